Source: an optimization exercise on an open RTL-to-GDS flow (aim: small area). Production flows keep margins and buffers that such runs may drop.
RTL that was checked went through simulation tests only; none was proved equivalent to the original.
Runs are listed by start time; runs that overlapped did not see each other's results, and the first one shown may already differ from the original design.
The series may have gaps, and a smaller design here may also do less where the tests do not look.
No functional check of the RTL was part of runs 1 to 4.
Power and IR drop assume default switching activity.

--- flow/config.mk ---
export PLATFORM = sky130hd
export DESIGN_NAME = usbAudio
export DESIGN_NICKNAME = usbAudio
export VERILOG_FILES = /design/flow/design.v
export SDC_FILE = /design/flow/constraint.sdc
export NUM_CORES = 8
export LEC_CHECK = 0
export CAP_MARGIN = 20
export CORE_MARGIN = 2
export CORE_UTILIZATION = 60
export CTS_BUF_LIST = sky130_fd_sc_hd__clkbuf_8
export CTS_CLUSTER_DIAMETER = 60
export CTS_CLUSTER_SIZE = 30
export SLEW_MARGIN = 20
export SYNTH_MEMORY_MAX_BITS = 16384
--- flow/constraint.sdc ---
create_clock -name core_clock -period 10.0 [get_ports {Clk}]
set_input_delay 2.0000 -clock core_clock [delete_from_list [all_inputs] [get_ports {Clk}]]
set_output_delay 2.0000 -clock core_clock [all_outputs]
set_load 0.01 [all_outputs]
--- flow/design.v ---
package usbAudioPkg;
   typedef struct packed {
      logic       valid;       
      logic       sop;         
      logic       eop;         
      logic       setup;       
      logic [7:0] data;
   } rxPktT;
   typedef struct packed {
      logic       ready;       
      logic       seq;         
      logic       zeroLength;  
      logic [7:0] data;
   } txPktT;
   typedef struct packed {
      logic        direction;   
      logic [1:0]  reqType;     
      logic [4:0]  recipient;
      logic [7:0]  request;
      logic [15:0] value;       
      logic [15:0] index;       
   } setupT;
   typedef struct packed {
      logic signed [15:0] right;
      logic signed [15:0] left;
   } sampleT;
   typedef struct packed {
      logic [15:0] right;
      logic [15:0] left;
   } volumeT;
endpackage
`timescale 1ns/100ps
module setupParser (
   input  logic                Clk,
   input  logic                rst,
   input  logic [3:0]          endpoint,
   input  usbAudioPkg::rxPktT  rx,
   output usbAudioPkg::rxPktT  ep0Rx,
   output usbAudioPkg::setupT  setup,
   output logic                setupDone
);
   logic [3:0] byteCount;    
   logic       startSetup;
   always_comb begin
      ep0Rx       = rx;
      ep0Rx.valid = rx.valid && (endpoint == 4'd0);
   end
   assign startSetup = ep0Rx.valid && ep0Rx.sop && ep0Rx.setup;
   assign setupDone  = ep0Rx.valid && ep0Rx.eop && (byteCount == 4'd8);
   always_ff @(posedge Clk) begin
      if (rst) begin
         byteCount <= 4'd0;
      end else if (startSetup) begin
         byteCount <= 4'd1;                  
      end else if (ep0Rx.valid && byteCount != 4'd0) begin
         if (ep0Rx.eop)
            byteCount <= 4'd0;               
         else if (byteCount != 4'd8)
            byteCount <= byteCount + 4'd1;
      end
   end
   always_ff @(posedge Clk) begin
      if (startSetup) begin
         {setup.direction, setup.reqType, setup.recipient} <= ep0Rx.data;
      end else if (ep0Rx.valid && !ep0Rx.eop) begin
         case (byteCount)
            4'd1:    setup.request      <= ep0Rx.data;
            4'd2:    setup.value[7:0]   <= ep0Rx.data;
            4'd3:    setup.value[15:8]  <= ep0Rx.data;
            4'd4:    setup.index[7:0]   <= ep0Rx.data;
            4'd5:    setup.index[15:8]  <= ep0Rx.data;
            default: ;                       
         endcase
      end
   end
endmodule
`timescale 1ns/100ps
module controlEndpoint (
   input  logic                 Clk,
   input  logic                 rst,
   input  logic                 busReset,
   input  usbAudioPkg::rxPktT   ep0Rx,
   input  usbAudioPkg::setupT   setup,
   input  logic                 setupDone,
   input  logic                 inWaitRequest,
   input  logic                 inAck,
   input  logic                 error,
   output usbAudioPkg::txPktT   tx,
   output logic                 stall,
   output logic [6:0]           address,
   output logic                 active,
   output logic                 mute,
   output usbAudioPkg::volumeT  volume
);
   typedef enum logic [2:0] {
      IDLE, DECODE, SET_DATA, STATUS, SEND, WAIT_ACK, GET_STATUS
   } stateT;
   stateT       state;
   logic        busResetQ;
   logic        ctlRst;
   logic [7:0]  shiftReg;         
   logic [1:0]  bytesLeft;
   logic [15:0] setValue;         
   logic        gotLow;
   logic [15:0] reply;
   logic [1:0]  replyLen;
   logic        getOk, stdOk;
   logic        isStd, isClass, toUnit;
   logic        selMute, selVolL, selVolR, selVol;
   assign isStd   = setup.reqType == 2'b00;
   assign isClass = setup.reqType == 2'b01;
   assign toUnit  = setup.index == {8'd2, 8'd0};    
   assign selMute = toUnit && setup.value == {8'd1, 8'd0};
   assign selVolL = toUnit && setup.value == {8'd2, 8'd1};
   assign selVolR = toUnit && setup.value == {8'd2, 8'd2};
   assign selVol  = selVolL || selVolR;
   assign stdOk = isStd && (setup.request == 8'd5 ||
                            setup.request == 8'd9 ||
                            setup.request == 8'd11);
   always_comb begin
      reply    = 16'h0000;
      replyLen = 2'd2;
      getOk    = 1'b0;
      if (isClass) begin
         case (setup.request)
            8'h81: begin
               getOk = selMute || selVol;
               if (selMute) begin
                  reply    = {15'd0, mute};
                  replyLen = 2'd1;           
               end else if (selVolL) begin
                  reply = volume.left;
               end else begin
                  reply = volume.right;
               end
            end
            8'h82: begin getOk = selVol; reply = 16'h0000; end
            8'h83: begin getOk = selVol; reply = 16'h7FFF; end
            8'h84: begin getOk = selVol; reply = 16'h0001; end
            default: ;
         endcase
      end
   end
   always_ff @(posedge Clk) begin
      if (rst) busResetQ <= 1'b0;
      else     busResetQ <= busReset;
   end
   assign ctlRst = rst || busResetQ;
   always_ff @(posedge Clk) begin
      if (ctlRst) begin
         state         <= IDLE;
         stall         <= 1'b0;
         address       <= 7'd0;
         active        <= 1'b0;                  
         mute          <= 1'b0;
         volume        <= {16'd868, 16'd868};    
         tx.ready      <= 1'b0;
         tx.seq        <= 1'b0;
         tx.zeroLength <= 1'b0;
      end else if (setupDone) begin
         state    <= DECODE;                     
         stall    <= 1'b0;
         tx.ready <= 1'b0;
         tx.seq   <= 1'b1;                       
      end else begin
         case (state)
            IDLE: ;
            DECODE: begin
               gotLow <= 1'b0;
               if (stdOk) begin
                  tx.ready      <= 1'b1;         
                  tx.zeroLength <= 1'b1;
                  state         <= STATUS;
               end else if (isClass && setup.request == 8'h01 && (selMute || selVol)) begin
                  state <= SET_DATA;
               end else if (getOk) begin
                  {shiftReg, tx.data} <= reply;
                  bytesLeft           <= replyLen;
                  tx.ready            <= 1'b1;
                  tx.zeroLength       <= 1'b0;
                  state               <= SEND;
               end else begin
                  stall <= 1'b1;                 
                  state <= IDLE;
               end
            end
            SET_DATA: begin
               if (ep0Rx.valid && ep0Rx.eop) begin
                  if (selMute)      mute         <= setValue[0];
                  else if (selVolL) volume.left  <= setValue;
                  else              volume.right <= setValue;
                  tx.ready      <= 1'b1;
                  tx.zeroLength <= 1'b1;
                  state         <= STATUS;
               end else if (ep0Rx.valid) begin
                  if (!gotLow) setValue[7:0]  <= ep0Rx.data;   
                  else         setValue[15:8] <= ep0Rx.data;
                  gotLow <= 1'b1;
               end
            end
            STATUS: begin
               if (inAck) begin
                  if (isStd && setup.request == 8'd5)
                     address <= setup.value[6:0];
                  if (isStd && setup.request == 8'd11 &&
                      setup.index == {8'd0, 8'd1})
                     active <= setup.value[0];
                  tx.ready <= 1'b0;
                  state    <= IDLE;
               end
            end
            SEND: begin
               if (ep0Rx.valid && ep0Rx.eop) begin
                  tx.ready <= 1'b0;              
                  state    <= IDLE;
               end else if (error) begin
                  {shiftReg, tx.data} <= reply;  
                  bytesLeft           <= replyLen;
               end else if (!inWaitRequest) begin
                  if (bytesLeft == 2'd1) begin
                     tx.ready <= 1'b0;
                     state    <= WAIT_ACK;
                  end else begin
                     {shiftReg, tx.data} <= {8'd0, shiftReg};
                     bytesLeft           <= bytesLeft - 2'd1;
                  end
               end
            end
            WAIT_ACK: begin
               if (error) begin
                  {shiftReg, tx.data} <= reply;
                  bytesLeft           <= replyLen;
                  tx.ready            <= 1'b1;
                  state               <= SEND;
               end else if (inAck) begin
                  tx.seq        <= ~tx.seq;
                  tx.zeroLength <= 1'b1;
                  tx.ready      <= 1'b1;
                  state         <= GET_STATUS;
               end
            end
            GET_STATUS: begin
               if (ep0Rx.valid && ep0Rx.eop) begin
                  tx.ready <= 1'b0;              
                  state    <= IDLE;
               end else if (inAck) begin
                  tx.seq <= ~tx.seq;
               end
            end
            default: state <= IDLE;
         endcase
      end
   end
endmodule
`timescale 1ns/100ps
module audioFifo (
   input  logic                Clk,
   input  logic                rst,
   input  logic                active,
   input  logic [3:0]          endpoint,
   input  usbAudioPkg::rxPktT  rx,
   input  logic                audioClk,      
   output usbAudioPkg::sampleT sample         
);
   localparam int AW = 8;
   localparam int NW = 2**AW;
   logic [32*NW-1:0]    mem;          
   logic                phase;        
   logic [31:0]         memQ;
   logic [AW+1:0]       wrAddr;       
   logic [AW+1:0]       wrAddrN;      
   logic [AW+1:0]       wrNext;
   logic [AW-1:0]       rdAddr;       
   logic [AW-1:0]       level;
   logic                fifoReady;
   logic [1:0]          audioSync;
   logic                ep1Byte, ep1Eop, audioFall;
   logic [7:0]          wrData;
   logic [4*NW-1:0]     wrOn;         
   logic [4*NW-1:0]     wrOff;        
   logic [NW-1:0]       rdSel;        
   logic [31:0]         rdWord;
   assign ep1Byte   = active && (endpoint == 4'd1) && rx.valid && !rx.eop;
   assign ep1Eop    = (endpoint == 4'd1) && rx.valid && rx.eop;
   assign audioFall = audioSync == 2'b10;
   always_ff @(posedge Clk)
      phase <= !rst && !phase;
   assign wrData = rx.data ^ {8{phase}};
   always_comb begin
      for (int w = 0; w < NW; w++)
         for (int l = 0; l < 4; l++) begin
            wrOn[4*w+l]  =   ep1Byte && wrAddr  == (AW+2)'(4*w+l);
            wrOff[4*w+l] = !(ep1Byte && wrAddrN == ~(AW+2)'(4*w+l));
         end
   end
   for (genvar i = 0; i < 32*NW; i++) begin : g_bit
      always_ff @(posedge Clk)
         mem[i] <= ~((mem[i] | wrOn[i/8]) & (wrData[i%8] | wrOff[i/8]));
   end
   always_comb begin
      for (int w = 0; w < NW; w++)
         rdSel[w] = rdAddr == AW'(w);
      rdWord = '0;
      for (int w = 0; w < NW; w++)
         rdWord = rdWord | (mem[32*w +: 32] & {32{rdSel[w]}});
   end
   always_ff @(posedge Clk)
      memQ <= rdWord ^ {32{phase}};
   always_comb begin
      wrNext = wrAddr;
      if (rst || !active)
         wrNext = '0;
      else if (ep1Byte)
         wrNext = wrAddr + 1'b1;
      else if (ep1Eop)
         wrNext[1:0] = 2'd0;         
   end
   always_ff @(posedge Clk) begin
      wrAddr  <= wrNext;
      wrAddrN <= ~wrNext;
   end
   always_ff @(posedge Clk) begin
      level <= wrAddr[AW+1:2] - rdAddr;    
      if (rst) audioSync <= 2'b00;
      else     audioSync <= {audioSync[0], audioClk};
   end
   always_ff @(posedge Clk) begin
      if (rst || !active) begin
         rdAddr    <= '0;
         fifoReady <= 1'b0;
         sample    <= '0;
      end else begin
         if (fifoReady && level < 8'h20)
            fifoReady <= 1'b0;
         else if (!fifoReady && level > 8'h80)
            fifoReady <= 1'b1;
         if (!fifoReady) begin
            sample <= '0;                    
         end else if (audioFall) begin
            sample <= memQ;
            rdAddr <= rdAddr + 1'b1;
         end
      end
   end
endmodule
`timescale 1ns/100ps
module usbAudio (
   input  logic                 Clk,
   input  logic                 rst,
   input  logic                 busReset,
   input  logic [3:0]           endpoint,
   input  usbAudioPkg::rxPktT   rx,
   input  logic                 inWaitRequest,
   input  logic                 inAck,
   input  logic                 error,
   input  logic                 audioClk,
   output usbAudioPkg::txPktT   tx,
   output logic                 stall,
   output logic [6:0]           address,
   output logic                 active,
   output logic                 mute,
   output usbAudioPkg::volumeT  volume,
   output usbAudioPkg::sampleT  sample
);
   usbAudioPkg::rxPktT ep0Rx;      
   usbAudioPkg::setupT setup;
   logic               setupDone;
   setupParser parser (
      .Clk       (Clk),
      .rst       (rst),
      .endpoint  (endpoint),
      .rx        (rx),
      .ep0Rx     (ep0Rx),
      .setup     (setup),
      .setupDone (setupDone)
   );
   controlEndpoint control (
      .Clk           (Clk),
      .rst           (rst),
      .busReset      (busReset),
      .ep0Rx         (ep0Rx),
      .setup         (setup),
      .setupDone     (setupDone),
      .inWaitRequest (inWaitRequest),
      .inAck         (inAck),
      .error         (error),
      .tx            (tx),
      .stall         (stall),
      .address       (address),
      .active        (active),
      .mute          (mute),
      .volume        (volume)
   );
   audioFifo fifo (
      .Clk      (Clk),
      .rst      (rst),
      .active   (active),
      .endpoint (endpoint),
      .rx       (rx),
      .audioClk (audioClk),
      .sample   (sample)
   );
endmodule
--- flow/run.sh ---
#!/bin/bash
# synth_recipe.tcl (not shown) runs the flow's synth.tcl, then flattens the netlist and writes it again
# the make line also repeats each setting of config.mk as NAME=value (left out here)
make -C /OpenROAD-flow-scripts/flow DESIGN_CONFIG=/design/flow/config.mk WORK_HOME=/design/flow/orfs CLKGATE_MAP_FILE= SYNTH_SCRIPT=/design/flow/synth_recipe.tcl finish
==> flow_summary.toml, run 1 <==
[place]
port_buffers = 107
gp_congestion = 1.775
hpwl_um = 2207000
dp.cells = 34210
dp_slack_ps = 3284
place_area_um2 = 309100

[logic_synthesis]
synth-seq-cells = 8426
synth.avg_cell_area_um2 = 10.12
yosysWarnings = 3
synth_sequential_area_ratio = 0.5890
synth_cells = 28430
synth_edf_count = 77
synthArstFlopShare = 0
syn-num-nets = 28470
netlist_area_um2 = 287700
ys_types = 78
synth_flop_cell = "dfxtp_1"

[clock_network]
cts_resized = 0
h-tree-depth = 6
cts_setup_buffers = 0
hold_buffers = 0
cts_buffer_depth = 4
root_buffer = "clkbuf_8"
cts_inserted_buffers = 560
cts.sinks = 8426

[grt]
grt_max_degree = 197
grt_pass1_vias = 347400
grt_use_total = 1.308
grt_pass1_wl_um = 4135000
grt_overflow = 122200

[floorplan]
start_util = 0.6019
die_y_um = 696.4
placementRows = 254
dieWidth_um = 696.4
io_pins = 108

[outcome]
stop_stage = "global routing (5_1_grt)"
outcome = "did not finish"
error = "[ERROR GRT-0116] Global routing finished with congestion. Check the congestion regions in the DRC Viewer."
-- cells in the mapped netlist, types with 11 or more instances --
| cell type | instances | area [um2] |
|---|---|---|
| inv_1 | 30 | 112.6 |
| edfxtp_1 | 77 | 2312 |
| nand3b_1 | 15 | 112.6 |
| nor3_1 | 178 | 890.9 |
| dfxtp_1 | 8349 | 167100 |
| nor2b_1 | 32 | 200.2 |
| nor4b_1 | 14 | 122.6 |
| a21oi_1 | 261 | 1306 |
| nand4_1 | 511 | 3197 |
| nand2b_1 | 31 | 193.9 |
| o22ai_1 | 8390 | 52490 |
| a2111oi_0 | 75 | 656.9 |
| nor4_1 | 219 | 1370 |
| a221oi_1 | 193 | 1690 |
| a22o_1 | 357 | 3127 |
| o2111ai_1 | 11 | 96.34 |
| clkbuf_1 | 2381 | 8937 |
| or4_1 | 68 | 510.5 |
| mux2_2 | 41 | 461.7 |
| a222oi_1 | 132 | 1321 |
| nor2_1 | 1546 | 5803 |
| or3_1 | 11 | 68.82 |
| nand3_1 | 319 | 1597 |
| and4_1 | 38 | 332.8 |
| a2bb2oi_1 | 13 | 113.9 |
| o21ai_0 | 90 | 450.4 |
| ha_1 | 20 | 250.2 |
| mux2i_1 | 96 | 960.9 |
| buf_2 | 115 | 575.6 |
| a32oi_1 | 52 | 455.4 |
| o211ai_1 | 39 | 292.8 |
| o22a_1 | 23 | 201.4 |
| xor2_1 | 27 | 236.5 |
| a22oi_1 | 2900 | 21770 |
| nand2_1 | 1151 | 4320 |
| buf_1 | 146 | 548.0 |
| a31oi_1 | 12 | 75.07 |
| xnor2_1 | 36 | 315.3 |
| and3_1 | 276 | 1727 |
-- cells by family after synthesis --
family                     synth area share
AOI/OAI and AO/OA                    0.2945
DFF                                  0.5890
and+or+nand+nor                     0.07327
buffers and inverters               0.03543
muxes                              0.004945
xor gates and xnor gates           0.001918
adders and majority gates         0.0009394
-- per-stage QoR --
| stage | util | hold slack (ps) |
|---|---|---|
| 2_1_floorplan | - | 403.1 |
| 3_3_place_gp | 0.6447 | 411.2 |
| 3_5_place_dp | 0.6466 | 418.1 |
| 4_1_cts | 0.6739 | 434.5 |
-- power by group through the flow --
stage | sequential [mW] | combinational, mW | clock [mW]
after floorplan | 34.4 | 0.104 | 0
after global placement | 34.4 | 0.403 | 0
after detailed placement | 34.4 | 0.408 | 0
after CTS | 33.6 | 0.408 | 19.6
-- metal layers --
layer	global-route usage	GRT overflow
met1	1.273	35830
met2	1.616	62690
met3	1.107	13300
met5	1.024	1456
met4	1.125	8954
-- worst max path at each step --
stage / cells after the start / to / slack, ps
2_1_floorplan: 5 / control.bytesLeft[0]$_DFFE_PP_ / 5030
3_5_place_dp: 9 / fifo.mem[1689]$_DFF_P_ / 3280
4_1_cts: 12 / fifo.memQ[3]$_DFF_P_ / 3480
3_3_place_gp: 10 / fifo.mem[6225]$_DFF_P_ / 2960
==> run 2, diff against run 1 <==
--- a/flow/design.v
+++ b/flow/design.v
@@ -268,6 +268,7 @@
    logic                phase;        
-   logic [31:0]         memQ;
    logic [AW+1:0]       wrAddr;       
    logic [AW+1:0]       wrAddrN;      
-   logic [AW+1:0]       wrNext;
+   logic                wrClr, wrInc, wrEop;    
+   logic [7:0]          wrByte;       
+   logic [AW+1:0]       wrPtr;        
    logic [AW-1:0]       rdAddr;       
@@ -277,5 +278,5 @@
    logic                ep1Byte, ep1Eop, audioFall;
-   logic [7:0]          wrData;
-   logic [4*NW-1:0]     wrOn;         
-   logic [4*NW-1:0]     wrOff;        
+   logic [31:0]         col;          
+   logic [4*NW-1:0]     laneWr;       
+   logic [NW-1:0]       wordWrN;      
    logic [NW-1:0]       rdSel;        
@@ -287,9 +288,27 @@
       phase <= !rst && !phase;
-   assign wrData = rx.data ^ {8{phase}};
    always_comb begin
-      for (int w = 0; w < NW; w++)
-         for (int l = 0; l < 4; l++) begin
-            wrOn[4*w+l]  =   ep1Byte && wrAddr  == (AW+2)'(4*w+l);
-            wrOff[4*w+l] = !(ep1Byte && wrAddrN == ~(AW+2)'(4*w+l));
-         end
+      wrPtr = wrAddr;
+      if (wrClr)
+         wrPtr = '0;
+      else if (wrInc)
+         wrPtr = wrAddr + 1'b1;
+      else if (wrEop)
+         wrPtr[1:0] = 2'd0;          
+   end
+   always_ff @(posedge Clk) begin
+      wrClr   <= rst || !active;
+      wrInc   <= ep1Byte;
+      wrEop   <= ep1Eop;
+      wrByte  <= rx.data;
+      wrAddr  <= wrPtr;
+      wrAddrN <= ~wrPtr;
+   end
+   always_comb begin
+      for (int l = 0; l < 4; l++)
+         col[8*l +: 8] = (wrAddr[1:0] == 2'(l)) ? wrByte ^ {8{phase}} : 8'hFF;
+      for (int w = 0; w < NW; w++) begin
+         wordWrN[w] = !(wrInc && wrAddrN[AW+1:2] == ~AW'(w));
+         for (int l = 0; l < 4; l++)
+            laneWr[4*w+l] = wrInc && wrAddr == (AW+2)'(4*w+l);
+      end
    end
@@ -297,3 +316,3 @@
       always_ff @(posedge Clk)
-         mem[i] <= ~((mem[i] | wrOn[i/8]) & (wrData[i%8] | wrOff[i/8]));
+         mem[i] <= ~((mem[i] | laneWr[i/8]) & (col[i%32] | wordWrN[i/32]));
    end
@@ -306,19 +325,4 @@
    end
-   always_ff @(posedge Clk)
-      memQ <= rdWord ^ {32{phase}};
-   always_comb begin
-      wrNext = wrAddr;
-      if (rst || !active)
-         wrNext = '0;
-      else if (ep1Byte)
-         wrNext = wrAddr + 1'b1;
-      else if (ep1Eop)
-         wrNext[1:0] = 2'd0;         
-   end
-   always_ff @(posedge Clk) begin
-      wrAddr  <= wrNext;
-      wrAddrN <= ~wrNext;
-   end
    always_ff @(posedge Clk) begin
-      level <= wrAddr[AW+1:2] - rdAddr;    
+      level <= wrPtr[AW+1:2] - rdAddr;     
       if (rst) audioSync <= 2'b00;
@@ -339,3 +343,3 @@
          end else if (audioFall) begin
-            sample <= memQ;
+            sample <= rdWord ^ {32{phase}};
             rdAddr <= rdAddr + 1'b1;
--- a/flow/config.mk
+++ b/flow/config.mk
@@ -9,3 +9,3 @@
 export CORE_MARGIN = 2
-export CORE_UTILIZATION = 60
+export CORE_UTILIZATION = 40
 export CTS_BUF_LIST = sky130_fd_sc_hd__clkbuf_8
==> flow_summary.toml, run 2 <==
[outcome]
outcome = "did not finish"
stop_stage = "global routing (5_1_grt)"
error = "[ERROR GRT-0116] Global routing finished with congestion. Check the congestion regions in the DRC Viewer."

[logic_synthesis]
synthArstFlopShare = 0
yosysWarnings = 3
synth_fa_ha_area_frac = 0.0009158
netlist_area_um2 = 295100
synth_flop_cell = "dfxtp_1"
synth_sequential_area_ratio = 0.5726
muxShareOfSynthArea = 0.006008
synth_cells = 29850
synth_comb_area_leader = "compound AO/OA/AOI/OAI gates"
yosys-top-cells-area = "dfxtp_1, o22ai_1, a22oi_1, clkbuf_1, nand3_1"
syn-num-nets = 29900
synth_xor_area_frac = 0.0009497
yosysMostFrequentCell = "o22ai_1"
synth.avg_cell_area_um2 = 9.886
synth_edf_count = 77
synth_compound_area_frac = 0.2855
synth_top_area_cell = "dfxtp_1"
synth-seq-cells = 8403
synth_top_area_share = 0.5648
ys_types = 89
synthSimpleGateAreaFrac = 0.09128
ys_top_cells_by_count = "o22ai_1, dfxtp_1, clkbuf_1"

[clock_network]
h-tree-depth = 6
cts_buffer_depth = 4
cts_setup_buffers = 0
cts_inserted_buffers = 630
cts.sinks = 8403
cts_resized = 0
hold_buffers = 0
root_buffer = "clkbuf_8"

[floorplan]
placementRows = 315
dieWidth_um = 862.9
io_pins = 108
die_y_um = 862.9
start_util = 0.4013

[grt]
grt_pass1_vias = 338700
grt_pass1_wl_um = 4139000
grt_use_total = 0.8521
grt_max_degree = 170
grt_overflow = 4

[place]
dp_slack_ps = 3547
dp.cells = 38260
gp_congestion = 1.295
hpwl_um = 2125000
place_area_um2 = 318500
port_buffers = 107
[run 2: routing by layer]
layer  GRT overflow  GRT usage
met1              1     0.8631
met2              3     0.9155
met3              0     0.8003
met4              0     0.8070
met5              0     0.6974
[run 2: power by group through the flow]
stage / Clock [mW] / Sequential (mW) / Combinational, mW
after global placement: 0 / 34.3 / 0.635
after CTS: 22.1 / 33.5 / 0.638
after floorplan: 0 / 34.3 / 0.313
after detailed placement: 0 / 34.3 / 0.637
[run 2: worst max-delay path by stage]
| stage | start | cells after the start | end |
|---|---|---|---|
| after floorplan | rx[11] | 6 | control.bytesLeft[0]$_DFFE_PP_ |
| after global placement | fifo.rdAddr[7]$_SDFFE_PP0P_ | 11 | fifo.sample[3]$_SDFFE_PP0N_ |
| after detailed placement | fifo.rdAddr[6]$_SDFFE_PP0P_ | 11 | fifo.sample[27]$_SDFFE_PP0N_ |
| after CTS | fifo.rdAddr[6]$_SDFFE_PP0P_ | 11 | fifo.sample[27]$_SDFFE_PP0N_ |
[run 2: kinds of logic after synthesis]
group                    after synthesis
AO/OA/AOI/OAI                      12550
XOR/XNOR                              32
adder cells (fa/ha/maj)               21
buffers and inverters               3210
flip-flops                          8403
multiplexers                         169
AND/OR/NAND/NOR                     5464
==> run 3, diff against run 2 <==
--- a/flow/design.v
+++ b/flow/design.v
@@ -266,6 +266,4 @@
    localparam int NW = 2**AW;
-   logic [32*NW-1:0]    mem;          
    logic                phase;        
    logic [AW+1:0]       wrAddr;       
-   logic [AW+1:0]       wrAddrN;      
    logic                wrClr, wrInc, wrEop;    
@@ -281,3 +279,4 @@
    logic [NW-1:0]       wordWrN;      
-   logic [NW-1:0]       rdSel;        
+   logic [NW-1:0]       rdSelN;       
+   logic [32*NW/2-1:0]  pairBits;     
    logic [31:0]         rdWord;
@@ -298,8 +297,7 @@
    always_ff @(posedge Clk) begin
-      wrClr   <= rst || !active;
-      wrInc   <= ep1Byte;
-      wrEop   <= ep1Eop;
-      wrByte  <= rx.data;
-      wrAddr  <= wrPtr;
-      wrAddrN <= ~wrPtr;
+      wrClr  <= rst || !active;
+      wrInc  <= ep1Byte;
+      wrEop  <= ep1Eop;
+      wrByte <= rx.data;
+      wrAddr <= wrPtr;
    end
@@ -309,17 +307,22 @@
       for (int w = 0; w < NW; w++) begin
-         wordWrN[w] = !(wrInc && wrAddrN[AW+1:2] == ~AW'(w));
+         wordWrN[w] = !(wrInc && wrAddr[AW+1:2] == AW'(w));
+         rdSelN[w]  = rdAddr != AW'(w);
          for (int l = 0; l < 4; l++)
-            laneWr[4*w+l] = wrInc && wrAddr == (AW+2)'(4*w+l);
+            laneWr[4*w+l] = !wordWrN[w] && wrAddr[1:0] == 2'(l);
       end
    end
-   for (genvar i = 0; i < 32*NW; i++) begin : g_bit
-      always_ff @(posedge Clk)
-         mem[i] <= ~((mem[i] | laneWr[i/8]) & (col[i%32] | wordWrN[i/32]));
+   for (genvar p = 0; p < NW/2; p++) begin : g_pair
+      fifoPair pair (
+         .Clk     (Clk),
+         .laneWr  (laneWr[8*p +: 8]),
+         .wordWrN (wordWrN[2*p +: 2]),
+         .col     (col),
+         .rdSelN  (rdSelN[2*p +: 2]),
+         .rdBits  (pairBits[32*p +: 32])
+      );
    end
    always_comb begin
-      for (int w = 0; w < NW; w++)
-         rdSel[w] = rdAddr == AW'(w);
       rdWord = '0;
-      for (int w = 0; w < NW; w++)
-         rdWord = rdWord | (mem[32*w +: 32] & {32{rdSel[w]}});
+      for (int p = 0; p < NW/2; p++)
+         rdWord = rdWord | pairBits[32*p +: 32];
    end
@@ -343,3 +346,3 @@
          end else if (audioFall) begin
-            sample <= rdWord ^ {32{phase}};
+            sample <= ~(rdWord ^ {32{phase}});
             rdAddr <= rdAddr + 1'b1;
@@ -349,2 +352,19 @@
 endmodule
+module fifoPair (
+   input  logic        Clk,
+   input  logic [7:0]  laneWr,        
+   input  logic [1:0]  wordWrN,       
+   input  logic [31:0] col,           
+   input  logic [1:0]  rdSelN,        
+   output logic [31:0] rdBits         
+);
+   logic [31:0] q0, q1;               
+   for (genvar i = 0; i < 32; i++) begin : g_bit
+      always_ff @(posedge Clk) begin
+         q0[i] <= ~((q0[i] | laneWr[i/8])     & (col[i] | wordWrN[0]));
+         q1[i] <= ~((q1[i] | laneWr[4 + i/8]) & (col[i] | wordWrN[1]));
+      end
+   end
+   assign rdBits = ~((q0 | {32{rdSelN[0]}}) & (q1 | {32{rdSelN[1]}}));
+endmodule
 `timescale 1ns/100ps
==> flow/flow/run.sh (new file) <==
#!/bin/bash
# The standard layout, with the sample buffer placed as a regular array
# (flow/place_array.tcl) before global placement. Runs in the standard flow's work folder.
set -euo pipefail
here=$(pwd)
export PRE_GLOBAL_PLACE_SKIP_IO_TCL=$here/flow/place_array.tcl
export PRE_GLOBAL_PLACE_TCL=$here/flow/place_array.tcl
export POST_GLOBAL_PLACE_TCL=$here/flow/unfix.tcl
bash standard.sh > $here/standard_flow.log 2>&1
==> flow/flow/place_array.tcl (new file) <==
# Place the sample buffer as a regular array before global placement.
# Word w of the buffer (pair p = w/2, half j = w%2) gets row ARRAY_ROW0 + w.
# Each row holds 16 bit-pair columns of 60 sites after a strip of LEFT_SITES
# sites kept free for the decoders. In a column, for bits b0 = 2c, b1 = 2c+1:
#   even row (word 2p):   flop b0, gate b0, read b0, flop b1, gate b1
#   odd row  (word 2p+1): flop b0, gate b0, flop b1, gate b1, read b1
# where gate is the cell driving the flop's D and read the first stage of
# the read multiplexer, shared by the two words of the pair.
# The cells are placed FIRM so global placement fits the rest around them.

set left_sites [expr {[info exists ::env(ARRAY_LEFT_SITES)] ? $::env(ARRAY_LEFT_SITES) : 40}]
set col_pitch  [expr {[info exists ::env(ARRAY_COL_PITCH)] ? $::env(ARRAY_COL_PITCH) : 60}]
set row0       [expr {[info exists ::env(ARRAY_ROW0)] ? $::env(ARRAY_ROW0) : 8}]

set block [ord::get_db_block]
set rows [lsort -command {apply {{a b} {expr {[lindex [$a getOrigin] 1] - [lindex [$b getOrigin] 1]}}}} [$block getRows]]
set site_w [[[lindex $rows 0] getSite] getWidth]

# Sites taken by fixed cells (tap cells), per row
array set used {}
set ridx 0
foreach r $rows {
  set ry($ridx) [lindex [$r getOrigin] 1]
  set rx($ridx) [lindex [$r getOrigin] 0]
  set rn($ridx) [$r getSiteCount]
  set ro($ridx) [$r getOrient]
  set rowOfY($ry($ridx)) $ridx
  incr ridx
}
foreach inst [$block getInsts] {
  set st [$inst getPlacementStatus]
  if {$st ne "LOCKED" && $st ne "FIRM" && $st ne "COVER"} { continue }
  lassign [$inst getLocation] x y
  if {![info exists rowOfY($y)]} { continue }
  set r $rowOfY($y)
  set s0 [expr {($x - $rx($r)) / $site_w}]
  set n [expr {[[$inst getMaster] getWidth] / $site_w}]
  for {set s $s0} {$s < $s0 + $n} {incr s} { set used($r,$s) 1 }
}

proc put {inst r s} {
  global used rx ry rn ro site_w
  set n [expr {[[$inst getMaster] getWidth] / $site_w}]
  while 1 {
    set ok 1
    for {set k 0} {$k < $n} {incr k} {
      if {[info exists used($r,[expr {$s + $k}])]} { set ok 0; set s [expr {$s + $k + 1}]; break }
    }
    if {$ok} break
  }
  if {$s + $n > $rn($r)} { error "array row $r overflows" }
  for {set k 0} {$k < $n} {incr k} { set used($r,[expr {$s + $k}]) 1 }
  $inst setOrient $ro($r)
  $inst setLocation [expr {$rx($r) + $s * $site_w}] $ry($r)
  $inst setPlacementStatus FIRM
  return [expr {$s + $n}]
}

proc flop {p j b} {
  global block
  set name "fifo.g_pair\\\[$p\\\].pair.q$j\\\[$b\\\]\$_DFF_P_"
  set inst [$block findInst $name]
  if {$inst eq "NULL"} { error "no flop $name" }
  return $inst
}

proc driver {inst pin} {
  set net [[$inst findITerm $pin] getNet]
  foreach it [$net getITerms] {
    if {[$it isOutputSignal]} { return [$it getInst] }
  }
  error "no driver for [$inst getName]/$pin"
}

# The read gate of bit b of pair p: the cell that both words' flops feed,
# other than their own D gates.
proc readgate {f0 f1 g0 g1} {
  set a {}
  foreach it [[[$f0 findITerm Q] getNet] getITerms] {
    if {[$it isInputSignal]} { lappend a [[$it getInst] getName] }
  }
  foreach it [[[$f1 findITerm Q] getNet] getITerms] {
    if {![$it isInputSignal]} continue
    set i [$it getInst]
    if {$i ne $g0 && $i ne $g1 && [lsearch -exact $a [$i getName]] >= 0} { return $i }
  }
  error "no read gate for [$f0 getName]"
}

set first [flop 0 0 0]
if {[$first getPlacementStatus] eq "FIRM"} {
  puts "place_array: array already placed"
  return
}

set placed 0
for {set p 0} {$p < 128} {incr p} {
  set r0 [expr {$row0 + 2 * $p}]
  set r1 [expr {$r0 + 1}]
  for {set c 0} {$c < 16} {incr c} {
    set base [expr {$left_sites + $c * $col_pitch}]
    set b0 [expr {2 * $c}]
    set b1 [expr {2 * $c + 1}]
    foreach b [list $b0 $b1] {
      set f0($b) [flop $p 0 $b]
      set f1($b) [flop $p 1 $b]
      set g0($b) [driver $f0($b) D]
      set g1($b) [driver $f1($b) D]
      set rd($b) [readgate $f0($b) $f1($b) $g0($b) $g1($b)]
    }
    set s $base
    foreach inst [list $f0($b0) $g0($b0) $rd($b0) $f0($b1) $g0($b1)] { set s [put $inst $r0 $s] }
    set s $base
    foreach inst [list $f1($b0) $g1($b0) $f1($b1) $g1($b1) $rd($b1)] { set s [put $inst $r1 $s] }
    incr placed 10
  }
}
puts "place_array: placed $placed cells in rows $row0 .. [expr {$row0 + 255}]"
==> flow/flow/unfix.tcl (new file) <==
# After global placement, let the array cells move again so that the
# standard legalization and repair steps treat them like any other cell.
set n 0
foreach inst [[ord::get_db_block] getInsts] {
  if {[$inst getPlacementStatus] eq "FIRM"} {
    $inst setPlacementStatus PLACED
    incr n
  }
}
puts "unfix: $n cells released"
==> flow/standard.sh (new file) <==
#!/bin/bash
# synth_recipe.tcl (not shown) runs the flow's synth.tcl, then flattens the netlist and writes it again
# the make line also repeats each setting of config.mk as NAME=value (left out here)
make -C /OpenROAD-flow-scripts/flow DESIGN_CONFIG=/design/flow/config.mk WORK_HOME=/design/flow/orfs CLKGATE_MAP_FILE= SYNTH_SCRIPT=/design/flow/synth_recipe.tcl "${@:-finish}"
--- a/flow/config.mk
+++ b/flow/config.mk
@@ -8,4 +8,3 @@
 export CAP_MARGIN = 20
-export CORE_MARGIN = 2
-export CORE_UTILIZATION = 40
+export CORE_AREA = 5.06 5.44 465.06 723.52
 export CTS_BUF_LIST = sky130_fd_sc_hd__clkbuf_8
@@ -13,3 +12,4 @@
 export CTS_CLUSTER_SIZE = 30
+export DIE_AREA = 0 0 470.12 728.96
 export SLEW_MARGIN = 20
-export SYNTH_MEMORY_MAX_BITS = 16384
+export SYNTH_HIERARCHICAL = 1
removed: flow/run.sh
==> flow_summary.toml, run 3 <==
[outcome]
error = "Error: global_place_skip_io.tcl, 4 can't read \"block\": no such variable"
outcome = "did not finish"
stop_stage = "global placement without I/O (3_1_place_gp_skip_io)"

[logic_synthesis]
yosysWarnings = 10
syn-num-nets = 27390
synth.avg_cell_area_um2 = 10.53
netlist_area_um2 = 288000
synth_cells = 27340

[floorplan]
die_y_um = 729.0
placementRows = 264
start_util = 0.8720
dieWidth_um = 470.1
==> run 4, diff against run 3 <==
--- a/flow/design.v
+++ b/flow/design.v
@@ -14,9 +14,17 @@
    } txPktT;
+   typedef enum logic [3:0] {
+      REQ_OTHER, REQ_SET_ADDRESS, REQ_SET_CONFIGURATION, REQ_SET_INTERFACE,
+      REQ_SET_CUR, REQ_GET_CUR, REQ_GET_MIN, REQ_GET_MAX, REQ_GET_RES
+   } requestT;
    typedef struct packed {
-      logic        direction;   
-      logic [1:0]  reqType;     
-      logic [4:0]  recipient;
-      logic [7:0]  request;
-      logic [15:0] value;       
-      logic [15:0] index;       
+      logic        isStd;       
+      logic        isClass;     
+      requestT     request;
+      logic [7:0]  valueLo;     
+      logic        valueHi1;    
+      logic        valueHi2;    
+      logic        indexLo0;    
+      logic        indexLo1;    
+      logic        indexHi0;    
+      logic        indexHi2;    
    } setupT;
@@ -63,10 +71,32 @@
       if (startSetup) begin
-         {setup.direction, setup.reqType, setup.recipient} <= ep0Rx.data;
+         setup.isStd   <= ep0Rx.data[6:5] == 2'b00;
+         setup.isClass <= ep0Rx.data[6:5] == 2'b01;
       end else if (ep0Rx.valid && !ep0Rx.eop) begin
          case (byteCount)
-            4'd1:    setup.request      <= ep0Rx.data;
-            4'd2:    setup.value[7:0]   <= ep0Rx.data;
-            4'd3:    setup.value[15:8]  <= ep0Rx.data;
-            4'd4:    setup.index[7:0]   <= ep0Rx.data;
-            4'd5:    setup.index[15:8]  <= ep0Rx.data;
+            4'd1: begin
+               case (ep0Rx.data)
+                  8'd5:       setup.request <= usbAudioPkg::REQ_SET_ADDRESS;
+                  8'd9: setup.request <= usbAudioPkg::REQ_SET_CONFIGURATION;
+                  8'd11:     setup.request <= usbAudioPkg::REQ_SET_INTERFACE;
+                  8'h01:           setup.request <= usbAudioPkg::REQ_SET_CUR;
+                  8'h81:           setup.request <= usbAudioPkg::REQ_GET_CUR;
+                  8'h82:           setup.request <= usbAudioPkg::REQ_GET_MIN;
+                  8'h83:           setup.request <= usbAudioPkg::REQ_GET_MAX;
+                  8'h84:           setup.request <= usbAudioPkg::REQ_GET_RES;
+                  default:            setup.request <= usbAudioPkg::REQ_OTHER;
+               endcase
+            end
+            4'd2: setup.valueLo <= ep0Rx.data;
+            4'd3: begin
+               setup.valueHi1 <= ep0Rx.data == 8'd1;
+               setup.valueHi2 <= ep0Rx.data == 8'd2;
+            end
+            4'd4: begin
+               setup.indexLo0 <= ep0Rx.data == 8'd0;
+               setup.indexLo1 <= ep0Rx.data == 8'd1;
+            end
+            4'd5: begin
+               setup.indexHi0 <= ep0Rx.data == 8'd0;
+               setup.indexHi2 <= ep0Rx.data == 8'd2;
+            end
             default: ;                       
@@ -109,12 +139,12 @@
    logic        selMute, selVolL, selVolR, selVol;
-   assign isStd   = setup.reqType == 2'b00;
-   assign isClass = setup.reqType == 2'b01;
-   assign toUnit  = setup.index == {8'd2, 8'd0};    
-   assign selMute = toUnit && setup.value == {8'd1, 8'd0};
-   assign selVolL = toUnit && setup.value == {8'd2, 8'd1};
-   assign selVolR = toUnit && setup.value == {8'd2, 8'd2};
+   assign isStd   = setup.isStd;
+   assign isClass = setup.isClass;
+   assign toUnit  = setup.indexHi2 && setup.indexLo0;           
+   assign selMute = toUnit && setup.valueHi1 && setup.valueLo == 8'd0;
+   assign selVolL = toUnit && setup.valueHi2 && setup.valueLo == 8'd1;
+   assign selVolR = toUnit && setup.valueHi2 && setup.valueLo == 8'd2;
    assign selVol  = selVolL || selVolR;
-   assign stdOk = isStd && (setup.request == 8'd5 ||
-                            setup.request == 8'd9 ||
-                            setup.request == 8'd11);
+   assign stdOk = isStd && (setup.request == usbAudioPkg::REQ_SET_ADDRESS ||
+                            setup.request == usbAudioPkg::REQ_SET_CONFIGURATION ||
+                            setup.request == usbAudioPkg::REQ_SET_INTERFACE);
    always_comb begin
@@ -125,3 +155,3 @@
          case (setup.request)
-            8'h81: begin
+            usbAudioPkg::REQ_GET_CUR: begin
                getOk = selMute || selVol;
@@ -136,5 +166,5 @@
             end
-            8'h82: begin getOk = selVol; reply = 16'h0000; end
-            8'h83: begin getOk = selVol; reply = 16'h7FFF; end
-            8'h84: begin getOk = selVol; reply = 16'h0001; end
+            usbAudioPkg::REQ_GET_MIN: begin getOk = selVol; reply = 16'h0000; end
+            usbAudioPkg::REQ_GET_MAX: begin getOk = selVol; reply = 16'h7FFF; end
+            usbAudioPkg::REQ_GET_RES: begin getOk = selVol; reply = 16'h0001; end
             default: ;
@@ -173,3 +203,3 @@
                   state         <= STATUS;
-               end else if (isClass && setup.request == 8'h01 && (selMute || selVol)) begin
+               end else if (isClass && setup.request == usbAudioPkg::REQ_SET_CUR && (selMute || selVol)) begin
                   state <= SET_DATA;
@@ -202,7 +232,7 @@
                if (inAck) begin
-                  if (isStd && setup.request == 8'd5)
-                     address <= setup.value[6:0];
-                  if (isStd && setup.request == 8'd11 &&
-                      setup.index == {8'd0, 8'd1})
-                     active <= setup.value[0];
+                  if (isStd && setup.request == usbAudioPkg::REQ_SET_ADDRESS)
+                     address <= setup.valueLo[6:0];
+                  if (isStd && setup.request == usbAudioPkg::REQ_SET_INTERFACE &&
+                      setup.indexHi0 && setup.indexLo1)    
+                     active <= setup.valueLo[0];
                   tx.ready <= 1'b0;
==> flow/flow/run.sh (replaced) <==
#!/bin/bash
# The standard layout, with the sample buffer placed as a regular array
# (flow/place_array.tcl) before global placement, and a clock tree without
# dummy loads. Runs in the standard flow's work folder.
set -euo pipefail
here=$(pwd)
export PRE_GLOBAL_PLACE_SKIP_IO_TCL=$here/flow/place_array.tcl
export PRE_GLOBAL_PLACE_TCL=$here/flow/place_array.tcl
export POST_GLOBAL_PLACE_TCL=$here/flow/unfix.tcl
export ARRAY_CELL_GAP=1
export CTS_ARGS="-sink_clustering_enable -repair_clock_nets -dont_use_dummy_load -buf_list sky130_fd_sc_hd__clkbuf_8 -sink_clustering_size 16 -sink_clustering_max_diameter 50"
bash standard.sh > $here/standard_flow.log 2>&1
==> flow/flow/array_impl.tcl (new file) <==
# Place the sample buffer as a regular array before global placement.
# Word w of the buffer (pair p = w/2, half j = w%2) gets row ARRAY_ROW0 + w.
# Each row holds 16 bit-pair columns of 60 sites after a strip of LEFT_SITES
# sites kept free for the decoders. In a column, for bits b0 = 2c, b1 = 2c+1:
#   even row (word 2p):   flop b0, gate b0, read b0, flop b1, gate b1
#   odd row  (word 2p+1): flop b0, gate b0, flop b1, gate b1, read b1
# where gate is the cell driving the flop's D and read the first stage of
# the read multiplexer, shared by the two words of the pair.
# ARRAY_CELL_GAP empty sites are left after each cell for pin access.
# The cells are placed FIRM so global placement fits the rest around them.

set left_sites [expr {[info exists ::env(ARRAY_LEFT_SITES)] ? $::env(ARRAY_LEFT_SITES) : 40}]
set col_pitch  [expr {[info exists ::env(ARRAY_COL_PITCH)] ? $::env(ARRAY_COL_PITCH) : 60}]
set row0       [expr {[info exists ::env(ARRAY_ROW0)] ? $::env(ARRAY_ROW0) : 8}]
set cell_gap   [expr {[info exists ::env(ARRAY_CELL_GAP)] ? $::env(ARRAY_CELL_GAP) : 0}]

set block [ord::get_db_block]
set rows [lsort -command {apply {{a b} {expr {[lindex [$a getOrigin] 1] - [lindex [$b getOrigin] 1]}}}} [$block getRows]]
set site_w [[[lindex $rows 0] getSite] getWidth]

# Sites taken by fixed cells (tap cells), per row
array set used {}
set ridx 0
foreach r $rows {
  set ry($ridx) [lindex [$r getOrigin] 1]
  set rx($ridx) [lindex [$r getOrigin] 0]
  set rn($ridx) [$r getSiteCount]
  set ro($ridx) [$r getOrient]
  set rowOfY($ry($ridx)) $ridx
  incr ridx
}
foreach inst [$block getInsts] {
  set st [$inst getPlacementStatus]
  if {$st ne "LOCKED" && $st ne "FIRM" && $st ne "COVER"} { continue }
  lassign [$inst getLocation] x y
  if {![info exists rowOfY($y)]} { continue }
  set r $rowOfY($y)
  set s0 [expr {($x - $rx($r)) / $site_w}]
  set n [expr {[[$inst getMaster] getWidth] / $site_w}]
  for {set s $s0} {$s < $s0 + $n} {incr s} { set used($r,$s) 1 }
}

proc put {inst r s} {
  global used rx ry rn ro site_w cell_gap
  set n [expr {[[$inst getMaster] getWidth] / $site_w}]
  while 1 {
    set ok 1
    for {set k 0} {$k < $n} {incr k} {
      if {[info exists used($r,[expr {$s + $k}])]} { set ok 0; set s [expr {$s + $k + 1}]; break }
    }
    if {$ok} break
  }
  if {$s + $n > $rn($r)} { error "array row $r overflows" }
  for {set k 0} {$k < $n} {incr k} { set used($r,[expr {$s + $k}]) 1 }
  $inst setOrient $ro($r)
  $inst setLocation [expr {$rx($r) + $s * $site_w}] $ry($r)
  $inst setPlacementStatus FIRM
  return [expr {$s + $n + $cell_gap}]
}

proc flop {p j b} {
  global block
  set name "fifo.g_pair\\\[$p\\\].pair.q$j\\\[$b\\\]\$_DFF_P_"
  set inst [$block findInst $name]
  if {$inst eq "NULL"} { error "no flop $name" }
  return $inst
}

proc driver {inst pin} {
  set net [[$inst findITerm $pin] getNet]
  foreach it [$net getITerms] {
    if {[$it isOutputSignal]} { return [$it getInst] }
  }
  error "no driver for [$inst getName]/$pin"
}

# The read gate of bit b of pair p: the cell that both words' flops feed,
# other than their own D gates.
proc readgate {f0 f1 g0 g1} {
  set a {}
  foreach it [[[$f0 findITerm Q] getNet] getITerms] {
    if {[$it isInputSignal]} { lappend a [[$it getInst] getName] }
  }
  foreach it [[[$f1 findITerm Q] getNet] getITerms] {
    if {![$it isInputSignal]} continue
    set i [$it getInst]
    if {$i ne $g0 && $i ne $g1 && [lsearch -exact $a [$i getName]] >= 0} { return $i }
  }
  error "no read gate for [$f0 getName]"
}

set first [flop 0 0 0]
if {[$first getPlacementStatus] eq "FIRM"} {
  puts "place_array: array already placed"
  return
}

set placed 0
for {set p 0} {$p < 128} {incr p} {
  set r0 [expr {$row0 + 2 * $p}]
  set r1 [expr {$r0 + 1}]
  for {set c 0} {$c < 16} {incr c} {
    set base [expr {$left_sites + $c * $col_pitch}]
    set b0 [expr {2 * $c}]
    set b1 [expr {2 * $c + 1}]
    foreach b [list $b0 $b1] {
      set f0($b) [flop $p 0 $b]
      set f1($b) [flop $p 1 $b]
      set g0($b) [driver $f0($b) D]
      set g1($b) [driver $f1($b) D]
      set rd($b) [readgate $f0($b) $f1($b) $g0($b) $g1($b)]
    }
    set s $base
    foreach inst [list $f0($b0) $g0($b0) $rd($b0) $f0($b1) $g0($b1)] { set s [put $inst $r0 $s] }
    set s $base
    foreach inst [list $f1($b0) $g1($b0) $f1($b1) $g1($b1) $rd($b1)] { set s [put $inst $r1 $s] }
    incr placed 10
  }
}
puts "place_array: placed $placed cells in rows $row0 .. [expr {$row0 + 255}]"
==> flow/flow/place_array.tcl (replaced) <==
# ORFS hook: sources array_impl.tcl at global level (hooks are sourced
# inside a proc).
uplevel #0 [list source [file join [file dirname [info script]] array_impl.tcl]]
==> flow_summary.toml, run 4 <==
[outcome]
outcome = "did not finish"
stop_stage = "global routing (5_1_grt)"
error = "[ERROR GRT-0116] Global routing finished with congestion. Check the congestion regions in the DRC Viewer."

[logic_synthesis]
synth_cells = 27330
syn-num-nets = 27370
netlist_area_um2 = 287400
synth.avg_cell_area_um2 = 10.52
yosysWarnings = 10

[grt]
grt_max_degree = 190
grt_use_total = 0.7000
grt_overflow = 13
grt_pass1_vias = 270100
grt_pass1_wl_um = 1818000

[floorplan]
io_pins = 108
placementRows = 264
die_y_um = 729.0
start_util = 0.8701
dieWidth_um = 470.1

[clock_network]
cts_setup_buffers = 0
cts_resized = 0
root_buffer = "clkbuf_8"
hold_buffers = 0
cts.sinks = 8373
cts_inserted_buffers = 600
h-tree-depth = 6
cts_buffer_depth = 4

[place]
dp_slack_ps = 4402
port_buffers = 107
hpwl_um = 802900
dp.cells = 29540
## run 4: power by group through the flow
stage / sequential [mW] / combinational, mW / clock [mW]
after global placement: 34.1 / 0.454 / 0
after floorplan: 34.1 / 0.339 / 0
after detailed placement: 34.1 / 0.477 / 0
after CTS: 33.4 / 0.479 / 15.0
## run 4: worst max-delay path by stage
stage / from / to / cells past startpoint
after floorplan: fifo.wrAddr[0]$_SDFFE_PP0P_ / fifo.g_pair[0].pair.q1[24]$_DFF_P_ / 6
after global placement: fifo.rdAddr[2]$_SDFFE_PP0P_ / fifo.sample[17]$_SDFFE_PP0N_ / 12
after detailed placement: fifo.rdAddr[1]$_SDFFE_PP0P_ / fifo.sample[20]$_SDFFE_PP0N_ / 13
after CTS: fifo.rdAddr[0]$_SDFFE_PP0P_ / fifo.sample[8]$_SDFFE_PP0N_ / 13
## run 4: metrics by stage
stage / cell area, um2 / util
3_5_place_dp: 280200 / 0.8484
2_1_floorplan: 287400 / -
4_1_cts: 288500 / 0.8734
3_3_place_gp: 280100 / 0.8480
## run 4: metal layers
metal | overflow | track usage
met3 | 1 | 0.5513
met4 | 10 | 0.6238
met2 | 1 | 0.8086
met1 | 0 | 0.7846
met5 | 1 | 0.1674
==> run 5, diff against run 4 <==
--- a/flow/design.v
+++ b/flow/design.v
@@ -307,6 +307,9 @@
    logic [31:0]         col;          
-   logic [4*NW-1:0]     laneWr;       
-   logic [NW-1:0]       wordWrN;      
-   logic [NW-1:0]       rdSelN;       
-   logic [32*NW/2-1:0]  pairBits;     
+   logic [NW/8-1:0]     grpWr;        
+   logic [7:0]          locWr;        
+   logic [3:0]          laneN;        
+   logic [NW/8-1:0]     rdGrp;        
+   logic [7:0]          rdLoc;        
+   logic [32*NW/8-1:0]  grpN;         
+   logic [32*NW/32-1:0] supBits;      
    logic [31:0]         rdWord;
@@ -334,19 +337,34 @@
    always_comb begin
-      for (int l = 0; l < 4; l++)
+      for (int l = 0; l < 4; l++) begin
          col[8*l +: 8] = (wrAddr[1:0] == 2'(l)) ? wrByte ^ {8{phase}} : 8'hFF;
-      for (int w = 0; w < NW; w++) begin
-         wordWrN[w] = !(wrInc && wrAddr[AW+1:2] == AW'(w));
-         rdSelN[w]  = rdAddr != AW'(w);
-         for (int l = 0; l < 4; l++)
-            laneWr[4*w+l] = !wordWrN[w] && wrAddr[1:0] == 2'(l);
+         laneN[l]      = wrAddr[1:0] != 2'(l);
+      end
+      for (int k = 0; k < 8; k++) begin
+         locWr[k] = wrAddr[4:2] == 3'(k);
+         rdLoc[k] = rdAddr[2:0] == 3'(k);
+      end
+      for (int g = 0; g < NW/8; g++) begin
+         grpWr[g] = wrInc && wrAddr[AW+1:5] == (AW-3)'(g);
+         rdGrp[g] = rdAddr[AW-1:3] == (AW-3)'(g);
       end
    end
-   for (genvar p = 0; p < NW/2; p++) begin : g_pair
-      fifoPair pair (
-         .Clk     (Clk),
-         .laneWr  (laneWr[8*p +: 8]),
-         .wordWrN (wordWrN[2*p +: 2]),
-         .col     (col),
-         .rdSelN  (rdSelN[2*p +: 2]),
-         .rdBits  (pairBits[32*p +: 32])
+   for (genvar g = 0; g < NW/8; g++) begin : g_grp
+      fifoGroup grp (
+         .Clk   (Clk),
+         .grpWr (grpWr[g]),
+         .locWr (locWr),
+         .laneN (laneN),
+         .col   (col),
+         .rdGrp (rdGrp[g]),
+         .rdLoc (rdLoc),
+         .grpN  (grpN[32*g +: 32])
+      );
+   end
+   for (genvar s = 0; s < NW/32; s++) begin : g_sup
+      fifoNand4 sup (
+         .a (grpN[128*s +: 32]),
+         .b (grpN[128*s + 32 +: 32]),
+         .c (grpN[128*s + 64 +: 32]),
+         .d (grpN[128*s + 96 +: 32]),
+         .y (supBits[32*s +: 32])
       );
@@ -355,4 +373,4 @@
       rdWord = '0;
-      for (int p = 0; p < NW/2; p++)
-         rdWord = rdWord | pairBits[32*p +: 32];
+      for (int s = 0; s < NW/32; s++)
+         rdWord = rdWord | supBits[32*s +: 32];
    end
@@ -382,3 +400,65 @@
 endmodule
-module fifoPair (
+module fifoGroup (
+   input  logic        Clk,
+   input  logic        grpWr,         
+   input  logic [7:0]  locWr,         
+   input  logic [3:0]  laneN,         
+   input  logic [31:0] col,           
+   input  logic        rdGrp,         
+   input  logic [7:0]  rdLoc,         
+   output logic [31:0] grpN           
+);
+   logic [127:0] pairBits;
+   for (genvar p = 0; p < 4; p++) begin : g_pair
+      logic [1:0] wordWrN, rdSelN;
+      logic [7:0] laneWr;
+      fifoDec2 dec (
+         .grpWr   (grpWr),
+         .locWr   (locWr[2*p +: 2]),
+         .laneN   (laneN),
+         .rdGrp   (rdGrp),
+         .rdLoc   (rdLoc[2*p +: 2]),
+         .wordWrN (wordWrN),
+         .laneWr  (laneWr),
+         .rdSelN  (rdSelN)
+      );
+      fifoStore2 store (
+         .Clk     (Clk),
+         .laneWr  (laneWr),
+         .wordWrN (wordWrN),
+         .col     (col),
+         .rdSelN  (rdSelN),
+         .rdBits  (pairBits[32*p +: 32])
+      );
+   end
+   assign grpN = ~(pairBits[31:0] | pairBits[63:32] | pairBits[95:64] | pairBits[127:96]);
+endmodule
+module fifoDec2 (
+   input  logic       grpWr,
+   input  logic [1:0] locWr,
+   input  logic [3:0] laneN,
+   input  logic       rdGrp,
+   input  logic [1:0] rdLoc,
+   output logic [1:0] wordWrN,        
+   output logic [7:0] laneWr,         
+   output logic [1:0] rdSelN          
+);
+   for (genvar j = 0; j < 2; j++) begin : g_word
+      assign wordWrN[j] = ~(grpWr & locWr[j]);
+      assign rdSelN[j]  = ~(rdGrp & rdLoc[j]);
+      fifoLaneDec lane (
+         .wordWrN (wordWrN[j]),
+         .laneN   (laneN),
+         .laneWr  (laneWr[4*j +: 4])
+      );
+   end
+endmodule
+module fifoLaneDec (
+   input  logic       wordWrN,
+   input  logic [3:0] laneN,
+   output logic [3:0] laneWr
+);
+   assign laneWr = ~({4{wordWrN}} | laneN);
+endmodule
+module fifoStore2 (
    input  logic        Clk,
@@ -399,2 +479,8 @@
 endmodule
+module fifoNand4 (
+   input  logic [31:0] a, b, c, d,
+   output logic [31:0] y
+);
+   assign y = ~(a & b & c & d);
+endmodule
 `timescale 1ns/100ps
--- a/flow/flow/run.sh
+++ b/flow/flow/run.sh
@@ -9,3 +9,2 @@
 export POST_GLOBAL_PLACE_TCL=$here/flow/unfix.tcl
-export ARRAY_CELL_GAP=1
 export CTS_ARGS="-sink_clustering_enable -repair_clock_nets -dont_use_dummy_load -buf_list sky130_fd_sc_hd__clkbuf_8 -sink_clustering_size 16 -sink_clustering_max_diameter 50"
==> flow/flow/array_impl.tcl (replaced) <==
# Place the sample buffer as a regular array before global placement.
#
# Word w of the buffer (group g = w/8, pair p = (w%8)/2, half j = w%2) gets
# row ARRAY_ROW0 + w. Each row holds a strip of ARRAY_LEFT_SITES sites for
# the word's two NAND2 strobes (write, read), then 16 bit-pair columns of
# ARRAY_COL_PITCH sites. In column c, for bits b0 = 2c and b1 = 2c+1:
#   even row (word 2p):   [lane], flop b0, gate b0, read b0, flop b1, gate b1
#   odd row  (word 2p+1): [lane], flop b0, gate b0, flop b1, gate b1, read b1
# where gate is the cell driving the flop's D, read the first stage of the
# read multiplexer shared by the two words of the pair, and lane the NOR2
# byte-lane strobe of the word, at the first column of each lane (c%4 == 0).
# The second read stage (NOR4 per bit and group) goes into the group's rows
# 2(c%4) and 2(c%4)+1 for bits 2c and 2c+1, the third (NAND4 per bit and
# four groups) into rows 8+2((c+1)%4) and the next of its 32 rows, each at
# the end of the column of its bit. ARRAY_CELL_GAP empty sites
# follow each cell, for pin access. Cells are placed FIRM so that global
# placement fits the rest of the design around them.

set left_sites [expr {[info exists ::env(ARRAY_LEFT_SITES)] ? $::env(ARRAY_LEFT_SITES) : 24}]
set col_pitch  [expr {[info exists ::env(ARRAY_COL_PITCH)] ? $::env(ARRAY_COL_PITCH) : 64}]
set row0       [expr {[info exists ::env(ARRAY_ROW0)] ? $::env(ARRAY_ROW0) : 7}]
set cell_gap   [expr {[info exists ::env(ARRAY_CELL_GAP)] ? $::env(ARRAY_CELL_GAP) : 1}]

set block [ord::get_db_block]
set rows [lsort -command {apply {{a b} {expr {[lindex [$a getOrigin] 1] - [lindex [$b getOrigin] 1]}}}} [$block getRows]]
set site_w [[[lindex $rows 0] getSite] getWidth]

proc esc {s} { return [string map {\[ \\\[ \] \\\]} $s] }

proc flop {g p j b} {
  global block
  set name [esc "fifo.g_grp\[$g\].grp.g_pair\[$p\].store.q$j\[$b\]"]\$_DFF_P_
  set inst [$block findInst $name]
  if {$inst eq "NULL"} { error "no flop $name" }
  return $inst
}

# The cell driving the first of the named nets that exists (Yosys names a
# net after one of the wires it joins, from any level of the hierarchy)
proc netdrv {args} {
  global block
  foreach name $args {
    set net [$block findNet [esc $name]]
    if {$net eq "NULL"} continue
    foreach it [$net getITerms] {
      if {[$it isOutputSignal]} { return [$it getInst] }
    }
    error "no driver for net $name"
  }
  error "no net [lindex $args 0]"
}

proc driver {inst pin} {
  set net [[$inst findITerm $pin] getNet]
  foreach it [$net getITerms] {
    if {[$it isOutputSignal]} { return [$it getInst] }
  }
  error "no driver for [$inst getName]/$pin"
}

# The read gate of a bit of a pair: the cell that both words' flops feed,
# other than their own D gates.
proc readgate {f0 f1 g0 g1} {
  set a {}
  foreach it [[[$f0 findITerm Q] getNet] getITerms] {
    if {[$it isInputSignal]} { lappend a [[$it getInst] getName] }
  }
  foreach it [[[$f1 findITerm Q] getNet] getITerms] {
    if {![$it isInputSignal]} continue
    set i [$it getInst]
    if {$i ne $g0 && $i ne $g1 && [lsearch -exact $a [$i getName]] >= 0} { return $i }
  }
  error "no read gate for [$f0 getName]"
}

set first [flop 0 0 0 0]
if {[$first getPlacementStatus] eq "FIRM"} {
  puts "place_array: array already placed"
  return
}

# Sites taken by fixed cells (tap cells), per row
array set used {}
set ridx 0
foreach r $rows {
  set ry($ridx) [lindex [$r getOrigin] 1]
  set rx($ridx) [lindex [$r getOrigin] 0]
  set rn($ridx) [$r getSiteCount]
  set ro($ridx) [$r getOrient]
  set rowOfY($ry($ridx)) $ridx
  incr ridx
}
foreach inst [$block getInsts] {
  set st [$inst getPlacementStatus]
  if {$st ne "LOCKED" && $st ne "FIRM" && $st ne "COVER"} { continue }
  lassign [$inst getLocation] x y
  if {![info exists rowOfY($y)]} { continue }
  set r $rowOfY($y)
  set s0 [expr {($x - $rx($r)) / $site_w}]
  set n [expr {[[$inst getMaster] getWidth] / $site_w}]
  for {set s $s0} {$s < $s0 + $n} {incr s} { set used($r,$s) 1 }
}

proc put {inst r s} {
  global used rx ry rn ro site_w cell_gap
  set n [expr {[[$inst getMaster] getWidth] / $site_w}]
  while 1 {
    set ok 1
    for {set k 0} {$k < $n} {incr k} {
      if {[info exists used($r,[expr {$s + $k}])]} { set ok 0; set s [expr {$s + $k + 1}]; break }
    }
    if {$ok} break
  }
  if {$s + $n > $rn($r)} { error "array row $r overflows" }
  for {set k 0} {$k < $n + $cell_gap} {incr k} { set used($r,[expr {$s + $k}]) 1 }
  $inst setOrient $ro($r)
  $inst setLocation [expr {$rx($r) + $s * $site_w}] $ry($r)
  $inst setPlacementStatus FIRM
  return [expr {$s + $n + $cell_gap}]
}

set placed 0
for {set g 0} {$g < 32} {incr g} {
  for {set p 0} {$p < 4} {incr p} {
    set pre "fifo.g_grp\[$g\].grp.g_pair\[$p\]"
    for {set j 0} {$j < 2} {incr j} {
      set rr($j) [expr {$row0 + 8 * $g + 2 * $p + $j}]
      set s 0
      set s [put [netdrv "$pre.wordWrN\[$j\]" "$pre.dec.g_word\[$j\].lane.wordWrN" "$pre.dec.wordWrN\[$j\]"] $rr($j) $s]
      set s [put [netdrv "$pre.rdSelN\[$j\]" "$pre.dec.rdSelN\[$j\]" "$pre.store.rdSelN\[$j\]"] $rr($j) $s]
      incr placed 2
    }
    for {set c 0} {$c < 16} {incr c} {
      set base [expr {$left_sites + $c * $col_pitch}]
      set b0 [expr {2 * $c}]
      set b1 [expr {2 * $c + 1}]
      foreach b [list $b0 $b1] {
        set f0($b) [flop $g $p 0 $b]
        set f1($b) [flop $g $p 1 $b]
        set g0($b) [driver $f0($b) D]
        set g1($b) [driver $f1($b) D]
        set rd($b) [readgate $f0($b) $f1($b) $g0($b) $g1($b)]
      }
      set l0 {}
      set l1 {}
      if {$c % 4 == 0} {
        set l0 [list [netdrv "$pre.laneWr\[[expr {$c / 4}]\]" "$pre.dec.g_word\[0\].lane.laneWr\[[expr {$c / 4}]\]"]]
        set l1 [list [netdrv "$pre.laneWr\[[expr {4 + $c / 4}]\]" "$pre.dec.g_word\[1\].lane.laneWr\[[expr {$c / 4}]\]"]]
      }
      set s $base
      foreach inst [concat $l0 [list $f0($b0) $g0($b0) $rd($b0) $f0($b1) $g0($b1)]] { set s [put $inst $rr(0) $s]; incr placed }
      set s $base
      foreach inst [concat $l1 [list $f1($b0) $g1($b0) $f1($b1) $g1($b1) $rd($b1)]] { set s [put $inst $rr(1) $s]; incr placed }
    }
  }
  # Second read stage of the group
  for {set b 0} {$b < 32} {incr b} {
    set base [expr {$left_sites + ($b / 2) * $col_pitch}]
    put [netdrv "fifo.grpN\[[expr {32 * $g + $b}]\]" "fifo.g_grp\[$g\].grp.grpN\[$b\]"] [expr {$row0 + 8 * $g + 2 * (($b / 2) % 4) + $b % 2}] $base
    incr placed
  }
}
# Third read stage
for {set sp 0} {$sp < 8} {incr sp} {
  for {set b 0} {$b < 32} {incr b} {
    set base [expr {$left_sites + ($b / 2) * $col_pitch}]
    put [netdrv "fifo.supBits\[[expr {32 * $sp + $b}]\]" "fifo.g_sup\[$sp\].sup.y\[$b\]"] [expr {$row0 + 32 * $sp + 8 + 2 * (($b / 2 + 1) % 4) + $b % 2}] $base
    incr placed
  }
}
puts "place_array: placed $placed cells in rows $row0 .. [expr {$row0 + 255}]"
==> flow/flow/downsize.tcl (new file) <==
# Swap each combinational cell for the smallest cell of its family (same
# function, other drive strength), since synthesis sizes for speed and the
# clock period leaves plenty of slack. The resizer then upsizes or buffers
# only what the layout needs. Flip-flops, buffers, inverters, clock and
# physical cells are left alone.
set db [ord::get_db]
set dont_use {}
if {[info exists ::env(DONT_USE_CELLS)]} { set dont_use $::env(DONT_USE_CELLS) }
array set fam {}
foreach lib [$db getLibs] {
  foreach m [$lib getMasters] {
    set n [$m getName]
    if {![regexp {^(sky130_fd_sc_hd__[a-z0-9]+)_([0-9]+)$} $n -> base drive]} continue
    set skip 0
    foreach pat $dont_use { if {[string match $pat $n]} { set skip 1 } }
    if {$skip} continue
    lappend fam($base) [list $m [expr {[$m getWidth] * [$m getHeight]}] $drive]
  }
}
set swapped 0
set saved 0
foreach inst [[ord::get_db_block] getInsts] {
  set m [$inst getMaster]
  set n [$m getName]
  if {![regexp {^(sky130_fd_sc_hd__([a-z0-9]+))_([0-9]+)$} $n -> base short drive]} continue
  if {[regexp {^(df|edf|sdf|sedf|dl|buf|clk|inv|tap|fill|decap|conb|diode|lpflow|probe|ebuf|einv|bufinv|dly)} $short]} continue
  if {![info exists fam($base)]} continue
  set best $m
  set barea [expr {[$m getWidth] * [$m getHeight]}]
  set bdrive $drive
  foreach c $fam($base) {
    lassign $c cm ca cd
    if {$ca < $barea || ($ca == $barea && $cd > $bdrive && $cd <= $drive)} {
      set best $cm; set barea $ca; set bdrive $cd
    }
  }
  if {$best ne $m} {
    set saved [expr {$saved + [$m getWidth] * [$m getHeight] - $barea}]
    $inst swapMaster $best
    incr swapped
  }
}
puts "downsize: $swapped cells, [expr {$saved / 1e6}] um2"
==> flow/flow/place_array.tcl (replaced) <==
# ORFS hook before global placement: downsize the synthesised cells, then
# place the sample buffer array. Both run once, at global level (hooks are
# sourced inside a proc).
set here [file dirname [info script]]
set first [[ord::get_db_block] findInst {fifo.g_grp\[0\].grp.g_pair\[0\].store.q0\[0\]$_DFF_P_}]
if {$first ne "NULL" && [$first getPlacementStatus] ne "FIRM"} {
  uplevel #0 [list source [file join $here downsize.tcl]]
}
uplevel #0 [list source [file join $here array_impl.tcl]]
==> flow/config.mk (replaced) <==
export PLATFORM = sky130hd
export DESIGN_NAME = usbAudio
export DESIGN_NICKNAME = usbAudio
export VERILOG_FILES = /design/flow/design.v
export SDC_FILE = /design/flow/constraint.sdc
export NUM_CORES = 8
export LEC_CHECK = 0
export CAP_MARGIN = 20
export CORE_AREA = 5.06 5.44 487.14 723.52
export DIE_AREA = 0 0 492.2 728.96
export SLEW_MARGIN = 20
export SYNTH_HIERARCHICAL = 1
==> flow_summary.toml, run 5 <==
[outcome]
outcome = "did not finish"
stop_stage = "global placement without I/O (3_1_place_gp_skip_io)"
error = "[ERROR GPL-0305] RePlAce diverged during gradient descent calculation, resulting in an invalid step length (Inf or NaN). This is often caused by numerical instability ..."

[logic_synthesis]
syn-num-nets = 26970
netlist_area_um2 = 289600
synth_cells = 26930
yosysWarnings = 10
synth.avg_cell_area_um2 = 10.75

[floorplan]
placementRows = 264
dieWidth_um = 492.2
start_util = 0.8366
die_y_um = 729.0
==> run 6, diff against run 5 <==
==> flow/run.sh (new file) <==
#!/bin/bash
# synth_recipe.tcl (not shown) runs the flow's synth.tcl, then flattens the netlist and writes it again
# the make line also repeats each setting of config.mk as NAME=value (left out here)
make -C /OpenROAD-flow-scripts/flow DESIGN_CONFIG=/design/flow/config.mk WORK_HOME=/design/flow/orfs CLKGATE_MAP_FILE= SYNTH_SCRIPT=/design/flow/synth_recipe.tcl finish
--- a/flow/config.mk
+++ b/flow/config.mk
@@ -8,4 +8,4 @@
 export CAP_MARGIN = 20
-export CORE_AREA = 5.06 5.44 487.14 723.52
-export DIE_AREA = 0 0 492.2 728.96
+export CORE_MARGIN = 2
+export CORE_UTILIZATION = 34
 export SLEW_MARGIN = 20
removed: flow/flow/run.sh
removed: flow/flow/array_impl.tcl
removed: flow/flow/downsize.tcl
removed: flow/flow/place_array.tcl
removed: flow/flow/unfix.tcl
removed: flow/standard.sh
==> flow_summary.toml, run 6 <==
[power]
p_leak_nw = 110.9
p_clk_frac = 0.478
combPwrFrac = 0.011
p_sw_frac = 0.2155
p_seq_frac = 0.511
power.density_nw_per_um2 = 205.0
switching_power_mw = 14.09
ir_drop_mv = 0.2113
p_int_mw = 51.29

[sta]
fin_skew_ps = 136.2
slew_violations = 0
max_clock_freq_mhz = 160.9
tightest_slew_ps = 1333
hold_viol = 0
min_period_ps = 6216
setup_viol = 0
rsz0062_at_grt = "no"
timing.hold.ws_ps = 433.3
period_share = 0.6216
fin_setup_tns_ps = 0
slew_headroom = 0.1037

[drt]
drc_errors = 0
viasPerCell = 6.523
finalWirelength_um = 1121000
firstDrtPassIters = 6
via_count = 247200
drtAntennaViolNets = 0
drt-initial-drc-count = 29960
drt-wirelength-per-cell_um = 29.57

[cells_and_area]
drive_gt1_frac = 0.1194
fin_nets = 25980
largestRegisters = "fifo.g_grp.grp.g_pair.store.q0 (4096), fifo.g_grp.grp.g_pair.store.q1 (4096)"
area_growth_pct = 10.13
final_common_cell = "o22ai_1"
layout_common_cells = "o22ai_1, dfxtp_1, nor2_1, nor4_2, clkbuf_16"
final_util = 0.3751
final_cells = 37900

[worst_setup_path]
crit_buf_inv = 4
cpLargestDelayFamily = "simple AND/OR/NAND/NOR gates"
cpMaxStageDelayCell = "nor4_1"
worstPathCellList = "inv_1, ha_1, and2_4, buf_4, buf_4, nand2_1, buf_4, o22ai_1, nor4_2, nand4_1, nor4_1, nand2_1, xor2_1, a211oi_1"
worst-setup-path-type = "reg2reg"
worstPathRequired_ps = 11120
worstPathArrival_ps = 7330
end_kind = "register"
cp_slowest_stage_delay_ps = 1130
r2r_slack_ps = 3780
crit_fanout = 32
cp-start-kind = "register"
crit_top_cell = "buf_4"

[grt]
grt_overflow = 0
grt_pass1_vias = 230800
grt_pass1_wl_um = 1602000
grt_max_degree = 129
antenna_found_initial = 85
use_met1 = 0.3162
grtUsageMet3 = 0.06795
use_met2 = 0.3556
grt_use_total = 0.2438
grt.busiest_layer = "met2"

[place]
port_buffers = 107
gp_congestion = 0.9438
hpwl_um = 725700
dp.cells = 36390

[clock_network]
cts_buffer_depth = 4
root_buffer = "clkbuf_16"
hold_buffers = 0
insertion_delay_ps = 1230
cts_tree = "built"
cts_resized = 0
clk_pin_slew_worst_paths_ps = 60
h-tree-depth = 6
cts.sinks = 8373
cts_inserted_buffers = 795
cts_setup_buffers = 0

[logic_synthesis]
netlist_area_um2 = 289600
synth_cells = 26930
yosysWarnings = 10
syn-num-nets = 26970
synth.avg_cell_area_um2 = 10.75

[hold_path]
hp-class = "reg2reg"

[floorplan]
dieArea_um2 = 859200
io_pins = 108
start_util = 0.3405
die_y_um = 926.9
core_area_um2 = 850400
dieWidth_um = 926.9
placementRows = 339

[outcome]
outcome = "no timing/DRC/antenna violations"

[run]
drv_cap = 0
## run 6: layout make-up
cell class,count,area (um2)
antenna,45,112.6
clock buffer,1160,23310
clock inverter,297,3774
fill,82370,531500
inverter,31,148.9
multi-input combinational,15900,102600
sequential,8373,168200
tap,11250,14080
timing repair buffer,837,6758
## run 6: layer usage
| metal | wire [um] | vias up |
|---|---|---|
| met2 | 469000 | 14880 |
| met1 | 438400 | 122500 |
| met3 | 129100 | 3076 |
| met4 | 83810 | 60 |
| met5 | 402 | - |
| li1 | - | 106600 |
## run 6: path summary, 6_finish.rpt
kind / from / endpoint / depth (start not counted)
setup / recovery: fifo.rdAddr[0]$_SDFFE_PP0P_ / fifo.sample[6]$_SDFFE_PP0N_ / 14
hold / removal: fifo.g_grp[7].grp.g_pair[0].store.q1[14]$_DFF_P_ / fifo.g_grp[7].grp.g_pair[0].store.q1[14]$_DFF_P_ / 1
setup reg to reg: fifo.rdAddr[0]$_SDFFE_PP0P_ / fifo.sample[6]$_SDFFE_PP0N_ / 14
hold reg to reg: fifo.g_grp[7].grp.g_pair[0].store.q1[14]$_DFF_P_ / fifo.g_grp[7].grp.g_pair[0].store.q1[14]$_DFF_P_ / 1
## run 6: through the flow
stage,setup WS [ps],cell area (um2),power (mW)
2_1_floorplan,4554,289600,34.47
3_3_place_gp,3395,291500,34.82
3_5_place_dp,4194,291700,34.82
4_1_cts,4190,318800,65.51
5_1_grt,3949,318900,66.90
6_report,3784,319000,65.38
## run 6: power groups by stage
stage | logic, mW | registers [mW] | clock network, mW
2_1_floorplan | 0.338 | 34.1 | 0
3_3_place_gp | 0.676 | 34.1 | 0
3_5_place_dp | 0.678 | 34.1 | 0
4_1_cts | 0.678 | 33.4 | 31.4
5_1_grt | 0.700 | 33.4 | 32.8
6_report | 0.712 | 33.4 | 31.3
==> run 7, diff against run 6 <==
==> flow/flow/run.sh (new file) <==
#!/bin/bash
# The standard layout, with the sample buffer placed as a regular array
# (flow/place_array.tcl) before global placement, and a clock tree without
# dummy loads. Runs in the standard flow's work folder.
set -euo pipefail
here=$(pwd)
export PRE_GLOBAL_PLACE_SKIP_IO_TCL=$here/flow/place_array.tcl
export PRE_GLOBAL_PLACE_TCL=$here/flow/place_array.tcl
export POST_GLOBAL_PLACE_TCL=$here/flow/unfix.tcl
export CTS_ARGS="-sink_clustering_enable -repair_clock_nets -dont_use_dummy_load -buf_list sky130_fd_sc_hd__clkbuf_8 -sink_clustering_size 16 -sink_clustering_max_diameter 50"
bash standard.sh > $here/standard_flow.log 2>&1
==> flow/flow/array_impl.tcl (new file) <==
# Place the sample buffer as a regular array before global placement.
#
# The array is transposed: each bit of the word has a band of 4 rows, and
# each row of a band holds that bit of 64 consecutive words (sub-row k holds
# words 64k .. 64k+63), as 32 pair columns of ARRAY_COL_PITCH sites. So the
# per-word strobes (write, lane, read) run vertically through all bands and
# the per-bit lines (write data, read tree) run along the rows.
#
# Rows, bottom up: ARRAY_ROW0 free rows for the control logic, bands 0-15,
# three decoder rows (the word write and read NAND2 strobes, below the
# word's pair column), bands 16-31, then the free top row.
#
# In pair column c of a row, for the pair's words w0 = 2c', w1 = 2c'+1:
#   flop w0, gate w0, read, flop w1, gate w1
# where gate is the cell driving the flop's D and read the first stage of
# the read multiplexer shared by the pair. After the 4th pair of a group of
# 8 words comes the group's NOR4 (second read stage), after the 9th pair of
# 16 (32 words) their NAND4 (third read stage). The lane NOR2 strobe of word
# j of a pair for byte lane l sits in band 8l + (c + 4j)%8, after the pair.
# With the default left strip and pitch, the tap cells (every 60 sites,
# offset by 30 in alternate rows) fall right after a pair's first gate or
# after its last cell. ARRAY_CELL_GAP empty sites follow each cell. Cells are
# placed FIRM so that global placement fits the rest of the design around
# them.

set left_sites [expr {[info exists ::env(ARRAY_LEFT_SITES)] ? $::env(ARRAY_LEFT_SITES) : 39}]
set col_pitch  [expr {[info exists ::env(ARRAY_COL_PITCH)] ? $::env(ARRAY_COL_PITCH) : 60}]
set row0       [expr {[info exists ::env(ARRAY_ROW0)] ? $::env(ARRAY_ROW0) : 6}]
set cell_gap   [expr {[info exists ::env(ARRAY_CELL_GAP)] ? $::env(ARRAY_CELL_GAP) : 0}]
set dec_rows 3

set block [ord::get_db_block]
set rows [lsort -command {apply {{a b} {expr {[lindex [$a getOrigin] 1] - [lindex [$b getOrigin] 1]}}}} [$block getRows]]
set site_w [[[lindex $rows 0] getSite] getWidth]

proc esc {s} { return [string map {\[ \\\[ \] \\\]} $s] }

proc flop {g p j b} {
  global block
  set name [esc "fifo.g_grp\[$g\].grp.g_pair\[$p\].store.q$j\[$b\]"]\$_DFF_P_
  set inst [$block findInst $name]
  if {$inst eq "NULL"} { error "no flop $name" }
  return $inst
}

# The cell driving the first of the named nets that exists (Yosys names a
# net after one of the wires it joins, from any level of the hierarchy)
proc netdrv {args} {
  global block
  foreach name $args {
    set net [$block findNet [esc $name]]
    if {$net eq "NULL"} continue
    foreach it [$net getITerms] {
      if {[$it isOutputSignal]} { return [$it getInst] }
    }
    error "no driver for net $name"
  }
  error "no net [lindex $args 0]"
}

proc driver {inst pin} {
  set net [[$inst findITerm $pin] getNet]
  foreach it [$net getITerms] {
    if {[$it isOutputSignal]} { return [$it getInst] }
  }
  error "no driver for [$inst getName]/$pin"
}

# The read gate of a bit of a pair: the cell that both words' flops feed,
# other than their own D gates.
proc readgate {f0 f1 g0 g1} {
  set a {}
  foreach it [[[$f0 findITerm Q] getNet] getITerms] {
    if {[$it isInputSignal]} { lappend a [[$it getInst] getName] }
  }
  foreach it [[[$f1 findITerm Q] getNet] getITerms] {
    if {![$it isInputSignal]} continue
    set i [$it getInst]
    if {$i ne $g0 && $i ne $g1 && [lsearch -exact $a [$i getName]] >= 0} { return $i }
  }
  error "no read gate for [$f0 getName]"
}

set first [flop 0 0 0 0]
if {[$first getPlacementStatus] eq "FIRM"} {
  puts "place_array: array already placed"
  return
}

# Sites taken by fixed cells (tap cells), per row
array set used {}
set ridx 0
foreach r $rows {
  set ry($ridx) [lindex [$r getOrigin] 1]
  set rx($ridx) [lindex [$r getOrigin] 0]
  set rn($ridx) [$r getSiteCount]
  set ro($ridx) [$r getOrient]
  set rowOfY($ry($ridx)) $ridx
  incr ridx
}
foreach inst [$block getInsts] {
  set st [$inst getPlacementStatus]
  if {$st ne "LOCKED" && $st ne "FIRM" && $st ne "COVER"} { continue }
  lassign [$inst getLocation] x y
  if {![info exists rowOfY($y)]} { continue }
  set r $rowOfY($y)
  set s0 [expr {($x - $rx($r)) / $site_w}]
  set n [expr {[[$inst getMaster] getWidth] / $site_w}]
  for {set s $s0} {$s < $s0 + $n} {incr s} { set used($r,$s) 1 }
}

proc put {inst r s} {
  global used rx ry rn ro site_w cell_gap
  set n [expr {[[$inst getMaster] getWidth] / $site_w}]
  while 1 {
    set ok 1
    for {set k 0} {$k < $n} {incr k} {
      if {[info exists used($r,[expr {$s + $k}])]} { set ok 0; set s [expr {$s + $k + 1}]; break }
    }
    if {$ok} break
  }
  if {$s + $n > $rn($r)} { error "array row $r overflows" }
  for {set k 0} {$k < $n + $cell_gap} {incr k} { set used($r,[expr {$s + $k}]) 1 }
  $inst setOrient $ro($r)
  $inst setLocation [expr {$rx($r) + $s * $site_w}] $ry($r)
  $inst setPlacementStatus FIRM
  return [expr {$s + $n + $cell_gap}]
}

proc bandrow {b k} {
  global row0 dec_rows
  if {$b < 16} { return [expr {$row0 + 4 * $b + $k}] }
  return [expr {$row0 + 64 + $dec_rows + 4 * ($b - 16) + $k}]
}

set placed 0
for {set b 0} {$b < 32} {incr b} {
  set lane [expr {$b / 8}]
  for {set k 0} {$k < 4} {incr k} {
    set r [bandrow $b $k]
    set s 0
    for {set c 0} {$c < 32} {incr c} {
      set pg [expr {32 * $k + $c}]
      set g [expr {$pg / 4}]
      set p [expr {$pg % 4}]
      set s [expr {max($s, $left_sites + $c * $col_pitch)}]
      set f0 [flop $g $p 0 $b]
      set f1 [flop $g $p 1 $b]
      set g0 [driver $f0 D]
      set g1 [driver $f1 D]
      set rd [readgate $f0 $f1 $g0 $g1]
      foreach inst [list $f0 $g0 $rd $f1 $g1] { set s [put $inst $r $s]; incr placed }
      foreach j {0 1} {
        if {($c + 4 * $j) % 8 == $b % 8} {
          set pre "fifo.g_grp\[$g\].grp.g_pair\[$p\]"
          set s [put [netdrv "$pre.laneWr\[[expr {4 * $j + $lane}]\]" "$pre.dec.g_word\[$j\].lane.laneWr\[$lane\]"] $r $s]
          incr placed
        }
      }
      if {$c % 4 == 3} {
        set s [put [netdrv "fifo.grpN\[[expr {32 * $g + $b}]\]" "fifo.g_grp\[$g\].grp.grpN\[$b\]"] $r $s]
        incr placed
      }
      if {$c % 16 == 8} {
        set sp [expr {$pg / 16}]
        set s [put [netdrv "fifo.supBits\[[expr {32 * $sp + $b}]\]" "fifo.g_sup\[$sp\].sup.y\[$b\]"] $r $s]
        incr placed
      }
    }
  }
}

# Decoder rows: below pair column c, the write strobes of its eight words
# (four sub-rows) in the first row, the read strobes in the second.
set rdec [expr {$row0 + 64}]
for {set c 0} {$c < 32} {incr c} {
  set s0 [expr {$left_sites + $c * $col_pitch}]
  set s1 $s0
  for {set k 0} {$k < 4} {incr k} {
    set pg [expr {32 * $k + $c}]
    set g [expr {$pg / 4}]
    set p [expr {$pg % 4}]
    set pre "fifo.g_grp\[$g\].grp.g_pair\[$p\]"
    foreach j {0 1} {
      set s0 [put [netdrv "$pre.wordWrN\[$j\]" "$pre.dec.g_word\[$j\].lane.wordWrN" "$pre.dec.wordWrN\[$j\]"] $rdec $s0]
      set s1 [put [netdrv "$pre.rdSelN\[$j\]" "$pre.dec.rdSelN\[$j\]" "$pre.store.rdSelN\[$j\]"] [expr {$rdec + 1}] $s1]
      incr placed 2
    }
  }
}
puts "place_array: placed $placed cells in rows $row0 .. [bandrow 31 3]"
==> flow/flow/downsize.tcl (new file) <==
# Swap each combinational cell for the smallest cell of its family (same
# function, other drive strength), since synthesis sizes for speed and the
# clock period leaves plenty of slack. The resizer then upsizes or buffers
# only what the layout needs. Flip-flops, buffers, inverters, clock and
# physical cells are left alone.
set db [ord::get_db]
set dont_use {}
if {[info exists ::env(DONT_USE_CELLS)]} { set dont_use $::env(DONT_USE_CELLS) }
array set fam {}
foreach lib [$db getLibs] {
  foreach m [$lib getMasters] {
    set n [$m getName]
    if {![regexp {^(sky130_fd_sc_hd__[a-z0-9]+)_([0-9]+)$} $n -> base drive]} continue
    set skip 0
    foreach pat $dont_use { if {[string match $pat $n]} { set skip 1 } }
    if {$skip} continue
    lappend fam($base) [list $m [expr {[$m getWidth] * [$m getHeight]}] $drive]
  }
}
set swapped 0
set saved 0
foreach inst [[ord::get_db_block] getInsts] {
  set m [$inst getMaster]
  set n [$m getName]
  if {![regexp {^(sky130_fd_sc_hd__([a-z0-9]+))_([0-9]+)$} $n -> base short drive]} continue
  if {[regexp {^(df|edf|sdf|sedf|dl|buf|clk|inv|tap|fill|decap|conb|diode|lpflow|probe|ebuf|einv|bufinv|dly)} $short]} continue
  if {![info exists fam($base)]} continue
  set best $m
  set barea [expr {[$m getWidth] * [$m getHeight]}]
  set bdrive $drive
  foreach c $fam($base) {
    lassign $c cm ca cd
    if {$ca < $barea || ($ca == $barea && $cd > $bdrive && $cd <= $drive)} {
      set best $cm; set barea $ca; set bdrive $cd
    }
  }
  if {$best ne $m} {
    set saved [expr {$saved + [$m getWidth] * [$m getHeight] - $barea}]
    $inst swapMaster $best
    incr swapped
  }
}
puts "downsize: $swapped cells, [expr {$saved / 1e6}] um2"
==> flow/flow/place_array.tcl (new file) <==
# ORFS hook before global placement: remove the synthesis buffers, downsize
# the synthesised cells, then place the sample buffer array. All of it runs
# once, at global level (hooks are sourced inside a proc).
set here [file dirname [info script]]
set first [[ord::get_db_block] findInst {fifo.g_grp\[0\].grp.g_pair\[0\].store.q0\[0\]$_DFF_P_}]
if {$first ne "NULL" && [$first getPlacementStatus] ne "FIRM"} {
  remove_buffers
  uplevel #0 [list source [file join $here downsize.tcl]]
}
uplevel #0 [list source [file join $here array_impl.tcl]]
==> flow/flow/unfix.tcl (new file) <==
# After global placement, let the array cells move again so that the
# standard legalization and repair steps treat them like any other cell.
set n 0
foreach inst [[ord::get_db_block] getInsts] {
  if {[$inst getPlacementStatus] eq "FIRM"} {
    $inst setPlacementStatus PLACED
    incr n
  }
}
puts "unfix: $n cells released"
==> flow/standard.sh (new file) <==
#!/bin/bash
# synth_recipe.tcl (not shown) runs the flow's synth.tcl, then flattens the netlist and writes it again
# the make line also repeats each setting of config.mk as NAME=value (left out here)
make -C /OpenROAD-flow-scripts/flow DESIGN_CONFIG=/design/flow/config.mk WORK_HOME=/design/flow/orfs CLKGATE_MAP_FILE= SYNTH_SCRIPT=/design/flow/synth_recipe.tcl "${@:-finish}"
--- a/flow/config.mk
+++ b/flow/config.mk
@@ -8,4 +8,5 @@
 export CAP_MARGIN = 20
-export CORE_MARGIN = 2
-export CORE_UTILIZATION = 34
+export CORE_AREA = 5.06 5.44 906.2 380.8
+export DIE_AREA = 0 0 911.26 386.24
+export PLACE_DENSITY = 0.9
 export SLEW_MARGIN = 20
removed: flow/run.sh
==> flow_summary.toml, run 7 <==
[outcome]
outcome = "did not finish"
stop_stage = "global routing (5_1_grt)"
error = "[ERROR GRT-0116] Global routing finished with congestion. Check the congestion regions in the DRC Viewer."

[floorplan]
io_pins = 108
start_util = 0.8562
die_y_um = 386.2
dieWidth_um = 911.3
placementRows = 138

[place]
hpwl_um = 873300
port_buffers = 107

[logic_synthesis]
synth_cells = 26930
yosysWarnings = 10
synth.avg_cell_area_um2 = 10.75
syn-num-nets = 26970
netlist_area_um2 = 289600

[grt]
grt_overflow = 1158
grt_pass1_vias = 267900
grt_pass1_wl_um = 1749000
grt_use_total = 0.6761
grt_max_degree = 121

[clock_network]
cts_resized = 0
cts_setup_buffers = 0
hold_buffers = 0
h-tree-depth = 6
cts_buffer_depth = 4
cts_inserted_buffers = 597
cts.sinks = 8373
root_buffer = "clkbuf_8"
run 7: power by group through the flow:
stage	sequential, mW	combinational, mW	clock [mW]
floorplan	34.1	0.338	0
global placement	34.1	0.462	0
CTS	33.4	0.480	15.1
detailed placement	34.1	0.471	0
run 7: per-stage QoR:
stage | utilization | total power, mW | instance area (um2) | setup slack, ps | instances
2_1_floorplan | - | 34.47 | 289600 | 4554 | 26930
4_1_cts | 0.8450 | 48.93 | 285800 | 3121 | 30440
3_3_place_gp | 0.8206 | 34.60 | 277600 | 3139 | 29850
3_5_place_dp | 0.8207 | 34.61 | 277600 | 3409 | 29850
run 7: how the worst max path moves through the flow:
stage | startpoint | end | slack (ps)
after global placement | fifo.rdAddr[0]$_SDFFE_PP0P_ | fifo.sample[31]$_SDFFE_PP0N_ | 3140
after CTS | fifo.rdAddr[6]$_SDFFE_PP0P_ | fifo.sample[20]$_SDFFE_PP0N_ | 3120
after detailed placement | fifo.rdAddr[6]$_SDFFE_PP0P_ | fifo.sample[20]$_SDFFE_PP0N_ | 3410
after floorplan | fifo.phase$_DFF_P_ | fifo.g_grp[0].grp.g_pair[0].store.q1[10]$_DFF_P_ | 4550
run 7: metal layers:
layer,overflow,track usage
met4,120,0.4252
met5,11,0.6059
met2,119,0.7721
met1,507,0.6959
met3,401,0.6842
==> run 8, diff against run 7 <==
==> flow/run.sh (new file) <==
#!/bin/bash
# synth_recipe.tcl (not shown) runs the flow's synth.tcl, then flattens the netlist and writes it again
# the make line also repeats each setting of config.mk as NAME=value (left out here)
make -C /OpenROAD-flow-scripts/flow DESIGN_CONFIG=/design/flow/config.mk WORK_HOME=/design/flow/orfs CLKGATE_MAP_FILE= SYNTH_SCRIPT=/design/flow/synth_recipe.tcl finish
--- a/flow/config.mk
+++ b/flow/config.mk
@@ -8,5 +8,4 @@
 export CAP_MARGIN = 20
-export CORE_AREA = 5.06 5.44 906.2 380.8
-export DIE_AREA = 0 0 911.26 386.24
-export PLACE_DENSITY = 0.9
+export CORE_MARGIN = 2
+export CORE_UTILIZATION = 42
 export SLEW_MARGIN = 20
removed: flow/flow/run.sh
removed: flow/flow/array_impl.tcl
removed: flow/flow/downsize.tcl
removed: flow/flow/place_array.tcl
removed: flow/flow/unfix.tcl
removed: flow/standard.sh
==> flow_summary.toml, run 8 <==
[drt]
drc_errors = 0
finalWirelength_um = 1131000
firstDrtPassIters = 8
via_count = 248300
viasPerCell = 6.921
drt-initial-drc-count = 31760
drtAntennaViolNets = 0
drt-wirelength-per-cell_um = 31.52

[floorplan]
dieWidth_um = 834.4
dieArea_um2 = 696200
start_util = 0.4207
core_area_um2 = 688400
die_y_um = 834.4
io_pins = 108
placementRows = 305

[place]
gp_congestion = 0.9871
dp.cells = 34350
port_buffers = 107
hpwl_um = 723400
place_area_um2 = 289700

[clock_network]
cts_inserted_buffers = 817
hold_buffers = 0
insertion_delay_ps = 1220
cts.sinks = 8373
clk_pin_slew_worst_paths_ps = 60
cts_buffer_depth = 4
cts_resized = 0
cts_setup_buffers = 0
cts_tree = "built"
h-tree-depth = 6
root_buffer = "clkbuf_16"

[logic_synthesis]
syn-num-nets = 26970
yosysWarnings = 10
synth.avg_cell_area_um2 = 10.75
netlist_area_um2 = 289600
synth_cells = 26930

[sta]
rsz0062_at_grt = "no"
slew_headroom = 0.1529
fin_setup_tns_ps = 0
setup_viol = 0
slew_violations = 0
fin_skew_ps = 77.42
tightest_slew_ps = 1271
min_period_ps = 6522
hold_viol = 0
max_clock_freq_mhz = 153.3
period_share = 0.6522

[cells_and_area]
multi_input_area_um2 = 103100
final_cells = 35880
final_common_cell = "o22ai_1"
largestRegisters = "fifo.g_grp.grp.g_pair.store.q0 (4096), fifo.g_grp.grp.g_pair.store.q1 (4096)"
layout_common_cells = "o22ai_1, dfxtp_1, nor2_1, nor4_2, clkbuf_16"
fill_cells = 63640
regArea_um2 = 168200
fin_nets = 26010
area_growth_pct = 9.730
drive_gt1_frac = 0.1215
fin_area_um2 = 317800

[grt]
antenna_found_initial = 69
grt_use_total = 0.3066
grt_pass1_wl_um = 1617000
grt_overflow = 0
grt_max_degree = 132
grt_pass1_vias = 230500

[hold_path]
hp-class = "reg2reg"
hold_depth = 1

[worst_setup_path]
r2r_cells = 12
worstPathArrival_ps = 7600
cp-start-kind = "register"
end_kind = "register"
worstPathRequired_ps = 11080
crit_fanout = 19
worst-setup-path-type = "reg2reg"

[outcome]
outcome = "no timing/DRC/antenna violations"

[run]
drv_cap = 0
run 8: layer usage:
layer | GRT usage | part of all wire | vias to the layer above | wire length [um]
li1 | - | - | 106600 | -
met1 | 0.4029 | 0.39 | 123400 | 446700
met2 | 0.4390 | 0.41 | 15270 | 464400
met3 | 0.09208 | 0.12 | 3061 | 136200
met4 | 0.1938 | 0.074 | 40 | 83320
met5 | 0 | 0.00027 | - | 310
run 8: critical path: stages (launching register included):
cell,delay (ps)
dfxtp_1,420
inv_1,130
nand2_1,800
nor2_1,560
nand2_1,650
buf_4,400
o22ai_1,150
nor4_2,930
nand4_1,560
nor4_2,1030
nand2_1,220
xor2_1,220
a211oi_1,270
run 8: per-stage QoR:
| step | hold slack [ps] | setup slack (ps) | util |
|---|---|---|---|
| after global placement | 417.7 | 3368 | 0.4203 |
| after floorplan | 412.7 | 4554 | - |
| after global routing | 440.3 | 3759 | 0.4615 |
| final | 432.2 | 3478 | 0.4616 |
| after CTS | 434.9 | 3778 | 0.4613 |
| after detailed placement | 427.1 | 3762 | 0.4208 |
run 8: path summary, 6_finish.rpt:
path	slack, ps	end	startpoint
worst max-delay path	3480	fifo.sample[26]$_SDFFE_PP0N_	fifo.rdAddr[4]$_SDFFE_PP0P_
worst max register to register	3480	fifo.sample[26]$_SDFFE_PP0N_	fifo.rdAddr[4]$_SDFFE_PP0P_
worst min register to register	430	fifo.g_grp[9].grp.g_pair[3].store.q1[10]$_DFF_P_	fifo.g_grp[9].grp.g_pair[3].store.q1[10]$_DFF_P_
worst min-delay path	430	fifo.g_grp[9].grp.g_pair[3].store.q1[10]$_DFF_P_	fifo.g_grp[9].grp.g_pair[3].store.q1[10]$_DFF_P_
run 8: area by class of cell:
| type | count | share of cell area |
|---|---|---|
| antenna | 37 | 0.0002914 |
| clock buffer | 1248 | 0.07749 |
| clock inverter | 241 | 0.01021 |
| inverter | 31 | 0.0004685 |
| multi-input combinational | 15900 | 0.3244 |
| sequential | 8373 | 0.5292 |
| tap | 9210 | 0.03626 |
| timing repair buffer | 842 | 0.02171 |
Power of run 8 is not shown: the default activity estimate is doubtful for this run.

[re-timing with driven ports]
The flow's constraints put no driver on any port. The routed layouts listed below were extracted and timed again, unchanged, in two steps. Step 1 (the two cells are an assumption about what drives the block):
set clk [get_ports {Clk}]
set_driving_cell -lib_cell sky130_fd_sc_hd__clkbuf_16 $clk
set_driving_cell -lib_cell sky130_fd_sc_hd__buf_2 [delete_from_list [all_inputs] $clk]
Step 2 times the ports against the registers' clock, not the clock port: input delays grow and output delays shrink by t, the midpoint of the rising clock arrivals with the driver on. Three values: ideal ports, drivers, drivers and shift; two values: the first two.
| run | shift t [ns] | setup slack, ns | worst data-port slew with drivers (ns) |
|---|---|---|---|
| run 6 | 1.281 | 3.784 / 3.784 / 3.784 | 0.11 |
| run 8 | 1.309 | 3.478 / 3.478 / 3.478 | 0.08 |
After both steps setup and hold are still met in every run listed.
